From an optimization exercise on the open Yosys and OpenROAD flow, aimed at small area, a short achievable clock period and few clock cycles per item; shortcuts taken in it are not production practice.
At most, simulation tests tie the RTL to the original design; equivalence was not proved.
The runs stand in the order in which they began. Some may have run side by side, so a run need not build on the results above it, and the first need not be the original design.
Some runs may be left out. An edit can pass the tests and still lose a function that they never use.
Function not checked in runs 1 to 3: the RTL went through the layout flow alone.

[flow/config.mk]
export PLATFORM = sky130hd
export DESIGN_NAME = virtual_irq_ack_latch_and_pending_fifo
export DESIGN_NICKNAME = virtual_irq_ack_latch_and_pending_fifo
export VERILOG_FILES = /design/flow/design.v
export SDC_FILE = /design/flow/constraint.sdc
export NUM_CORES = 4
export LEC_CHECK = 0
export CAP_MARGIN = 20
export CORE_MARGIN = 2
export CORE_UTILIZATION = 30
export SLEW_MARGIN = 20
[flow/constraint.sdc]
create_clock -name core_clock -period 5.5 [get_ports {clk_i}]
set_input_delay 1.1000 -clock core_clock [delete_from_list [all_inputs] [get_ports {clk_i}]]
set_output_delay 1.1000 -clock core_clock [all_outputs]
set_load 0.01 [all_outputs]
[flow/design.v]
`timescale 1ns / 1ps
`default_nettype none
package viq_pkg;
  localparam int unsigned GUEST_COUNT    = 2;
  localparam int unsigned GUEST_W        = 1;
  localparam int unsigned QUEUE_SLOTS_DEF = 64;
  localparam int unsigned ID_W           = 10;
  localparam int unsigned ACTION_W       = 4;
  localparam int unsigned STATUS_W       = 2;
  localparam logic [ID_W-1:0] SPURIOUS_ID = 10'h3FF;
  typedef enum logic [ACTION_W-1:0] {
    ACT_EOI_FWD      = 4'd0,
    ACT_INJECT_CUR   = 4'd1,
    ACT_READ_LATCH   = 4'd2,
    ACT_PUSH_OWN     = 4'd3,
    ACT_POP_ADAPT    = 4'd4,
    ACT_QUERY        = 4'd5,
    ACT_PUSH_OTHER   = 4'd6,
    ACT_POP          = 4'd7,
    ACT_INJECT_OTHER = 4'd8,
    ACT_GUEST_EOI    = 4'd9
  } action_e;
  typedef enum logic [STATUS_W-1:0] {
    STAT_OK        = 2'd0,
    STAT_EMPTY     = 2'd1,
    STAT_FULL      = 2'd2,
    STAT_SWALLOWED = 2'd3
  } status_e;
  typedef struct packed {
    logic accept;    
    logic load_rd;   
  } ctrl_cmd_t;
  typedef struct packed {
    logic pop_read;  
  } dp_status_t;
endpackage
`default_nettype wire
`timescale 1ns / 1ps
`default_nettype none
module viq_ram #(
  parameter int unsigned WIDTH = 10,
  parameter int unsigned DEPTH = 128
) (
  input  wire logic                     clk_i,
  input  wire logic                     we_i,
  input  wire logic [$clog2(DEPTH)-1:0] waddr_i,
  input  wire logic [WIDTH-1:0]         wdata_i,
  input  wire logic [$clog2(DEPTH)-1:0] raddr_i,
  output logic      [WIDTH-1:0]         rdata_o
);
  logic [WIDTH-1:0] mem_q [DEPTH];
  always_ff @(posedge clk_i) begin
    if (we_i) begin
      mem_q[waddr_i] <= wdata_i;
    end
    rdata_o <= mem_q[raddr_i];
  end
endmodule
`default_nettype wire
`timescale 1ns / 1ps
`default_nettype none
import viq_pkg::*;
module viq_ctrl (
  input  wire logic       clk_i,
  input  wire logic       rst_ni,
  input  wire logic       in_valid_i,
  output logic            in_stall_o,
  output logic            out_valid_o,
  input  wire logic       out_stall_i,
  input  viq_pkg::dp_status_t status_i,
  output viq_pkg::ctrl_cmd_t cmd_o
);
  typedef enum logic [2:0] {
    ST_IDLE = 3'b001,
    ST_READ = 3'b010,
    ST_OUT  = 3'b100
  } state_e;
  state_e state_q, state_d;
  always_comb begin
    state_d        = state_q;
    cmd_o.accept   = 1'b0;
    cmd_o.load_rd  = 1'b0;
    unique case (state_q)
      ST_IDLE: begin
        if (in_valid_i) begin
          cmd_o.accept = 1'b1;
          state_d      = status_i.pop_read ? ST_READ : ST_OUT;
        end
      end
      ST_READ: begin
        cmd_o.load_rd = 1'b1;
        state_d       = ST_OUT;
      end
      ST_OUT: begin
        if (!out_stall_i) begin
          state_d = ST_IDLE;
        end
      end
      default: state_d = ST_IDLE;
    endcase
  end
  always_ff @(posedge clk_i or negedge rst_ni) begin
    if (!rst_ni) begin
      state_q <= ST_IDLE;
    end else begin
      state_q <= state_d;
    end
  end
  assign in_stall_o  = (state_q != ST_IDLE);
  assign out_valid_o = (state_q == ST_OUT);
endmodule
`default_nettype wire
`timescale 1ns / 1ps
`default_nettype none
import viq_pkg::*;
module viq_dp #(
  parameter int unsigned QUEUE_SLOTS = QUEUE_SLOTS_DEF
) (
  input  wire logic                  clk_i,
  input  wire logic                  rst_ni,
  input  viq_pkg::ctrl_cmd_t             cmd_i,
  output viq_pkg::dp_status_t                 status_o,
  input  wire logic [ACTION_W-1:0]   action_i,
  input  wire logic                  current_vm_i,
  input  wire logic                  target_vm_i,
  input  wire logic [ID_W-1:0]       irq_id_i,
  output logic      [STATUS_W-1:0]   status_res_o,
  output logic      [ID_W-1:0]       value_o,
  output logic                       nonempty_o,
  output logic                       forward_valid_o,
  output logic      [ID_W-1:0]       forward_id_o
);
  localparam int unsigned IDX_W     = $clog2(QUEUE_SLOTS);
  localparam int unsigned ADDR_W    = IDX_W + GUEST_W;
  localparam int unsigned RAM_DEPTH = GUEST_COUNT << IDX_W;
  localparam logic [IDX_W-1:0] LAST_IDX = IDX_W'(QUEUE_SLOTS - 1);
  function automatic logic [IDX_W-1:0] next_idx(input logic [IDX_W-1:0] i);
    next_idx = (i == LAST_IDX) ? '0 : i + 1'b1;
  endfunction
  logic [GUEST_COUNT-1:0] [ID_W-1:0]  ack_q;
  logic [GUEST_COUNT-1:0] [ID_W-1:0]  ack_d;
  logic [GUEST_COUNT-1:0]             adapt_q;
  logic [GUEST_COUNT-1:0]             adapt_d;
  logic [GUEST_COUNT-1:0] [IDX_W-1:0] head_q;
  logic [GUEST_COUNT-1:0] [IDX_W-1:0] head_d;
  logic [GUEST_COUNT-1:0] [IDX_W-1:0] tail_q;
  logic [GUEST_COUNT-1:0] [IDX_W-1:0] tail_d;
  logic [STATUS_W-1:0] stat_q, stat_d;
  logic [ID_W-1:0]     value_q, value_d;
  logic                ne_q, ne_d;
  logic                fwd_v_q, fwd_v_d;
  logic [ID_W-1:0]     fwd_id_q, fwd_id_d;
  viq_pkg::action_e act;
  logic             other_vm;
  logic             push_g;
  logic             pop_g;
  logic             is_push;
  logic             is_pop;
  logic             push_full;
  logic             pop_empty;
  logic             ram_we;
  logic [ADDR_W-1:0] ram_waddr;
  logic [ADDR_W-1:0] ram_raddr;
  logic [ID_W-1:0]  ram_rdata;
  assign act       = viq_pkg::action_e'(action_i);
  assign other_vm  = ~current_vm_i;
  assign push_g    = (act == ACT_PUSH_OTHER) ? other_vm : current_vm_i;
  assign pop_g     = (act == ACT_POP_ADAPT) ? current_vm_i : target_vm_i;
  assign is_push   = (act == ACT_PUSH_OWN) || (act == ACT_PUSH_OTHER);
  assign is_pop    = (act == ACT_POP_ADAPT) || (act == ACT_POP);
  assign push_full = (next_idx(tail_q[push_g]) == head_q[push_g]);
  assign pop_empty = (head_q[pop_g] == tail_q[pop_g]);
  assign status_o.pop_read = is_pop && !pop_empty;
  assign ram_we    = cmd_i.accept && is_push && !push_full;
  assign ram_waddr = {push_g, tail_q[push_g]};
  assign ram_raddr = {pop_g, head_q[pop_g]};
  viq_ram #(
    .WIDTH(ID_W),
    .DEPTH(RAM_DEPTH)
  ) u_store (
    .clk_i  (clk_i),
    .we_i   (ram_we),
    .waddr_i(ram_waddr),
    .wdata_i(irq_id_i),
    .raddr_i(ram_raddr),
    .rdata_o(ram_rdata)
  );
  always_comb begin
    ack_d    = ack_q;
    adapt_d  = adapt_q;
    head_d   = head_q;
    tail_d   = tail_q;
    stat_d   = stat_q;
    value_d  = value_q;
    ne_d     = ne_q;
    fwd_v_d  = fwd_v_q;
    fwd_id_d = fwd_id_q;
    if (cmd_i.accept) begin
      stat_d   = STAT_OK;
      value_d  = SPURIOUS_ID;
      ne_d     = 1'b0;
      fwd_v_d  = 1'b0;
      fwd_id_d = '0;
      unique case (act)
        ACT_EOI_FWD: begin
          fwd_v_d  = 1'b1;
          fwd_id_d = irq_id_i;
        end
        ACT_INJECT_CUR: begin
          if (adapt_q[current_vm_i]) begin
            adapt_d[current_vm_i] = 1'b0;
            stat_d                = STAT_SWALLOWED;
          end else begin
            ack_d[current_vm_i] = irq_id_i;
          end
        end
        ACT_READ_LATCH: value_d = ack_q[current_vm_i];
        ACT_PUSH_OWN, ACT_PUSH_OTHER: begin
          if (push_full) begin
            stat_d = STAT_FULL;
          end else begin
            tail_d[push_g] = next_idx(tail_q[push_g]);
          end
        end
        ACT_POP_ADAPT, ACT_POP: begin
          if (act == ACT_POP_ADAPT) begin
            adapt_d[current_vm_i] = 1'b1;
          end
          if (pop_empty) begin
            stat_d = STAT_EMPTY;
          end else begin
            head_d[pop_g] = next_idx(head_q[pop_g]);
          end
        end
        ACT_QUERY: ne_d = (head_q[target_vm_i] != tail_q[target_vm_i]);
        ACT_INJECT_OTHER: ack_d[other_vm] = irq_id_i;
        ACT_GUEST_EOI: begin
          ack_d[current_vm_i] = SPURIOUS_ID;
          fwd_v_d             = 1'b1;
          fwd_id_d            = irq_id_i;
        end
        default: ;
      endcase
    end
    if (cmd_i.load_rd) begin
      value_d = ram_rdata;
    end
  end
  always_ff @(posedge clk_i or negedge rst_ni) begin
    if (!rst_ni) begin
      for (int g = 0; g < GUEST_COUNT; g++) begin
        ack_q[g]   <= SPURIOUS_ID;
        adapt_q[g] <= 1'b0;
        head_q[g]  <= '0;
        tail_q[g]  <= '0;
      end
    end else begin
      ack_q   <= ack_d;
      adapt_q <= adapt_d;
      head_q  <= head_d;
      tail_q  <= tail_d;
    end
  end
  always_ff @(posedge clk_i) begin
    stat_q   <= stat_d;
    value_q  <= value_d;
    ne_q     <= ne_d;
    fwd_v_q  <= fwd_v_d;
    fwd_id_q <= fwd_id_d;
  end
  assign status_res_o    = stat_q;
  assign value_o         = value_q;
  assign nonempty_o      = ne_q;
  assign forward_valid_o = fwd_v_q;
  assign forward_id_o    = fwd_id_q;
endmodule
`default_nettype wire
`timescale 1ns / 1ps
`default_nettype none
import viq_pkg::*;
module virtual_irq_ack_latch_and_pending_fifo #(
  parameter int unsigned QUEUE_SLOTS = QUEUE_SLOTS_DEF
) (
  input  wire logic                clk_i,
  input  wire logic                rst_ni,
  input  wire logic                in_valid_i,
  output logic                     in_stall_o,
  input  wire logic [ACTION_W-1:0] action_i,
  input  wire logic                current_vm_i,
  input  wire logic                target_vm_i,
  input  wire logic [ID_W-1:0]     irq_id_i,
  output logic                     out_valid_o,
  input  wire logic                out_stall_i,
  output logic      [STATUS_W-1:0] status_o,
  output logic      [ID_W-1:0]     value_o,
  output logic                     nonempty_o,
  output logic                     forward_valid_o,
  output logic      [ID_W-1:0]     forward_id_o
);
  viq_pkg::ctrl_cmd_t  cmd;
  viq_pkg::dp_status_t dp_status;
  viq_ctrl u_ctrl (
    .clk_i      (clk_i),
    .rst_ni     (rst_ni),
    .in_valid_i (in_valid_i),
    .in_stall_o (in_stall_o),
    .out_valid_o(out_valid_o),
    .out_stall_i(out_stall_i),
    .status_i   (dp_status),
    .cmd_o      (cmd)
  );
  viq_dp #(
    .QUEUE_SLOTS(QUEUE_SLOTS)
  ) u_dp (
    .clk_i          (clk_i),
    .rst_ni         (rst_ni),
    .cmd_i          (cmd),
    .status_o       (dp_status),
    .action_i       (action_i),
    .current_vm_i   (current_vm_i),
    .target_vm_i    (target_vm_i),
    .irq_id_i       (irq_id_i),
    .status_res_o   (status_o),
    .value_o        (value_o),
    .nonempty_o     (nonempty_o),
    .forward_valid_o(forward_valid_o),
    .forward_id_o   (forward_id_o)
  );
endmodule
`default_nettype wire
[flow/run.sh]
#!/bin/bash
# synth_recipe.tcl (not shown) runs the flow's synth.tcl, then flattens the netlist and writes it again
# the make line also repeats each setting of config.mk as NAME=value (left out here)
make -C /OpenROAD-flow-scripts/flow DESIGN_CONFIG=/design/flow/config.mk WORK_HOME=/design/flow/orfs CLKGATE_MAP_FILE= SYNTH_SCRIPT=/design/flow/synth_recipe.tcl finish
==> results.json, run 1 <==
{
  "cts_setup_buffers": 0,
  "ctsHoldBuffers": 0,
  "rsz0062_at_grt": "no",
  "cts_made_buffers": 139,
  "max_freq_mhz": 200,
  "reg2reg_to": "u_dp.u_store.mem_q[52][9]$_DFFE_PP_",
  "design.core.area_um2": 181000,
  "min_period_ns": 5.00,
  "dieArea_um2": 186000,
  "cts.sinks": 1363,
  "detail_route.iter0.violations": 4843,
  "post_drt_wl_per_cell_um": 24.7,
  "grt_max_degree": 95,
  "post_cts_resized": 0,
  "path_max_fanout": 28,
  "worst_setup_path_end_kind": "register",
  "gr-total-overflow": 0,
  "crit_type": "in -> reg",
  "grt_use_total": 0.171,
  "worst_slew_pin_slew_ns": 1.10,
  "synth_cells": 3960,
  "syn_avg_cell_area_um2": 13.9,
  "die_w_um": 432,
  "max-cap-violations": 0,
  "cts_tree": "built",
  "worstHoldPathType": "in -> async",
  "insertion_delay_ns": 0.79,
  "syn_nets": 3982,
  "synth_edf_count": 1304,
  "finalSetupViolations": 0,
  "hold_viol": 0,
  "clk_pin_slew_ns": 0.06,
  "root_buffer": "clkbuf_16",
  "routed-via-count": 34746,
  "drc": 0,
  "cts_htree_levels": 4,
  "reg2reg_setup_slack_ns": 1.35,
  "clock_skew_ns": 0.0405,
  "crit_arrival_ns": 5.59,
  "grt_pass1_vias": 33522,
  "firstDrtPassIters": 6,
  "ys_dominant_reg_cell": "edfxtp_1",
  "final_nets": 4136,
  "area_growth_syn_to_layout_pct": 16.8,
  "die_y_um": 432,
  "slew_headroom": 0.263,
  "ys_async_sr_fraction": 0.0360,
  "r2r_cells": 14,
  "hpwl_um": 105000,
  "finalMaxSlewViolations": 0,
  "drive_gt1_frac": 0.122,
  "port_buffers": 45,
  "final_antenna_net_count": 0,
  "period_share": 0.909,
  "startpoint_type": "input port",
  "seq_area_frac_synth": 0.740,
  "viasPerCell": 5.27,
  "start_util": 0.303,
  "grt_pass1_wl_um": 234000,
  "grt_antenna_before_repair": 3,
  "status": "complete, no violations",
  "rows": 156,
  "utilization": 0.353,
  "place.gp.congestion": 0.963,
  "crit_required_ns": 6.09,
  "synth_seq_cells": 1363,
  "yosys_warnings": 3,
  "synth_cell_types": 74,
  "cts_buffer_depth": 3,
  "syn_area_um2": 54900,
  "routed_wl_um": 163000,
  "ios": 46
}
==> how the worst max path moves through the flow <==
stage | slack, ns | to | depth (start not counted) | startpoint
floorplan | -0.35 | u_dp.u_store.mem_q[39][0]$_DFFE_PP_ | 17 | action_i[3]
global placement | -0.09 | u_dp.u_store.mem_q[121][1]$_DFFE_PP_ | 16 | action_i[3]
detailed placement | -0.04 | u_dp.u_store.rdata_o[8]$_DFF_P_ | 13 | action_i[0]
CTS | 0.74 | u_dp.u_store.mem_q[54][8]$_DFFE_PP_ | 17 | action_i[3]
global route | 0.38 | u_dp.u_store.mem_q[52][9]$_DFFE_PP_ | 17 | action_i[3]
finish | 0.50 | u_dp.u_store.rdata_o[8]$_DFF_P_ | 13 | action_i[0]
==> stage by stage <==
step           setup WS, ns  hold slack [ns]  std cells  area (µm²)  setup TNS (ns)
4_1_cts               0.739            0.440       6597       64000               0
5_1_grt               0.385            0.487       6597       64100               0
2_1_floorplan        -0.349            0.457       3960       54900          -38.00
6_report              0.503            0.462       6598       64100               0
3_3_place_gp        -0.0918            0.464       6343       59500           -1.19
3_5_place_dp        -0.0432            0.471       6343       59500          -0.601
==> synthesized netlist by cell type (28+ instances only) <==
library cell | count | area (µm²)
edfxtp_1 | 1304 | 39200
nand2_1 | 864 | 3240
mux2i_1 | 261 | 2610
a21oi_1 | 237 | 1190
nor2_1 | 198 | 743
nand3_1 | 186 | 931
clkbuf_1 | 117 | 439
buf_2 | 93 | 465
nor4_1 | 58 | 363
o22ai_1 | 57 | 357
nor3_1 | 52 | 260
a32oi_1 | 43 | 377
o21ai_0 | 41 | 205
a31oi_1 | 30 | 188
dfrtp_1 | 28 | 701
==> layer usage <==
layer	share of wire	track usage	wire [µm]
met3	0.095	0.0348	15500
met4	0.029	0.0553	4800
met2	0.46	0.267	74900
met1	0.42	0.239	67900
met5	0.000080	0	13
==> area by class of cell <==
type	instances	area [µm²]
multi-input cells	2333	13400
diodes	1	2.50
inverters	17	71.3
well taps	2370	2970
repair buffers	260	2560
clock buffers	179	3710
fillers	17130	117000
flip-flops and latches	1363	40600
clock inverters	75	776
==> critical path, stage by stage <==
cell	delay, ns
clkdlybuf4s50_1	0.42
buf_4	0.18
or4b_1	0.73
mux2_4	0.48
mux2i_4	0.34
inv_2	0.10
buf_4	0.27
nor2_1	0.53
buf_4	0.28
a221o_1	0.17
nor4_1	0.06
nor4_1	0.80
a32oi_1	0.10
==> placed cells by master, fill, tap and decap left out, drive strengths merged, types with 18 or more instances in the layout <==
cell type      netlist  final
edfxtp            1304   1304
nor2               198    198
mux2                26     26
a21oi              237    237
clkinv               0     47
mux2i              264    264
buf                130    226
o21ai               45     45
a31oi               30     30
and2                20     20
nand3              186    186
xor2                18     18
a32oi               43     43
a222oi              18     18
nand2              864    864
clkdlybuf4s50        0     34
dfrtp               28     28
clkbuf             117    179
o211ai              21     21
dfstp               21     21
nor3                53     53
inv                 17     27
o22ai               57     57
nor4                58     58
a221oi              18     18
==> flip-flops by register name (all words and copies together) (netlist names), named ones only <==
signal	flops
u_ctrl.state_q	3
u_dp.fwd_id_q	10
u_dp.fwd_v_q	1
u_dp.ne_q	1
u_dp.stat_q	2
u_dp.u_store.mem_q	1280
u_dp.u_store.rdata_o	10
u_dp.value_q	10
==> logic make-up (layout without fill, tap and decap cells) <==
kind of cell | after synthesis | count (layout) | share of synthesized area
buf+inv | 264 | 531 | 0.0211
compound gates | 570 | 570 | 0.0680
flops | 1363 | 1363 | 0.740
fa+ha+maj | 2 | 2 | 0.000456
xor+xnor | 30 | 30 | 0.00506
other cells | 0 | 1 | 0
simple gates | 1441 | 1441 | 0.111
mux | 290 | 290 | 0.0541
Power of run 1 is not shown: the default activity estimate is doubtful for this run.
==> inputs of run 2 (changes only) <==
==> flow/design.v (replaced) <==
`timescale 1ns / 1ps
`default_nettype none
package viq_pkg;
  localparam int unsigned GUEST_COUNT    = 2;
  localparam int unsigned GUEST_W        = 1;
  localparam int unsigned QUEUE_SLOTS_DEF = 64;
  localparam int unsigned ID_W           = 10;
  localparam int unsigned ACTION_W       = 4;
  localparam int unsigned STATUS_W       = 2;
  localparam logic [ID_W-1:0] SPURIOUS_ID = 10'h3FF;
  typedef enum logic [ACTION_W-1:0] {
    ACT_EOI_FWD      = 4'd0,
    ACT_INJECT_CUR   = 4'd1,
    ACT_READ_LATCH   = 4'd2,
    ACT_PUSH_OWN     = 4'd3,
    ACT_POP_ADAPT    = 4'd4,
    ACT_QUERY        = 4'd5,
    ACT_PUSH_OTHER   = 4'd6,
    ACT_POP          = 4'd7,
    ACT_INJECT_OTHER = 4'd8,
    ACT_GUEST_EOI    = 4'd9
  } action_e;
  typedef enum logic [STATUS_W-1:0] {
    STAT_OK        = 2'd0,
    STAT_EMPTY     = 2'd1,
    STAT_FULL      = 2'd2,
    STAT_SWALLOWED = 2'd3
  } status_e;
  typedef struct packed {
    logic accept;    
    logic load_rd;   
  } ctrl_cmd_t;
  typedef struct packed {
    logic pop_read;  
  } dp_status_t;
endpackage
`default_nettype wire
`timescale 1ns / 1ps
`default_nettype none
module viq_ram #(
  parameter int unsigned WIDTH = 10,
  parameter int unsigned DEPTH = 63
) (
  input  wire logic                       clk_i,
  input  wire logic                       push_i,
  input  wire logic [WIDTH-1:0]           wdata_i,
  input  wire logic [$clog2(DEPTH+1)-1:0] count_i,
  output logic      [WIDTH-1:0]           head_o
);
  logic [WIDTH-1:0] mem_q [DEPTH];
  always_ff @(posedge clk_i) begin
    if (push_i) begin
      mem_q[0] <= wdata_i;
      for (int i = 1; i < DEPTH; i++) begin
        mem_q[i] <= mem_q[i-1];
      end
    end
  end
  always_comb begin
    head_o = mem_q[0];
    for (int i = 1; i < DEPTH; i++) begin
      if (count_i == ($clog2(DEPTH+1))'(i + 1)) head_o = mem_q[i];
    end
  end
endmodule
`default_nettype wire
`timescale 1ns / 1ps
`default_nettype none
module viq_ctrl (
  input  wire logic clk_i,
  input  wire logic rst_ni,
  input  wire logic in_valid_i,
  output logic      in_stall_o,
  output logic      out_valid_o,
  input  wire logic out_stall_i,
  output logic      accept_o,
  output logic      load_o
);
  logic valid_q;
  assign in_stall_o  = valid_q & out_stall_i;
  assign load_o      = ~in_stall_o;
  assign accept_o    = in_valid_i & ~in_stall_o;
  assign out_valid_o = valid_q;
  always_ff @(posedge clk_i or negedge rst_ni) begin
    if (!rst_ni) begin
      valid_q <= 1'b0;
    end else begin
      valid_q <= accept_o | in_stall_o;
    end
  end
endmodule
`default_nettype wire
`timescale 1ns / 1ps
`default_nettype none
import viq_pkg::*;
module viq_dp (
  input  wire logic                  clk_i,
  input  wire logic                  rst_ni,
  input  wire logic                  accept_i,
  input  wire logic                  load_i,
  input  wire logic [ACTION_W-1:0]   action_i,
  input  wire logic                  current_vm_i,
  input  wire logic                  target_vm_i,
  input  wire logic [ID_W-1:0]       irq_id_i,
  output logic      [STATUS_W-1:0]   status_res_o,
  output logic      [ID_W-1:0]       value_o,
  output logic                       nonempty_o,
  output logic                       forward_valid_o,
  output logic      [ID_W-1:0]       forward_id_o
);
  localparam int unsigned DEPTH = QUEUE_SLOTS_DEF - 1;
  localparam int unsigned CNT_W = $clog2(DEPTH + 1);
  logic [GUEST_COUNT-1:0] [ID_W-1:0]  ack_q;
  logic [GUEST_COUNT-1:0]             adapt_q;
  logic [GUEST_COUNT-1:0] [CNT_W-1:0] cnt_q;
  logic [GUEST_COUNT-1:0] [ID_W-1:0]  head;
  logic [GUEST_COUNT-1:0]             full, empty, push_en, pop_en;
  logic [STATUS_W-1:0] stat_q, stat_d;
  logic [ID_W-1:0]     value_q, value_d;
  logic                ne_q, ne_d;
  logic                fwd_v_q, fwd_v_d;
  logic [ID_W-1:0]     fwd_id_q, fwd_id_d;
  viq_pkg::action_e act;
  logic cur, tgt, oth, push_g, pop_g, is_push, is_pop;
  assign act     = viq_pkg::action_e'(action_i);
  assign cur     = current_vm_i;
  assign tgt     = target_vm_i;
  assign oth     = ~current_vm_i;
  assign push_g  = (act == ACT_PUSH_OTHER) ? oth : cur;
  assign pop_g   = (act == ACT_POP_ADAPT) ? cur : tgt;
  assign is_push = (act == ACT_PUSH_OWN) || (act == ACT_PUSH_OTHER);
  assign is_pop  = (act == ACT_POP_ADAPT) || (act == ACT_POP);
  for (genvar g = 0; g < GUEST_COUNT; g++) begin : g_q
    assign full[g]    = (cnt_q[g] == CNT_W'(DEPTH));
    assign empty[g]   = (cnt_q[g] == '0);
    assign push_en[g] = accept_i && is_push && (push_g == g) && !full[g];
    assign pop_en[g]  = accept_i && is_pop && (pop_g == g) && !empty[g];
    viq_ram #(
      .WIDTH(ID_W),
      .DEPTH(DEPTH)
    ) u_store (
      .clk_i  (clk_i),
      .push_i (push_en[g]),
      .wdata_i(irq_id_i),
      .count_i(cnt_q[g]),
      .head_o (head[g])
    );
    always_ff @(posedge clk_i or negedge rst_ni) begin
      if (!rst_ni) begin
        cnt_q[g] <= '0;
      end else if (push_en[g]) begin
        cnt_q[g] <= cnt_q[g] + 1'b1;
      end else if (pop_en[g]) begin
        cnt_q[g] <= cnt_q[g] - 1'b1;
      end
    end
    always_ff @(posedge clk_i or negedge rst_ni) begin
      if (!rst_ni) begin
        ack_q[g]   <= SPURIOUS_ID;
        adapt_q[g] <= 1'b0;
      end else if (accept_i) begin
        unique case (act)
          ACT_INJECT_CUR: begin
            if (cur == g) begin
              if (adapt_q[g]) adapt_q[g] <= 1'b0;
              else ack_q[g] <= irq_id_i;
            end
          end
          ACT_POP_ADAPT: if (cur == g) adapt_q[g] <= 1'b1;
          ACT_INJECT_OTHER: if (oth == g) ack_q[g] <= irq_id_i;
          ACT_GUEST_EOI: if (cur == g) ack_q[g] <= SPURIOUS_ID;
          default: ;
        endcase
      end
    end
  end
  always_comb begin
    stat_d   = STAT_OK;
    value_d  = SPURIOUS_ID;
    ne_d     = 1'b0;
    fwd_v_d  = 1'b0;
    fwd_id_d = '0;
    unique case (act)
      ACT_EOI_FWD: begin
        fwd_v_d  = 1'b1;
        fwd_id_d = irq_id_i;
      end
      ACT_INJECT_CUR: if (adapt_q[cur]) stat_d = STAT_SWALLOWED;
      ACT_READ_LATCH: value_d = ack_q[cur];
      ACT_PUSH_OWN, ACT_PUSH_OTHER: if (full[push_g]) stat_d = STAT_FULL;
      ACT_POP_ADAPT, ACT_POP: begin
        if (empty[pop_g]) stat_d = STAT_EMPTY;
        else value_d = head[pop_g];
      end
      ACT_QUERY: ne_d = !empty[tgt];
      ACT_GUEST_EOI: begin
        fwd_v_d  = 1'b1;
        fwd_id_d = irq_id_i;
      end
      default: ;
    endcase
  end
  always_ff @(posedge clk_i) begin
    if (load_i) begin
      stat_q   <= stat_d;
      value_q  <= value_d;
      ne_q     <= ne_d;
      fwd_v_q  <= fwd_v_d;
      fwd_id_q <= fwd_id_d;
    end
  end
  assign status_res_o    = stat_q;
  assign value_o         = value_q;
  assign nonempty_o      = ne_q;
  assign forward_valid_o = fwd_v_q;
  assign forward_id_o    = fwd_id_q;
endmodule
`default_nettype wire
`timescale 1ns / 1ps
`default_nettype none
import viq_pkg::*;
module virtual_irq_ack_latch_and_pending_fifo (
  input  wire logic                clk_i,
  input  wire logic                rst_ni,
  input  wire logic                in_valid_i,
  output logic                     in_stall_o,
  input  wire logic [ACTION_W-1:0] action_i,
  input  wire logic                current_vm_i,
  input  wire logic                target_vm_i,
  input  wire logic [ID_W-1:0]     irq_id_i,
  output logic                     out_valid_o,
  input  wire logic                out_stall_i,
  output logic      [STATUS_W-1:0] status_o,
  output logic      [ID_W-1:0]     value_o,
  output logic                     nonempty_o,
  output logic                     forward_valid_o,
  output logic      [ID_W-1:0]     forward_id_o
);
  logic accept, load;
  viq_ctrl u_ctrl (
    .clk_i      (clk_i),
    .rst_ni     (rst_ni),
    .in_valid_i (in_valid_i),
    .in_stall_o (in_stall_o),
    .out_valid_o(out_valid_o),
    .out_stall_i(out_stall_i),
    .accept_o   (accept),
    .load_o     (load)
  );
  viq_dp u_dp (
    .clk_i          (clk_i),
    .rst_ni         (rst_ni),
    .accept_i       (accept),
    .load_i         (load),
    .action_i       (action_i),
    .current_vm_i   (current_vm_i),
    .target_vm_i    (target_vm_i),
    .irq_id_i       (irq_id_i),
    .status_res_o   (status_o),
    .value_o        (value_o),
    .nonempty_o     (nonempty_o),
    .forward_valid_o(forward_valid_o),
    .forward_id_o   (forward_id_o)
  );
endmodule
`default_nettype wire
==> run 2 against run 1 <==
Via count rose by 3.6%. Worst setup slack got worse by 0.065 ns. Hold slack got worse by 0.044 ns. First-iteration DRC count rose by 9.3%. Register-to-register slack got worse by 0.91 ns. Utilization fell by 0.57 points. Critical endpoint is now u_dp.value_q[6]$_DFFE_PN_.
==> results.json, run 2 <==
{
  "finalSetupViolations": 0,
  "status": "complete, no violations",
  "min_period_ns": 5.06,
  "area_growth_syn_to_layout_pct": 15.3,
  "synth_cells": 3683,
  "slew_headroom": 0.212,
  "rows": 156,
  "seq_area_frac_synth": 0.725,
  "cts.sinks": 1319,
  "synth_edf_count": 1284,
  "synthTopCellsByCount": "edfxtp_1, nand2_1, nor2_1",
  "final_cell_mix": "edfxtp_1, nand2_1, nor2_1, o21ai_0, o22ai_1",
  "syn_area_um2": 54400,
  "gr-total-overflow": 0,
  "post_cts_resized": 0,
  "syn_avg_cell_area_um2": 14.8,
  "rsz0062_at_grt": "no",
  "die_y_um": 430,
  "synth_area_leaders": "edfxtp_1, o21ai_0, o22ai_1, nand2_1, nor2_1",
  "largest_reg_flops": 1260,
  "final_antenna_net_count": 0,
  "clk_pin_slew_ns": 0.06,
  "cts_setup_buffers": 0,
  "die_w_um": 430,
  "worstSetupStartpoint": "u_dp.cnt_q[3]$_DFFE_PN0P_",
  "syn_nets": 3713,
  "yosys_warnings": 4,
  "startpoint_type": "register",
  "synth_cell_types": 105,
  "yosysMostFrequentCell": "edfxtp_1",
  "largest_register": "u_dp.g_q.u_store.mem_q",
  "reg_top3": "u_dp.g_q.u_store.mem_q: 1260 flops, u_dp.ack_q: 20 flops, u_dp.cnt_q: 12 flops",
  "post_drt_wl_per_cell_um": 26.3,
  "period_share": 0.920,
  "detail_route.iter0.violations": 5291,
  "viasPerCell": 5.72,
  "ctsHoldBuffers": 0,
  "crit_required_ns": 6.16,
  "grt_pass1_vias": 34427,
  "routed-via-count": 35988,
  "crit_type": "reg -> reg",
  "start_util": 0.302,
  "root_buffer": "clkbuf_16",
  "synth_top_area_share": 0.708,
  "grt_pass1_wl_um": 240000,
  "grt_max_degree": 214,
  "timing.rr.start": "u_dp.cnt_q[3]$_DFFE_PN0P_",
  "firstDrtPassIters": 6,
  "port_buffers": 45,
  "ys_async_sr_fraction": 0.0265,
  "cts_htree_levels": 4,
  "worst_slew_pin_slew_ns": 1.18,
  "final_nets": 3836,
  "synth_top_area_cell": "edfxtp_1",
  "min-delay-start": "u_dp.g_q[0].u_store.mem_q[39][9]$_DFFE_PP_",
  "ios": 46,
  "max-cap-violations": 0,
  "cts_buffer_depth": 3,
  "hold_viol": 0,
  "grt_use_total": 0.172,
  "place.gp.congestion": 0.903,
  "fill_cells": 17171,
  "final_common_cell": "edfxtp_1",
  "drc": 0,
  "drive_gt1_frac": 0.126,
  "insertion_delay_ns": 0.80,
  "path_max_fanout": 37,
  "hpwl_um": 112000,
  "cts_tree": "built",
  "ys_dominant_reg_cell": "edfxtp_1",
  "crit_arrival_ns": 5.72,
  "dieArea_um2": 185000,
  "finalMaxSlewViolations": 0,
  "worstHoldPathType": "reg -> reg",
  "grt_antenna_before_repair": 6,
  "post-place-ws_ns": 0.488,
  "synth_seq_cells": 1319,
  "cts_made_buffers": 139,
  "clock_skew_ns": 0.0399,
  "routed_wl_um": 165000,
  "design.core.area_um2": 181000,
  "utilization": 0.348,
  "max_freq_mhz": 198,
  "worst_setup_path_end_kind": "register",
  "fin_ws_ns": 0.438,
  "finalSetupTns_ns": 0
}
[run 2: cell types whose count changed after synthesis, sizes merged, moves of 82 or more]
cell	delta
o22ai	+98
mux2i	-202
a21oi	-82
nand2	-625
o21ai	+175
nand3	-121
[run 2: critical path, cell delays in order, from the launching register on]
cell and delay (ns):
dfrtp_2 0.69, or4b_1 0.97, nor2_1 0.54, a22o_1 0.22, a21oi_1 0.15, a2111oi_1 1.05
buf_4 0.23, a211oi_1 0.14, nor4_1 0.72, a211o_1 0.18
[run 2: area by class of cell]
| cell class | instances | area, µm² | share of cell area |
|---|---|---|---|
| Sequential cell | 1319 | 39500 | 0.629 |
| Antenna cell | 5 | 12.5 | 0.000199 |
| Clock inverter | 80 | 902 | 0.0144 |
| Inverter | 22 | 85.1 | 0.00136 |
| Multi-Input combinational cell | 2133 | 14000 | 0.223 |
| Clock buffer | 174 | 3650 | 0.0582 |
| Tap cell | 2370 | 2970 | 0.0472 |
| Timing Repair Buffer | 191 | 1660 | 0.0265 |
[run 2: final timing paths]
path	end	depth (start not counted)	slack, ns
worst max-delay path	u_dp.value_q[6]$_DFFE_PN_	9	0.44
worst min-delay path	u_dp.g_q[0].u_store.mem_q[40][9]$_DFFE_PP_	0	0.42
worst max register to register	u_dp.value_q[6]$_DFFE_PN_	9	0.44
worst min register to register	u_dp.g_q[0].u_store.mem_q[40][9]$_DFFE_PP_	0	0.42
max in group asynchronous	u_dp.cnt_q[0]$_DFFE_PN0P_	1	4.33
min in group asynchronous	u_ctrl.valid_q$_DFF_PN0_	1	0.44
[run 2: cell families after synthesis]
family / share of synthesized area
AO/OA/AOI/OAI: 0.139
XOR/XNOR: 0.00241
adder cells (fa/ha/maj): 0.00257
buffers and inverters: 0.0198
flip-flops: 0.725
AND/OR/NAND/NOR: 0.0873
multiplexers: 0.0242
[run 2: routing by layer]
| layer | track usage | vias up | wire length, µm |
|---|---|---|---|
| met4 | 0.0598 | 2 | 5420 |
| met1 | 0.238 | 18341 | 68300 |
| met3 | 0.0370 | 283 | 15400 |
| li1 | - | 15300 | - |
| met5 | 0 | - | 17 |
| met2 | 0.268 | 2062 | 76100 |
[run 2: per-stage QoR]
| step | instance area, µm² | instances | hold WS (ns) |
|---|---|---|---|
| CTS | 62700 | 6288 | 0.416 |
| global route | 62800 | 6289 | 0.432 |
| finish | 62800 | 6294 | 0.417 |
| global placement | 58200 | 6034 | 0.419 |
| floorplan | 54500 | 3683 | 0.417 |
| detailed placement | 58200 | 6034 | 0.425 |
Power of run 2 is not shown: the default activity estimate is doubtful for this run.
==> inputs of run 3 (changes only) <==
--- a/flow/design.v
+++ b/flow/design.v
@@ -57,9 +57,9 @@
     end
   end
   always_comb begin
-    head_o = mem_q[0];
-    for (int i = 1; i < DEPTH; i++) begin
-      if (count_i == ($clog2(DEPTH+1))'(i + 1)) head_o = mem_q[i];
+    head_o = '0;
+    for (int i = 0; i < DEPTH; i++) begin
+      head_o = head_o | ({WIDTH{count_i == ($clog2(DEPTH+1))'(i + 1)}} & mem_q[i]);
     end
   end
 endmodule
--- a/flow/config.mk
+++ b/flow/config.mk
@@ -7,5 +7,6 @@
 export LEC_CHECK = 0
 export CAP_MARGIN = 20
 export CORE_MARGIN = 2
-export CORE_UTILIZATION = 30
+export CORE_UTILIZATION = 50
+export SETUP_SLACK_MARGIN = 2.9
 export SLEW_MARGIN = 20
==> run 3 against run 2 <==
Maximum frequency is 74% higher. Highest routed layer unchanged. Synthesized area is 10% lower. Clock skew decreased by 0.0048 ns. Sequential share of layout area up 1.4 points. Via count is 6.4% lower. Design area decreased by 2.1%. First-iteration DRC count up 24%. Clock-buffer cell count grew 1. Still clean on timing, DRC and antenna. Cell count decreased by 25%. Worst setup slack better by 2.1 ns. Critical endpoint is now u_dp.value_q[9]$_DFFE_PN_. Non-clock buffer count grew 284.
==> results.json, run 3 <==
{
  "status": "complete, no violations",
  "crit_type": "reg -> reg",
  "gr-total-overflow": 0,
  "reg2reg_to": "u_dp.value_q[9]$_DFFE_PN_",
  "crit_chain": "buf_4 -> or2_4 -> buf_4 -> nor2_4 -> buf_4 -> a22oi_1 -> nand2_1 -> nor4_4 -> a221oi_2",
  "syn_nets": 2808,
  "synth_area_leaders": "edfxtp_1, a22oi_1, nor2_1, nand4_1, dfstp_2",
  "final_common_cell": "edfxtp_1",
  "rows": 114,
  "ys_async_sr_fraction": 0.0265,
  "syn_area_um2": 48900,
  "crit_family": "simple AND/OR/NAND/NOR gates",
  "final_nets": 3350,
  "grt_max_degree": 72,
  "grt_pass1_wl_um": 252000,
  "cts_made_buffers": 135,
  "start_util": 0.505,
  "grt_pass1_vias": 31822,
  "area_growth_syn_to_layout_pct": 25.7,
  "cp_slowest_cell": "dfrtp_4",
  "cts.sinks": 1319,
  "slew_headroom": 0.343,
  "seq_area_frac_synth": 0.807,
  "max_freq_mhz": 343,
  "worstSetupStartpoint": "u_dp.cnt_q[4]$_DFFE_PN0P_",
  "grt_antenna_before_repair": 3,
  "ios": 46,
  "synthTopCellsByCount": "edfxtp_1, a22oi_1, nor2_1",
  "yosysMostFrequentCell": "edfxtp_1",
  "period_share": 0.530,
  "synth_cell_types": 71,
  "syn_avg_cell_area_um2": 17.6,
  "yosys_warnings": 4,
  "routed_wl_um": 188000,
  "cts_htree_levels": 4,
  "detail_route.iter0.violations": 6541,
  "cpMostUsedCell": "buf_4",
  "design.core.area_um2": 96900,
  "port_buffers": 45,
  "utilization": 0.635,
  "largest_register": "u_dp.g_q.u_store.mem_q",
  "crit_required_ns": 6.08,
  "ys_dominant_reg_cell": "edfxtp_1",
  "clk_pin_slew_ns": 0.07,
  "grt_use_total": 0.370,
  "crit_path_end": "u_dp.value_q[9]$_DFFE_PN_",
  "worst-path-buf-inv": 3,
  "viasPerCell": 7.16,
  "min_period_ns": 2.92,
  "hold_viol": 0,
  "die_w_um": 317,
  "cts_tree": "built",
  "worstHoldPathType": "reg -> reg",
  "root_buffer": "clkbuf_16",
  "synth_cells": 2778,
  "path_max_fanout": 6,
  "hpwl_um": 122000,
  "dieArea_um2": 100000,
  "reg2reg_setup_slack_ns": 2.58,
  "clock_skew_ns": 0.0351,
  "ctsHoldBuffers": 0,
  "post_drt_wl_per_cell_um": 40.0,
  "max-cap-violations": 0,
  "multi_input_area_um2": 11000,
  "place.gp.congestion": 1.02,
  "synth_top_area_cell": "edfxtp_1",
  "crit_cells": 9,
  "firstDrtPassIters": 7,
  "finalSetupTns_ns": 0,
  "cts_buffer_depth": 3,
  "synth_edf_count": 1284,
  "slowest_delay_ns": 0.56,
  "finalMaxSlewViolations": 0,
  "worst_setup_path_end_kind": "register",
  "routed-via-count": 33674,
  "rsz0062_at_grt": "yes",
  "drc": 0,
  "largest_reg_flops": 1260,
  "synth_seq_cells": 1319,
  "timing.rr.start": "u_dp.cnt_q[4]$_DFFE_PN0P_",
  "final_antenna_net_count": 0,
  "drive_gt1_frac": 0.281,
  "fill_cells": 6636,
  "synth_top_area_share": 0.789,
  "final_cell_mix": "edfxtp_1, a22oi_1, buf_4, clkbuf_16, nand2_1",
  "die_y_um": 317,
  "worst_slew_pin_slew_ns": 0.984,
  "crit_arrival_ns": 3.49,
  "r2r_cells": 9,
  "startpoint_type": "register",
  "final-seq-area_um2": 39500,
  "insertion_delay_ns": 0.76,
  "reg_top3": "u_dp.g_q.u_store.mem_q: 1260 flops, u_dp.ack_q: 20 flops, u_dp.cnt_q: 12 flops",
  "finalSetupViolations": 0
}
run 3: what timing repair did:
item                                    4_1_cts  5_1_grt
endpoints found under the setup margin     1311      594
setup buffers                               159       76
pin swaps                                    69       84
gates resized for setup                     475      132
gates cloned                                 18        4
run 3: final cells by class:
class / count / area share
Antenna cell: 6 / 0.000244
Clock buffer: 175 / 0.0591
Clock inverter: 62 / 0.00957
Inverter: 14 / 0.000937
Multi-Input combinational cell: 1375 / 0.179
Sequential cell: 1319 / 0.643
Tap cell: 1276 / 0.0260
Timing Repair Buffer: 475 / 0.0827
run 3: cell families after synthesis:
| group | synth area share |
|---|---|
| compound gates | 0.106 |
| flops | 0.807 |
| mux | 0.00666 |
| xor+xnor | 0.00251 |
| buf+inv | 0.00763 |
| fa+ha+maj | 0.00256 |
| simple gates | 0.0675 |
run 3: stage by stage:
| stage | area (µm²) | hold slack, ns | instances | setup slack (ns) |
|---|---|---|---|---|
| floorplan | 48900 | 0.417 | 2778 | -14.04 |
| global placement | 52300 | 0.426 | 4202 | 0.691 |
| detailed placement | 52300 | 0.427 | 4202 | 0.624 |
| CTS | 60100 | 0.435 | 4616 | 2.63 |
| global route | 61400 | 0.448 | 4696 | 2.56 |
| finish | 61500 | 0.438 | 4702 | 2.58 |
run 3: routing by layer:
| metal | GRT usage | routed length [µm] | up-vias | part of all wire |
|---|---|---|---|---|
| met4 | 0.294 | 19400 | 2 | 0.10 |
| met1 | 0.455 | 62100 | 16656 | 0.33 |
| li1 | - | - | 12754 | - |
| met2 | 0.554 | 81800 | 3306 | 0.44 |
| met5 | 0 | 16 | - | 0.000085 |
| met3 | 0.104 | 24700 | 956 | 0.13 |
run 3: worst min path at each step:
stage | startpoint | to | slack (ns) | depth (start not counted)
floorplan | u_dp.g_q[0].u_store.mem_q[18][3]$_DFFE_PP_ | u_dp.g_q[0].u_store.mem_q[19][3]$_DFFE_PP_ | 0.42 | 0
global placement | u_dp.g_q[0].u_store.mem_q[50][6]$_DFFE_PP_ | u_dp.g_q[0].u_store.mem_q[51][6]$_DFFE_PP_ | 0.43 | 0
detailed placement | u_dp.g_q[0].u_store.mem_q[57][4]$_DFFE_PP_ | u_dp.g_q[0].u_store.mem_q[58][4]$_DFFE_PP_ | 0.43 | 0
CTS | u_dp.g_q[0].u_store.mem_q[13][8]$_DFFE_PP_ | u_dp.g_q[0].u_store.mem_q[14][8]$_DFFE_PP_ | 0.44 | 0
global route | u_dp.g_q[0].u_store.mem_q[33][5]$_DFFE_PP_ | u_dp.g_q[0].u_store.mem_q[34][5]$_DFFE_PP_ | 0.45 | 0
finish | u_dp.g_q[0].u_store.mem_q[13][8]$_DFFE_PP_ | u_dp.g_q[0].u_store.mem_q[14][8]$_DFFE_PP_ | 0.44 | 0
Power of run 3 is not shown: the default activity estimate is doubtful for this run.
==> inputs of run 4 (changes only) <==
--- a/flow/design.v
+++ b/flow/design.v
@@ -44,7 +44,8 @@
   input  wire logic                       clk_i,
   input  wire logic                       push_i,
   input  wire logic [WIDTH-1:0]           wdata_i,
-  input  wire logic [$clog2(DEPTH+1)-1:0] count_i,
+  input  wire logic [7:0]                 hi_i,
+  input  wire logic [7:0]                 lo_i,
   output logic      [WIDTH-1:0]           head_o
 );
   logic [WIDTH-1:0] mem_q [DEPTH];
@@ -56,10 +57,17 @@
       end
     end
   end
+  logic [7:0][WIDTH-1:0] grp;
   always_comb begin
+    for (int j = 0; j < 8; j++) begin
+      grp[j] = '0;
+      for (int k = 0; k < 8; k++) begin
+        if (8 * j + k < DEPTH) grp[j] = grp[j] | ({WIDTH{lo_i[k]}} & mem_q[8 * j + k]);
+      end
+    end
     head_o = '0;
-    for (int i = 0; i < DEPTH; i++) begin
-      head_o = head_o | ({WIDTH{count_i == ($clog2(DEPTH+1))'(i + 1)}} & mem_q[i]);
+    for (int j = 0; j < 8; j++) begin
+      head_o = head_o | ({WIDTH{hi_i[j]}} & grp[j]);
     end
   end
 endmodule
@@ -73,19 +81,25 @@
   output logic      in_stall_o,
   output logic      out_valid_o,
   input  wire logic out_stall_i,
-  output logic      accept_o,
-  output logic      load_o
+  output logic      accept_o,    
+  output logic      a_load_o,    
+  output logic      a_from_b_o,  
+  output logic      b_load_o     
 );
-  logic valid_q;
-  assign in_stall_o  = valid_q & out_stall_i;
-  assign load_o      = ~in_stall_o;
-  assign accept_o    = in_valid_i & ~in_stall_o;
-  assign out_valid_o = valid_q;
+  logic a_v_q, b_v_q;
+  assign in_stall_o  = b_v_q;
+  assign out_valid_o = a_v_q;
+  assign accept_o    = in_valid_i & ~b_v_q;
+  assign a_load_o    = ~a_v_q | ~out_stall_i;
+  assign a_from_b_o  = b_v_q;
+  assign b_load_o    = a_v_q & out_stall_i & ~b_v_q;
   always_ff @(posedge clk_i or negedge rst_ni) begin
     if (!rst_ni) begin
-      valid_q <= 1'b0;
+      a_v_q <= 1'b0;
+      b_v_q <= 1'b0;
     end else begin
-      valid_q <= accept_o | in_stall_o;
+      a_v_q <= b_v_q | accept_o | (a_v_q & out_stall_i);
+      b_v_q <= b_v_q ? out_stall_i : (accept_o & a_v_q & out_stall_i);
     end
   end
 endmodule
@@ -97,7 +111,9 @@
   input  wire logic                  clk_i,
   input  wire logic                  rst_ni,
   input  wire logic                  accept_i,
-  input  wire logic                  load_i,
+  input  wire logic                  a_load_i,
+  input  wire logic                  a_from_b_i,
+  input  wire logic                  b_load_i,
   input  wire logic [ACTION_W-1:0]   action_i,
   input  wire logic                  current_vm_i,
   input  wire logic                  target_vm_i,
@@ -109,10 +125,9 @@
   output logic      [ID_W-1:0]       forward_id_o
 );
   localparam int unsigned DEPTH = QUEUE_SLOTS_DEF - 1;
-  localparam int unsigned CNT_W = $clog2(DEPTH + 1);
   logic [GUEST_COUNT-1:0] [ID_W-1:0]  ack_q;
   logic [GUEST_COUNT-1:0]             adapt_q;
-  logic [GUEST_COUNT-1:0] [CNT_W-1:0] cnt_q;
+  logic [GUEST_COUNT-1:0] [7:0]       hi_q, lo_q;
   logic [GUEST_COUNT-1:0] [ID_W-1:0]  head;
   logic [GUEST_COUNT-1:0]             full, empty, push_en, pop_en;
   logic [STATUS_W-1:0] stat_q, stat_d;
@@ -131,8 +146,8 @@
   assign is_push = (act == ACT_PUSH_OWN) || (act == ACT_PUSH_OTHER);
   assign is_pop  = (act == ACT_POP_ADAPT) || (act == ACT_POP);
   for (genvar g = 0; g < GUEST_COUNT; g++) begin : g_q
-    assign full[g]    = (cnt_q[g] == CNT_W'(DEPTH));
-    assign empty[g]   = (cnt_q[g] == '0);
+    assign full[g]    = hi_q[g][7] & lo_q[g][6];
+    assign empty[g]   = hi_q[g][7] & lo_q[g][7];
     assign push_en[g] = accept_i && is_push && (push_g == g) && !full[g];
     assign pop_en[g]  = accept_i && is_pop && (pop_g == g) && !empty[g];
     viq_ram #(
@@ -142,16 +157,20 @@
       .clk_i  (clk_i),
       .push_i (push_en[g]),
       .wdata_i(irq_id_i),
-      .count_i(cnt_q[g]),
+      .hi_i   (hi_q[g]),
+      .lo_i   (lo_q[g]),
       .head_o (head[g])
     );
     always_ff @(posedge clk_i or negedge rst_ni) begin
       if (!rst_ni) begin
-        cnt_q[g] <= '0;
+        hi_q[g] <= 8'h80;
+        lo_q[g] <= 8'h80;
       end else if (push_en[g]) begin
-        cnt_q[g] <= cnt_q[g] + 1'b1;
+        lo_q[g] <= {lo_q[g][6:0], lo_q[g][7]};
+        if (lo_q[g][7]) hi_q[g] <= {hi_q[g][6:0], hi_q[g][7]};
       end else if (pop_en[g]) begin
-        cnt_q[g] <= cnt_q[g] - 1'b1;
+        lo_q[g] <= {lo_q[g][0], lo_q[g][7:1]};
+        if (lo_q[g][0]) hi_q[g] <= {hi_q[g][0], hi_q[g][7:1]};
       end
     end
     always_ff @(posedge clk_i or negedge rst_ni) begin
@@ -200,13 +219,33 @@
       default: ;
     endcase
   end
+  logic [STATUS_W-1:0] b_stat_q;
+  logic [ID_W-1:0]     b_data_q;
+  logic                b_ne_q;
+  logic                b_fwd_v_q;
   always_ff @(posedge clk_i) begin
-    if (load_i) begin
-      stat_q   <= stat_d;
-      value_q  <= value_d;
-      ne_q     <= ne_d;
-      fwd_v_q  <= fwd_v_d;
-      fwd_id_q <= fwd_id_d;
+    if (b_load_i) begin
+      b_stat_q  <= stat_d;
+      b_data_q  <= fwd_v_d ? fwd_id_d : value_d;
+      b_ne_q    <= ne_d;
+      b_fwd_v_q <= fwd_v_d;
+    end
+  end
+  always_ff @(posedge clk_i) begin
+    if (a_load_i) begin
+      if (a_from_b_i) begin
+        stat_q   <= b_stat_q;
+        value_q  <= b_fwd_v_q ? SPURIOUS_ID : b_data_q;
+        ne_q     <= b_ne_q;
+        fwd_v_q  <= b_fwd_v_q;
+        fwd_id_q <= b_fwd_v_q ? b_data_q : '0;
+      end else begin
+        stat_q   <= stat_d;
+        value_q  <= value_d;
+        ne_q     <= ne_d;
+        fwd_v_q  <= fwd_v_d;
+        fwd_id_q <= fwd_id_d;
+      end
     end
   end
   assign status_res_o    = stat_q;
@@ -236,7 +275,7 @@
   output logic                     forward_valid_o,
   output logic      [ID_W-1:0]     forward_id_o
 );
-  logic accept, load;
+  logic accept, a_load, a_from_b, b_load;
   viq_ctrl u_ctrl (
     .clk_i      (clk_i),
     .rst_ni     (rst_ni),
@@ -245,13 +284,17 @@
     .out_valid_o(out_valid_o),
     .out_stall_i(out_stall_i),
     .accept_o   (accept),
-    .load_o     (load)
+    .a_load_o   (a_load),
+    .a_from_b_o (a_from_b),
+    .b_load_o   (b_load)
   );
   viq_dp u_dp (
     .clk_i          (clk_i),
     .rst_ni         (rst_ni),
     .accept_i       (accept),
-    .load_i         (load),
+    .a_load_i       (a_load),
+    .a_from_b_i     (a_from_b),
+    .b_load_i       (b_load),
     .action_i       (action_i),
     .current_vm_i   (current_vm_i),
     .target_vm_i    (target_vm_i),
--- a/flow/config.mk
+++ b/flow/config.mk
@@ -8,5 +8,5 @@
 export CAP_MARGIN = 20
 export CORE_MARGIN = 2
 export CORE_UTILIZATION = 50
-export SETUP_SLACK_MARGIN = 2.9
+export SETUP_SLACK_MARGIN = 3.1
 export SLEW_MARGIN = 20
==> run 4 against run 3 <==
Still clean. Via count is 12% lower. Critical path depth is 8 lower. Flip-flop and latch count is 35 higher. Sequential share of layout area is 4.6 points higher. Largest cell class unchanged.
==> results.json, run 4 <==
{
  "finalSetupTns_ns": 0,
  "clock_skew_ns": 0.0250,
  "fin_area_um2": 58800,
  "synthTopCellsByCount": "edfxtp_1, a22oi_1, clkbuf_1",
  "syn_nets": 2764,
  "grt_max_degree": 76,
  "root_buffer": "clkbuf_16",
  "rsz0062_at_grt": "yes",
  "dieArea_um2": 101000,
  "routed_wl_um": 134000,
  "synth_cells": 2744,
  "yosys_warnings": 4,
  "crit_required_ns": 4.40,
  "worst-path-buf-inv": 1,
  "yosysMostFrequentCell": "edfxtp_1",
  "hold_path_depth": 0,
  "clk_pin_slew_ns": 0.07,
  "path_max_fanout": 1,
  "crit_arrival_ns": 1.41,
  "final_cell_mix": "edfxtp_1, a22oi_1, clkbuf_16, nand4_1, buf_4",
  "crit_family": "flip-flops",
  "gr-total-overflow": 0,
  "largest_reg_flops": 1260,
  "fill_cells": 7031,
  "syn_avg_cell_area_um2": 18.0,
  "routed-via-count": 29535,
  "detail_route.iter0.violations": 4511,
  "dpl.cell_count": 3952,
  "startpoint_type": "register",
  "ys_async_sr_fraction": 0.0414,
  "cts_htree_levels": 4,
  "max_freq_mhz": 398,
  "synth_top_area_share": 0.788,
  "reg_top3": "u_dp.g_q.u_store.mem_q: 1260 flops, u_dp.ack_q: 20 flops",
  "crit_type": "reg -> out",
  "synth_top_area_cell": "edfxtp_1",
  "max-cap-violations": 0,
  "seq_area_frac_synth": 0.817,
  "synth_seq_cells": 1354,
  "rows": 115,
  "insertion_delay_ns": 0.74,
  "status": "complete, no violations",
  "final_antenna_net_count": 0,
  "post_drt_wl_per_cell_um": 30.7,
  "firstDrtPassIters": 8,
  "start_util": 0.504,
  "cts.sinks": 1354,
  "die_w_um": 318,
  "place_area_um2": 51600,
  "place.gp.congestion": 0.832,
  "cts_buffer_depth": 3,
  "finalNonFillerCells": 4350,
  "synth_edf_count": 1298,
  "drive_gt1_frac": 0.188,
  "drc": 0,
  "synth_area_leaders": "edfxtp_1, a22oi_1, nand4_1, dfrtp_1, dfstp_2",
  "ios": 46,
  "grt_use_total": 0.254,
  "min_period_ns": 2.51,
  "hpwl_um": 65500,
  "final_common_cell": "edfxtp_1",
  "grt_pass1_wl_um": 191000,
  "period_share": 0.457,
  "final_nets": 2981,
  "finalMaxSlewViolations": 0,
  "cts_made_buffers": 136,
  "synth_cell_types": 51,
  "worst_slew_pin_slew_ns": 1.11,
  "post-place-ws_ns": 1.28,
  "crit_cells": 1,
  "worstHoldPathType": "reg -> reg",
  "worst_setup_path_end_kind": "output port",
  "port_buffers": 45,
  "design.core.area_um2": 98100,
  "ys_dominant_reg_cell": "edfxtp_1",
  "die_y_um": 318,
  "grt_antenna_before_repair": 4,
  "r2r_cells": 9,
  "grt_pass1_vias": 28185,
  "viasPerCell": 6.79,
  "slew_headroom": 0.259,
  "hold_viol": 0,
  "area_growth_syn_to_layout_pct": 18.8,
  "cp_slowest_cell": "edfxtp_1",
  "crit_chain": "buf_2",
  "largest_register": "u_dp.g_q.u_store.mem_q",
  "fin_ws_ns": 2.99,
  "finalSetupViolations": 0,
  "cts_tree": "built",
  "slowest_delay_ns": 0.49,
  "syn_area_um2": 49400
}
run 4: cell count changes in the layout (fill, tap and decap cells not counted), moves of 27 or more:
cell and delta:
buf_4 -211, nand2_1 -58, nand4_1 +44, a22oi_1 +215
a221oi_1 -27, a21oi_1 +36, nor2_2 -32, nor2_4 -71
a22o_1 -41, buf_6 -36
run 4: kinds of logic after synthesis:
family | after synthesis | synth area share
and+or+nand+nor | 338 | 0.0360
AOI/OAI and AO/OA | 825 | 0.123
xor gates and xnor gates | 5 | 0.00104
buffers and inverters | 190 | 0.0159
DFF | 1354 | 0.817
muxes | 32 | 0.00655
run 4: final timing paths:
path                                                             end  slack, ns                                 startpoint
setup reg to reg                           u_dp.value_q[0]$_DFFE_PN_       3.01                   u_dp.lo_q[9]$_DFFE_PN0P_
min in group asynchronous                u_dp.adapt_q[0]$_DFFE_PN0P_       0.51                                     rst_ni
setup / recovery                                          value_o[4]       2.99                  u_dp.value_q[4]$_DFFE_PN_
hold / removal             u_dp.g_q[0].u_store.mem_q[4][9]$_DFFE_PP_       0.44  u_dp.g_q[0].u_store.mem_q[3][9]$_DFFE_PP_
max in group asynchronous                   u_dp.lo_q[6]$_DFFE_PN0P_       4.36                                     rst_ni
hold reg to reg            u_dp.g_q[0].u_store.mem_q[4][9]$_DFFE_PP_       0.44  u_dp.g_q[0].u_store.mem_q[3][9]$_DFFE_PP_
run 4: final cells by class:
class	count	area [µm²]	share of cell area
Antenna cell	1	2.50	0.0000426
Clock buffer	180	3660	0.0623
Clock inverter	59	498	0.00847
Inverter	4	15.0	0.000255
Multi-Input combinational cell	1203	8760	0.149
Sequential cell	1354	40500	0.689
Tap cell	1287	1610	0.0274
Timing Repair Buffer	262	3740	0.0637
run 4: per-layer routing:
metal / wire (µm) / track usage / up-vias
met5: 0 / 0 / -
met4: 3740 / 0.0810 / 0
met3: 15400 / 0.0572 / 219
met2: 59400 / 0.370 / 1995
met1: 55100 / 0.382 / 15325
li1: - / - / 11996
run 4: per-stage QoR:
stage,hold WS (ns),utilization
6_report,0.436,0.599
5_1_grt,0.444,0.599
4_1_cts,0.438,0.589
3_5_place_dp,0.433,0.526
3_3_place_gp,0.428,0.525
2_1_floorplan,0.426,-
run 4: what timing repair did:
action | in CTS | in global routing
setup endpoints to repair | 1353 | 931
gates cloned | 13 | 21
setup buffers | 104 | 20
gates resized for setup | 234 | 80
hold buffers | 0 | 0
pin swaps | 43 | 65
Testbench counts for the RTL of run 4, summed over its fixed seeds: cycles 32,008, items 32,000.
Power of run 4 is not shown: the default activity estimate is doubtful for this run.
==> inputs of run 5 (changes only) <==
--- a/flow/config.mk
+++ b/flow/config.mk
@@ -7,6 +7,8 @@
 export LEC_CHECK = 0
 export CAP_MARGIN = 20
 export CORE_MARGIN = 2
-export CORE_UTILIZATION = 50
+export CORE_UTILIZATION = 65
+export CTS_CLUSTER_DIAMETER = 60
+export CTS_CLUSTER_SIZE = 25
 export SETUP_SLACK_MARGIN = 3.1
 export SLEW_MARGIN = 20
==> run 5 against run 4 <==
Via count fell by 1.4%. Clock skew is 0.0076 ns higher. Still clean. Synthesized area unchanged. Register-to-register slack barely moved. Largest cell class unchanged. Highest routed layer is now met5. Critical path depth rose by 7.
==> results.json, run 5 <==
{
  "rsz0062_at_grt": "yes",
  "cts_buffer_depth": 3,
  "cts.sinks": 1354,
  "period_share": 0.454,
  "drc": 0,
  "port_buffers": 45,
  "synth_top_area_cell": "edfxtp_1",
  "grt_max_degree": 63,
  "finalSetupViolations": 0,
  "max-cap-violations": 0,
  "max_freq_mhz": 400,
  "synth_edf_count": 1298,
  "ios": 46,
  "firstDrtPassIters": 6,
  "cts_tree": "built",
  "finalMaxSlewViolations": 0,
  "path_max_fanout": 16,
  "status": "complete, no violations",
  "crit_required_ns": 5.87,
  "final_antenna_net_count": 0,
  "reg2reg_setup_slack_ns": 3.00,
  "synthTopCellsByCount": "edfxtp_1, a22oi_1, clkbuf_1",
  "synth_area_leaders": "edfxtp_1, a22oi_1, nand4_1, dfrtp_1, dfstp_2",
  "grt_pass1_vias": 27918,
  "clock_skew_ns": 0.0326,
  "syn_avg_cell_area_um2": 18.0,
  "min_period_ns": 2.50,
  "die_y_um": 280,
  "finalSetupTns_ns": 0,
  "post_drt_wl_per_cell_um": 32.7,
  "drive_gt1_frac": 0.178,
  "final_nets": 2926,
  "crit_path_end": "u_dp.value_q[9]$_DFFE_PN_",
  "yosys_warnings": 4,
  "place.gp.congestion": 0.851,
  "ys_async_sr_fraction": 0.0414,
  "r2r_cells": 8,
  "routed-via-count": 29113,
  "syn_area_um2": 49400,
  "synth_cell_types": 51,
  "largest_reg_flops": 1260,
  "gr-total-overflow": 0,
  "synth_seq_cells": 1354,
  "reg_top3": "u_dp.g_q.u_store.mem_q: 1260 flops, u_dp.ack_q: 20 flops",
  "design.core.area_um2": 75600,
  "rows": 101,
  "cts_made_buffers": 79,
  "worstSetupStartpoint": "u_dp.lo_q[2]$_DFFE_PN0P_",
  "hold_viol": 0,
  "yosysMostFrequentCell": "edfxtp_1",
  "start_util": 0.654,
  "dieArea_um2": 78300,
  "grt_antenna_before_repair": 7,
  "syn_nets": 2764,
  "crit_arrival_ns": 2.87,
  "ctsHoldBuffers": 0,
  "synth_cells": 2744,
  "detail_route.iter0.violations": 4358,
  "reg2reg_to": "u_dp.value_q[9]$_DFFE_PN_",
  "insertion_delay_ns": 0.66,
  "clk_pin_slew_ns": 0.10,
  "final_common_cell": "edfxtp_1",
  "hpwl_um": 64600,
  "largest_register": "u_dp.g_q.u_store.mem_q",
  "cts_htree_levels": 3,
  "worst_setup_path_end_kind": "register",
  "crit_type": "reg -> reg",
  "synth_top_area_share": 0.788,
  "grt_pass1_wl_um": 187000,
  "worstHoldPathType": "reg -> reg",
  "seq_area_frac_synth": 0.817,
  "grt_use_total": 0.326,
  "die_w_um": 280,
  "ys_dominant_reg_cell": "edfxtp_1",
  "viasPerCell": 7.38,
  "timing.rr.start": "u_dp.lo_q[2]$_DFFE_PN0P_",
  "final_cell_mix": "edfxtp_1, a22oi_1, nand4_1, clkbuf_16, buf_4",
  "worst_slew_pin_slew_ns": 1.09,
  "startpoint_type": "register",
  "slew_headroom": 0.274,
  "area_growth_syn_to_layout_pct": 15.3,
  "routed_wl_um": 129000,
  "root_buffer": "clkbuf_16"
}
## run 5: cell types whose count changed in the layout (fill, tap and decap cells not counted), sizes merged
| cell | before | now |
|---|---|---|
| clkbuf | 198 | 96 |
| diode | 1 | 3 |
| bufbuf | 3 | 7 |
| buf | 227 | 234 |
| bufinv | 4 | 3 |
| clkinv | 46 | 18 |
| inv | 13 | 28 |
| and2 | 3 | 4 |
| clkinvlp | 0 | 6 |
## run 5: worst min path at each step
stage / from / to / slack (ns) / cells past startpoint
final: u_dp.g_q[1].u_store.mem_q[21][0]$_DFFE_PP_ / u_dp.g_q[1].u_store.mem_q[22][0]$_DFFE_PP_ / 0.44 / 0
after detailed placement: u_dp.g_q[1].u_store.mem_q[60][5]$_DFFE_PP_ / u_dp.g_q[1].u_store.mem_q[61][5]$_DFFE_PP_ / 0.43 / 0
after floorplan: u_dp.g_q[0].u_store.mem_q[58][2]$_DFFE_PP_ / u_dp.g_q[0].u_store.mem_q[59][2]$_DFFE_PP_ / 0.43 / 0
after global routing: u_dp.g_q[1].u_store.mem_q[49][4]$_DFFE_PP_ / u_dp.g_q[1].u_store.mem_q[50][4]$_DFFE_PP_ / 0.44 / 0
after CTS: u_dp.g_q[1].u_store.mem_q[52][5]$_DFFE_PP_ / u_dp.g_q[1].u_store.mem_q[53][5]$_DFFE_PP_ / 0.44 / 0
after global placement: u_dp.g_q[1].u_store.mem_q[61][0]$_DFFE_PP_ / u_dp.g_q[1].u_store.mem_q[62][0]$_DFFE_PP_ / 0.43 / 0
## run 5: worst max-delay path, stage by stage, from the launching register on
cell and delay (ns):
dfrtp_4 0.56, buf_8 0.20, buf_8 0.18, a22oi_1 0.17
nand4_1 0.11, a22oi_1 0.52, nand3_2 0.20, o22ai_2 0.17
a21oi_1 0.10
## run 5: routing by layer
layer / global-route usage / wire length, µm / vias up
li1: - / - / 11852
met1: 0.504 / 51500 / 14925
met2: 0.459 / 56500 / 2083
met3: 0.0840 / 16700 / 245
met4: 0.112 / 4080 / 8
met5: 0 / 56 / -
## run 5: timing repair
action / in CTS / in global routing
cloned: 32 / 7
setup buffers: 98 / 24
gates resized for setup: 284 / 64
endpoints found under the setup margin: 1356 / 751
pin swaps: 51 / 57
## run 5: cells by family (layout without fill, tap and decap cells)
family,after synthesis,in the layout,synth area share
other,0,3,0
flip-flops,1354,1354,0.817
AO/OA/AOI/OAI,825,827,0.123
buffers and inverters,190,406,0.0159
XOR/XNOR,5,5,0.00104
AND/OR/NAND/NOR,338,340,0.0360
multiplexers,32,32,0.00655
## run 5: area by class of cell
cell class,instances,area (µm²)
clock buffers,88,2050
inverters,4,15.0
repair buffers,263,3880
flip-flops and latches,1354,40500
well taps,978,1220
clock inverters,51,603
diodes,3,7.51
fillers,4330,18600
multi-input cells,1204,8720
## run 5: per-stage QoR
stage / setup WS (ns) / instances / instance area (µm²) / hold slack (ns) / utilization
finish: 3.00 / 3945 / 57000 / 0.440 / 0.754
global route: 2.93 / 3942 / 57000 / 0.443 / 0.754
CTS: 3.04 / 3911 / 56300 / 0.440 / 0.745
detailed placement: 1.34 / 3642 / 51100 / 0.432 / 0.676
global placement: 1.48 / 3642 / 51100 / 0.428 / 0.676
floorplan: 1.34 / 2744 / 49600 / 0.426 / -
Power of run 5 is not shown: the default activity estimate is doubtful for this run.
==> inputs of run 6 (changes only) <==
--- a/flow/config.mk
+++ b/flow/config.mk
@@ -7,7 +7,7 @@
 export LEC_CHECK = 0
 export CAP_MARGIN = 20
 export CORE_MARGIN = 2
-export CORE_UTILIZATION = 65
+export CORE_UTILIZATION = 75
 export CTS_CLUSTER_DIAMETER = 60
 export CTS_CLUSTER_SIZE = 25
 export SETUP_SLACK_MARGIN = 3.1
==> run 6 against run 5 <==
Flip-flop and latch count is the same. Register-to-register slack lost 0.03 ns. Utilization grew 9.2 points. Global-route usage grew 4.5 points. Design area shrank 2.7%. Critical endpoint is now u_dp.value_q[0]$_DFFE_PN_. Highest routed layer unchanged.
==> results.json, run 6 <==
{
  "grt_max_degree": 127,
  "detail_route.iter0.violations": 5422,
  "synth_top_area_share": 0.788,
  "finalMaxSlewViolations": 0,
  "die_y_um": 261,
  "post_drt_wl_per_cell_um": 34.4,
  "largest_register": "u_dp.g_q.u_store.mem_q",
  "rows": 94,
  "grt_use_total": 0.371,
  "yosys_warnings": 4,
  "firstDrtPassIters": 6,
  "crit_required_ns": 5.84,
  "grt_pass1_vias": 27976,
  "clock_skew_ns": 0.0285,
  "finalSetupTns_ns": 0,
  "largest_reg_flops": 1260,
  "synth_top_area_cell": "edfxtp_1",
  "crit_type": "reg -> reg",
  "final_cell_mix": "edfxtp_1, a22oi_1, nand4_1, clkbuf_16, buf_4",
  "slew_headroom": 0.298,
  "syn_nets": 2764,
  "final_nets": 2876,
  "timing.rr.start": "u_dp.lo_q[13]$_DFFE_PN0P_",
  "cts_made_buffers": 67,
  "max-cap-violations": 0,
  "hpwl_um": 63300,
  "worstSetupStartpoint": "u_dp.lo_q[13]$_DFFE_PN0P_",
  "synthSimpleGateAreaFrac": 0.0360,
  "ys_async_sr_fraction": 0.0414,
  "start_util": 0.755,
  "synth_seq_cells": 1354,
  "synth_edf_count": 1298,
  "ios": 46,
  "worst_slew_pin_slew_ns": 1.05,
  "gr-total-overflow": 0,
  "synthMuxAreaShare": 0.00655,
  "cts_tree": "built",
  "status": "complete, no violations",
  "yosysMostFrequentCell": "edfxtp_1",
  "cts_htree_levels": 3,
  "reg_top3": "u_dp.g_q.u_store.mem_q: 1260 flops, u_dp.ack_q: 20 flops",
  "drc": 0,
  "port_buffers": 45,
  "synth_cell_types": 51,
  "rsz0062_at_grt": "yes",
  "crit_arrival_ns": 2.87,
  "grt_pass1_wl_um": 184000,
  "grt_antenna_before_repair": 2,
  "die_w_um": 261,
  "synth_area_leaders": "edfxtp_1, a22oi_1, nand4_1, dfrtp_1, dfstp_2",
  "syn_area_um2": 49400,
  "routed-via-count": 29798,
  "multi_input_area_um2": 8810,
  "drive_gt1_frac": 0.156,
  "synthAdderAreaFrac": 0,
  "design.core.area_um2": 65500,
  "dieArea_um2": 68000,
  "final_antenna_net_count": 0,
  "synth_cells": 2744,
  "clk_pin_slew_ns": 0.10,
  "min_period_ns": 2.53,
  "finalSetupViolations": 0,
  "cts_buffer_depth": 3,
  "area_growth_syn_to_layout_pct": 12.1,
  "synth_comb_area_leader": "compound AO/OA/AOI/OAI gates",
  "synth-compound-area-share": 0.123,
  "fill_cells": 2654,
  "synthTopCellsByCount": "edfxtp_1, a22oi_1, clkbuf_1",
  "viasPerCell": 7.94,
  "startpoint_type": "register",
  "routed_wl_um": 129000,
  "syn_avg_cell_area_um2": 18.0,
  "path_max_fanout": 6,
  "final-seq-area_um2": 40500,
  "place.gp.congestion": 0.913,
  "ys_dominant_reg_cell": "edfxtp_1",
  "hold_viol": 0,
  "min-delay-start": "u_dp.g_q[1].u_store.mem_q[59][0]$_DFFE_PP_",
  "synth_xor_area_frac": 0.00104,
  "worstHoldPathType": "reg -> reg",
  "period_share": 0.460,
  "max_freq_mhz": 395,
  "root_buffer": "clkbuf_16",
  "cts.sinks": 1354,
  "seq_area_frac_synth": 0.817,
  "insertion_delay_ns": 0.64,
  "worst_setup_path_end_kind": "register",
  "final_common_cell": "edfxtp_1"
}
==> run 6: cell count changes in the layout (fill, tap and decap cells not counted), sizes merged <==
cell	delta
inv	-19
bufinv	-1
bufbuf	-2
buf	-45
clkinv	-8
clkbuf	-2
diode	-2
dlymetal6s2s	+1
clkdlybuf4s15	+1
clkdlybuf4s50	-1
clkinvlp	-1
==> run 6: kinds of logic (layout without fill, tap and decap cells) <==
| logic type | Yosys count | in the layout |
|---|---|---|
| buf+inv | 190 | 329 |
| xor+xnor | 5 | 5 |
| compound gates | 825 | 827 |
| mux | 32 | 32 |
| other cells | 0 | 1 |
| flops | 1354 | 1354 |
| simple gates | 338 | 340 |
==> run 6: final cells by class <==
class	instances	share of cell area
Timing Repair Buffer	225	0.0560
Clock inverter	22	0.00357
Tap cell	864	0.0195
Multi-Input combinational cell	1204	0.159
Sequential cell	1354	0.730
Inverter	4	0.000271
Antenna cell	1	0.0000451
Clock buffer	78	0.0317
==> run 6: path summary, 6_finish.rpt <==
check,endpoint,slack (ns),depth (start not counted)
setup / recovery,u_dp.value_q[0]$_DFFE_PN_,2.97,7
hold / removal,u_dp.g_q[1].u_store.mem_q[60][0]$_DFFE_PP_,0.45,0
setup reg to reg,u_dp.value_q[0]$_DFFE_PN_,2.97,7
hold reg to reg,u_dp.g_q[1].u_store.mem_q[60][0]$_DFFE_PP_,0.45,0
max in group asynchronous,u_dp.lo_q[3]$_DFFE_PN0P_,4.23,2
min in group asynchronous,u_ctrl.b_v_q$_DFF_PN0_,0.64,2
==> run 6: repair_timing <==
item | CTS | global route
hold buffers | 0 | 0
pin swaps | 35 | 52
gates cloned | 14 | 11
resized for setup | 231 | 67
setup endpoints to repair | 1373 | 1134
setup buffers | 79 | 35
==> run 6: metrics by stage <==
step	cell area (µm²)	hold WS, ns	std cells	utilization	setup slack (ns)
3_5_place_dp	50800	0.433	3512	0.776	1.35
2_1_floorplan	49600	0.426	2744	-	1.34
3_3_place_gp	50800	0.429	3512	0.776	1.46
6_report	55500	0.451	3752	0.846	2.97
4_1_cts	54700	0.447	3705	0.835	3.03
5_1_grt	55400	0.458	3751	0.846	2.92
==> run 6: worst max-delay path, stage by stage (launching register included) <==
cell	delay (ns)
dfrtp_4	0.59
buf_12	0.17
a222oi_1	0.28
nand3_1	0.19
a22oi_2	0.50
nand3_1	0.18
o22ai_2	0.22
a21oi_2	0.09
==> run 6: layer usage <==
metal,vias up,global-route usage,routed length (µm)
met5,-,0,10
met2,2908,0.531,57500
met1,14810,0.561,46100
met3,383,0.0977,20100
met4,2,0.146,5450
li1,11695,-,-
Power of run 6 is not shown: the default activity estimate is doubtful for this run.
==> inputs of run 7 (changes only) <==
--- a/flow/config.mk
+++ b/flow/config.mk
@@ -7,7 +7,7 @@
 export LEC_CHECK = 0
 export CAP_MARGIN = 20
 export CORE_MARGIN = 2
-export CORE_UTILIZATION = 75
+export CORE_UTILIZATION = 80
 export CTS_CLUSTER_DIAMETER = 60
 export CTS_CLUSTER_SIZE = 25
 export SETUP_SLACK_MARGIN = 3.1
==> run 7 against run 6 <==
Global-route usage is 3.3 points higher. Worst setup slack worse by 0.11 ns. Synthesized area stayed put. Die area is 6.2% lower. Flip-flop and latch count stayed put. Routed wire length is 9.8% higher. Critical path type unchanged. Clock skew is 0.0023 ns lower. Clock-buffer cell count is 16 higher. Non-clock buffer count is 16 higher. First-iteration DRC count is 24% higher. Cell count is 1.0% lower. Largest cell class unchanged.
==> results.json, run 7 <==
{
  "grt_max_degree": 94,
  "gr-total-overflow": 0,
  "clock_skew_ns": 0.0262,
  "design.core.area_um2": 61400,
  "cts_tree": "built",
  "drc": 0,
  "cts_made_buffers": 68,
  "finalSetupViolations": 0,
  "syn_nets": 2764,
  "hpwl_um": 64700,
  "synth_seq_cells": 1354,
  "slowest_delay_ns": 0.51,
  "detail_route.iter0.violations": 6738,
  "period_share": 0.480,
  "insertion_delay_ns": 0.66,
  "synth_cells": 2744,
  "status": "complete, no violations",
  "path_max_fanout": 7,
  "area_growth_syn_to_layout_pct": 12.6,
  "crit_required_ns": 5.86,
  "rsz0062_at_grt": "yes",
  "routed_wl_um": 142000,
  "final_cell_mix": "edfxtp_1, a22oi_1, nand4_1, buf_4, clkbuf_16",
  "grt_use_total": 0.404,
  "synth_top_area_cell": "edfxtp_1",
  "worst_slew_pin_slew_ns": 1.20,
  "worstHoldPathType": "reg -> reg",
  "worst_setup_path_end_kind": "register",
  "synth-compound-area-share": 0.123,
  "die_y_um": 253,
  "ios": 46,
  "seq_area_frac_synth": 0.817,
  "rows": 91,
  "place.gp.congestion": 0.916,
  "crit_chain": "buf_12 -> buf_12 -> a222oi_1 -> nand3_1 -> a22oi_2 -> nand3_1 -> o22ai_2 -> a21oi_1",
  "reg_top3": "u_dp.g_q.u_store.mem_q: 1260 flops, u_dp.ack_q: 20 flops",
  "finalMaxSlewViolations": 0,
  "synth_edf_count": 1298,
  "post-place-ws_ns": 1.24,
  "cp_slowest_cell": "dfrtp_4",
  "root_buffer": "clkbuf_16",
  "grt_antenna_before_repair": 7,
  "drive_gt1_frac": 0.166,
  "synthSimpleGateAreaFrac": 0.0360,
  "slew_headroom": 0.198,
  "synthTopCellsByCount": "edfxtp_1, a22oi_1, clkbuf_1",
  "synth_top_area_share": 0.788,
  "post_drt_wl_per_cell_um": 38.2,
  "grt_pass1_wl_um": 186000,
  "crit_type": "reg -> reg",
  "hold_viol": 0,
  "routed-via-count": 31330,
  "firstDrtPassIters": 9,
  "cts_buffer_depth": 3,
  "place_area_um2": 50900,
  "final_nets": 2895,
  "synthAdderAreaFrac": 0,
  "max-cap-violations": 0,
  "viasPerCell": 8.44,
  "final_common_cell": "edfxtp_1",
  "yosysMostFrequentCell": "edfxtp_1",
  "final-seq-area_um2": 40500,
  "start_util": 0.806,
  "clk_pin_slew_ns": 0.11,
  "crit_arrival_ns": 3.01,
  "largest_reg_flops": 1260,
  "yosys_warnings": 4,
  "largest_register": "u_dp.g_q.u_store.mem_q",
  "synth_cell_types": 51,
  "utilization": 0.907,
  "ys_async_sr_fraction": 0.0414,
  "synth_xor_area_frac": 0.00104,
  "cts.sinks": 1354,
  "synth_comb_area_leader": "compound AO/OA/AOI/OAI gates",
  "fin_area_um2": 55700,
  "dieArea_um2": 63800,
  "cts_htree_levels": 3,
  "ys_dominant_reg_cell": "edfxtp_1",
  "die_w_um": 253,
  "synthMuxAreaShare": 0.00655,
  "grt_pass1_vias": 28823,
  "synth_area_leaders": "edfxtp_1, a22oi_1, nand4_1, dfrtp_1, dfstp_2",
  "fill_cells": 1894,
  "startpoint_type": "register",
  "fin_ws_ns": 2.86,
  "max_freq_mhz": 379,
  "multi_input_area_um2": 8840,
  "port_buffers": 45,
  "syn_area_um2": 49400,
  "final_antenna_net_count": 0,
  "finalSetupTns_ns": 0,
  "min_period_ns": 2.64,
  "syn_avg_cell_area_um2": 18.0
}
## run 7: cells by family after synthesis
group / count (synthesis)
muxes: 32
and+or+nand+nor: 338
xor gates and xnor gates: 5
AOI/OAI and AO/OA: 825
DFF: 1354
buffers and inverters: 190
## run 7: layer usage
metal / vias up / GRT usage / routed length [µm] / part of all wire
met5: - / 0 / 27 / 0.00019
met4: 4 / 0.188 / 8200 / 0.058
met3: 649 / 0.127 / 24900 / 0.18
met2: 3776 / 0.582 / 63500 / 0.45
met1: 15146 / 0.581 / 45100 / 0.32
li1: 11755 / - / - / -
## run 7: cell type report
| cell class | instances | share of cell area |
|---|---|---|
| clock inverter | 19 | 0.00418 |
| multi-input combinational | 1206 | 0.159 |
| antenna | 6 | 0.000270 |
| clock buffer | 94 | 0.0340 |
| tap | 790 | 0.0178 |
| inverter | 4 | 0.000270 |
| timing repair buffer | 241 | 0.0579 |
| sequential | 1354 | 0.727 |
## run 7: timing repair
item                                     CTS  global route
gates cloned                              10            17
hold buffers                               0             0
setup buffers                             85            32
pin swaps                                 37            72
resized for setup                        214            94
endpoints found under the hold margin      0             0
endpoints found under the setup margin  1370           792
## run 7: through the flow
stage	hold WS [ns]	cells
global placement	0.428	3451
detailed placement	0.433	3451
finish	0.443	3714
floorplan	0.426	2744
CTS	0.443	3659
global route	0.457	3708
## run 7: path summary, 6_finish.rpt
check | startpoint | slack (ns) | endpoint | cells past startpoint
min in group asynchronous | rst_ni | 0.65 | u_dp.adapt_q[0]$_DFFE_PN0P_ | 2
setup reg to reg | u_dp.lo_q[11]$_DFFE_PN0P_ | 2.86 | u_dp.value_q[7]$_DFFE_PN_ | 8
hold / removal | u_dp.g_q[0].u_store.mem_q[38][4]$_DFFE_PP_ | 0.44 | u_dp.g_q[0].u_store.mem_q[39][4]$_DFFE_PP_ | 0
hold reg to reg | u_dp.g_q[0].u_store.mem_q[38][4]$_DFFE_PP_ | 0.44 | u_dp.g_q[0].u_store.mem_q[39][4]$_DFFE_PP_ | 0
setup / recovery | u_dp.lo_q[11]$_DFFE_PN0P_ | 2.86 | u_dp.value_q[7]$_DFFE_PN_ | 8
max in group asynchronous | rst_ni | 4.23 | u_dp.lo_q[0]$_DFFE_PN0P_ | 2
## run 7: critical path: cells and delay by family, from the launching register on
family          cells  cell delay, ns
compound gates      4            1.16
buf+inv             2            0.32
simple gates        2            0.37
flops               1            0.51
Power of run 7 is not shown: the default activity estimate is doubtful for this run.
==> inputs of run 8 (changes only) <==
--- a/flow/config.mk
+++ b/flow/config.mk
@@ -7,8 +7,8 @@
 export LEC_CHECK = 0
 export CAP_MARGIN = 20
 export CORE_MARGIN = 2
-export CORE_UTILIZATION = 80
+export CORE_UTILIZATION = 75
 export CTS_CLUSTER_DIAMETER = 60
 export CTS_CLUSTER_SIZE = 25
-export SETUP_SLACK_MARGIN = 3.1
+export SETUP_SLACK_MARGIN = 3.2
 export SLEW_MARGIN = 20
==> run 8 against run 7 <==
Routed wire length down 6.6%. Cell count up 1.4%. First-iteration DRC count down 15%. Maximum frequency up 3.2%. Largest cell class unchanged.
==> results.json, run 8 <==
{
  "ios": 46,
  "startpoint_type": "register",
  "clock_skew_ns": 0.0354,
  "detail_route.iter0.violations": 5745,
  "insertion_delay_ns": 0.66,
  "worst_slew_pin_slew_ns": 1.12,
  "grt_antenna_before_repair": 4,
  "worstHoldPathType": "reg -> reg",
  "hold_path_depth": 0,
  "cts_htree_levels": 3,
  "largest_reg_flops": 1260,
  "final_common_cell": "edfxtp_1",
  "rsz0062_at_grt": "yes",
  "drc": 0,
  "synthTopCellsByCount": "edfxtp_1, a22oi_1, clkbuf_1",
  "grt_pass1_vias": 28674,
  "finalMaxSlewViolations": 0,
  "path_max_fanout": 10,
  "synth_seq_cells": 1354,
  "ys_async_sr_fraction": 0.0414,
  "design.core.area_um2": 65500,
  "port_buffers": 45,
  "viasPerCell": 8.03,
  "place_area_um2": 50800,
  "slowest_delay_ns": 0.60,
  "fin_area_um2": 55800,
  "synth_area_leaders": "edfxtp_1, a22oi_1, nand4_1, dfrtp_1, dfstp_2",
  "max-cap-violations": 0,
  "synth_cell_types": 51,
  "synth_edf_count": 1298,
  "final_nets": 2891,
  "die_w_um": 261,
  "synth_cells": 2744,
  "ctsHoldBuffers": 0,
  "area_growth_syn_to_layout_pct": 12.9,
  "yosysMostFrequentCell": "edfxtp_1",
  "post_drt_wl_per_cell_um": 35.2,
  "hold_end": "u_dp.g_q[1].u_store.mem_q[46][6]$_DFFE_PP_",
  "worst_setup_path_end_kind": "register",
  "root_buffer": "clkbuf_16",
  "cts_buffer_depth": 3,
  "finalNonFillerCells": 3767,
  "cp_slowest_cell": "dfrtp_4",
  "place.gp.congestion": 0.913,
  "hpwl_um": 63300,
  "seq_area_frac_synth": 0.817,
  "crit_arrival_ns": 2.89,
  "crit_type": "reg -> reg",
  "status": "complete, no violations",
  "cts_tree": "built",
  "utilization": 0.852,
  "largest_register": "u_dp.g_q.u_store.mem_q",
  "finalSetupTns_ns": 0,
  "r2r_cells": 7,
  "cts_made_buffers": 67,
  "grt_pass1_wl_um": 190000,
  "dieArea_um2": 68000,
  "final_cell_mix": "edfxtp_1, a22oi_1, nand4_1, buf_4, clkbuf_16",
  "dpl.cell_count": 3512,
  "syn_avg_cell_area_um2": 18.0,
  "die_y_um": 261,
  "min_period_ns": 2.56,
  "timing.rr.start": "u_dp.lo_q[13]$_DFFE_PN0P_",
  "cts.sinks": 1354,
  "reg2reg_setup_slack_ns": 2.94,
  "routed_wl_um": 132000,
  "syn_nets": 2764,
  "clk_pin_slew_ns": 0.10,
  "gr-total-overflow": 0,
  "min-delay-start": "u_dp.g_q[1].u_store.mem_q[45][6]$_DFFE_PP_",
  "grt_use_total": 0.386,
  "crit_chain": "buf_12 -> a222oi_1 -> nand3_1 -> a22oi_2 -> nand3_1 -> o22ai_2 -> a21oi_1",
  "max_freq_mhz": 391,
  "reg2reg_to": "u_dp.value_q[0]$_DFFE_PN_",
  "synth_top_area_cell": "edfxtp_1",
  "final_antenna_net_count": 0,
  "start_util": 0.755,
  "grt_max_degree": 127,
  "rows": 94,
  "drive_gt1_frac": 0.162,
  "finalSetupViolations": 0,
  "hold_viol": 0,
  "cpMostUsedCell": "nand3_1",
  "worst-path-buf-inv": 1,
  "syn_area_um2": 49400,
  "yosys_warnings": 4,
  "crit_family": "compound AO/OA/AOI/OAI gates",
  "crit_required_ns": 5.83,
  "slew_headroom": 0.254,
  "firstDrtPassIters": 9,
  "reg_top3": "u_dp.g_q.u_store.mem_q: 1260 flops, u_dp.ack_q: 20 flops",
  "ys_dominant_reg_cell": "edfxtp_1",
  "fill_cells": 2611,
  "period_share": 0.465,
  "synth_top_area_share": 0.788,
  "routed-via-count": 30240
}
[run 8: how the worst max path moves through the flow]
stage,end,startpoint,slack (ns),cells past startpoint
floorplan,u_dp.hi_q[6]$_DFFE_PN0P_,action_i[2],1.34,8
global placement,u_dp.g_q[0].u_store.mem_q[57][8]$_DFFE_PP_,action_i[0],1.46,6
detailed placement,u_dp.g_q[0].u_store.mem_q[62][8]$_DFFE_PP_,action_i[0],1.35,6
CTS,u_dp.value_q[0]$_DFFE_PN_,u_dp.lo_q[1]$_DFFE_PN0P_,3.07,7
global route,u_dp.value_q[0]$_DFFE_PN_,u_dp.lo_q[13]$_DFFE_PN0P_,2.90,7
finish,u_dp.value_q[0]$_DFFE_PN_,u_dp.lo_q[13]$_DFFE_PN0P_,2.94,7
[run 8: logic make-up after synthesis]
| family | after synthesis | synth area share |
|---|---|---|
| compound gates | 825 | 0.123 |
| flops | 1354 | 0.817 |
| simple gates | 338 | 0.0360 |
| buf+inv | 190 | 0.0159 |
| xor+xnor | 5 | 0.00104 |
| mux | 32 | 0.00655 |
[run 8: worst reg2reg max path, delay by kind of cell, from the launching register on]
kind | cells | cell delay, ns
buffers and inverters | 1 | 0.19
AOI/OAI and AO/OA | 4 | 1.11
DFF | 1 | 0.60
and+or+nand+nor | 2 | 0.36
[run 8: cell type report]
cell class                      instances  area [µm²]  area share
Antenna cell                            1        2.50   0.0000448
Multi-Input combinational cell       1203        8790       0.157
Clock buffer                           78        1760      0.0315
Sequential cell                      1354       40500       0.725
Inverter                                4        15.0    0.000269
Timing Repair Buffer                  241        3510      0.0629
Clock inverter                         22         198     0.00354
Tap cell                              864        1080      0.0194
[run 8: layer usage]
layer  up-vias  part of all wire  wire length, µm  global-route usage
met3       393              0.16            20800               0.104
met4         6             0.045             6020               0.168
met2      3010              0.45            59000               0.550
met1     15101              0.35            46600               0.577
li1      11730                 -                -                   -
met5         -           0.00079              105             0.00926
[run 8: repair_timing]
action	in CTS	in global routing
gates cloned	29	5
setup buffers	105	15
endpoints found under the setup margin	1381	1019
resized for setup	287	49
pin swaps	51	53
[run 8: per-stage QoR]
step           hold slack [ns]  setup slack, ns
3_3_place_gp             0.429             1.46
2_1_floorplan            0.426             1.34
3_5_place_dp             0.433             1.35
6_report                 0.449             2.94
5_1_grt                  0.456             2.90
4_1_cts                  0.447             3.07
Power of run 8 is not shown: the default activity estimate is doubtful for this run.

[what the ideal ports hide]
In the flow no input, the clock included, has a driving cell. The finished layouts below were timed again as built, in two steps.
Step 1 assumes that a clkbuf_16 drives the clock port and a buf_2 every other input.
Step 2 times the ports against the registers' clock, not the clock port: input delays grow and output delays shrink by t, the midpoint of the rising clock arrivals with the driver on.
Three values: no drivers, after step 1, after step 2; two values: the first two.
run | shift t [ns] | setup slack, ns | hold WS [ns] | worst slew at a driven data input, ns
run 1 | 0.859 | 0.503 / 0.567 / -0.291 | 0.462 / 0.397 / 0.475 | 0.09
run 2 | 0.851 | 0.438 / 0.438 / 0.339 | 0.417 / 0.396 / 0.417 | 0.05
run 3 | 0.814 | 2.584 / 2.584 / 1.925 | 0.438 / 0.438 / 0.438 | 0.15
run 4 | 0.806 | 2.987 / 2.914 / 2.377 | 0.436 / 0.436 / 0.436 | 0.04
run 5 | 0.719 | 3.001 / 2.983 / 2.431 | 0.440 / 0.440 / 0.440 | 0.04
run 6 | 0.704 | 2.971 / 2.971 / 2.376 | 0.451 / 0.451 / 0.451 | 0.06
run 7 | 0.710 | 2.858 / 2.858 / 2.395 | 0.443 / 0.443 / 0.443 | 0.04
run 8 | 0.710 | 2.940 / 2.940 / 2.428 | 0.449 / 0.449 / 0.449 | 0.06
With both steps, setup timing fails in run 1, where it was met with ideal ports. For run 1, which loses most, drivers alone change the setup slack by +0.064 ns; drivers and shift together by -0.794 ns.
